This design comes from an exercise in tuning for small area, a short achievable clock period and few clock cycles per item on the open sky130 flow, not from production work.
Where RTL was checked, it was by simulation tests only, not by an equivalence proof against the original.
The runs stand in the order in which they began. Some may have run side by side, so a run need not build on the results above it, and the first need not be the original design.
The series may have gaps, and a smaller design here may also do less where the tests do not look.
Only the layout flow was run in runs 3 to 5; the RTL was not checked for function there.

==> flow/design.v <==
`default_nettype none
module screen_reader (
  input  logic        clk,
  input  logic        reset,
  input  logic        start,                                   
  input  logic        done,                                    
  input  logic [31:0] frame_base,                              
  output logic [31:0] mem_address,
  output logic        mem_read,
  input  logic        mem_waitrequest,
  input  logic [7:0]  mem_readdata,
  output logic        fetch_done,                              
  output logic        processing,
  output logic        link_valid,                              
  output logic [15:0] link_pixel,                              
  input  logic        link_credit                              
);
  localparam int screen_width  = 32;                           
  localparam int screen_size   = 256;                          
  localparam int fifo_depth    = 8;                            
  localparam int credit_w      = 4;                            
  localparam int count_w       = 8;                            
  localparam logic [1:0] st_idle        = 2'd0;                
  localparam logic [1:0] st_read_mem    = 2'd1;                
  localparam logic [1:0] st_wait_credit = 2'd2;                
  localparam logic [1:0] st_done        = 2'd3;                
  logic [1:0]            state;
  logic [31:0]           base_q;                               
  logic [count_w-1:0]    count;                                
  logic [4:0]            x;
  logic [2:0]            y;
  logic [7:0]            data_q;                               
  logic [credit_w-1:0]   credits;                              
  logic                  accept;                               
  logic                  send;
  logic                  last_px;
  assign accept  = (state == st_read_mem) && !mem_waitrequest;
  assign send    = (state == st_wait_credit) && (credits != '0);
  assign last_px = (count == count_w'(screen_size - 1));
  assign mem_read    = (state == st_read_mem);                 
  assign mem_address = base_q + 32'(count);
  assign link_valid = send;
  assign link_pixel = {x, y, data_q};                          
  always_ff @(posedge clk) begin
    if (reset) begin
      state      <= st_idle;
      base_q     <= '0;
      count      <= '0;
      x          <= '0;
      y          <= '0;
      processing <= 1'b0;
      fetch_done <= 1'b0;
    end else begin
      case (state)
        st_idle: begin
          if (start && !processing) begin
            state      <= st_read_mem;                         
            base_q     <= frame_base;
            count      <= '0;
            x          <= '0;
            y          <= '0;
            processing <= 1'b1;
            fetch_done <= 1'b0;
          end
        end
        st_read_mem: begin
          if (accept) state <= st_wait_credit;                
        end
        st_wait_credit: begin
          if (send) begin
            if (last_px) begin
              state      <= st_done;
              fetch_done <= 1'b1;
            end else begin
              state <= st_read_mem;
              count <= count + 1'b1;
              if (x == 5'(screen_width - 1)) begin             
                x <= '0;
                y <= y + 1'b1;
              end else begin
                x <= x + 1'b1;
              end
            end
          end
        end
        st_done: begin
          if (done) begin                                      
            state      <= st_idle;
            processing <= 1'b0;
          end
        end
        default: state <= st_idle;
      endcase
    end
  end
  always_ff @(posedge clk) begin
    if (accept) data_q <= mem_readdata;                        
  end
  always_ff @(posedge clk) begin
    if (reset) begin
      credits <= credit_w'(fifo_depth);
    end else if (send && !link_credit) begin
      credits <= credits - 1'b1;
    end else if (!send && link_credit) begin
      credits <= credits + 1'b1;
    end
  end
endmodule
`default_nettype wire
`default_nettype none
module pixel_fifo (
  input  logic        clk,
  input  logic        reset,
  input  logic        in_valid,                                
  input  logic [15:0] in_pixel,                                
  output logic        in_credit,
  output logic        out_valid,                               
  output logic [15:0] out_pixel,
  input  logic        out_credit
);
  localparam int fifo_depth   = 8;                             
  localparam int fifo_ptr_w   = 3;                             
  localparam int credit_w     = 4;                             
  localparam int draw_credits = 1;                             
  logic [15:0]           buffer [fifo_depth];                  
  logic [fifo_ptr_w-1:0] wr_ptr;
  logic [fifo_ptr_w-1:0] rd_ptr;
  logic [credit_w-1:0]   fill;                                 
  logic [0:0]            down_credits;                         
  logic                  push;
  logic                  pop;
  assign push = in_valid;                                      
  assign pop  = (fill != '0) && (down_credits != '0);
  assign out_valid = pop;
  assign out_pixel = buffer[rd_ptr];                           
  assign in_credit = pop;                                      
  always_ff @(posedge clk) begin
    if (push) buffer[wr_ptr] <= in_pixel;
  end
  always_ff @(posedge clk) begin
    if (reset) begin
      wr_ptr <= '0;
      rd_ptr <= '0;
    end else begin
      if (push) wr_ptr <= wr_ptr + 1'b1;                       
      if (pop)  rd_ptr <= rd_ptr + 1'b1;
    end
  end
  always_ff @(posedge clk) begin
    if (reset) begin
      fill <= '0;
    end else begin
      case ({push, pop})
        2'b10:   fill <= fill + 1'b1;
        2'b01:   fill <= fill - 1'b1;
        default: fill <= fill;                                 
      endcase
    end
  end
  always_ff @(posedge clk) begin
    if (reset) begin
      down_credits <= 1'(draw_credits);
    end else if (pop && !out_credit) begin
      down_credits <= down_credits - 1'b1;
    end else if (!pop && out_credit) begin
      down_credits <= down_credits + 1'b1;
    end
  end
endmodule
`default_nettype wire
`default_nettype none
module vga_pixel_writer (
  input  logic        clk,
  input  logic        reset,
  input  logic        link_valid,                              
  input  logic [15:0] link_pixel,                              
  output logic        link_credit,
  input  logic        palette_write,
  input  logic [7:0]  palette_index,
  input  logic [23:0] palette_rgb,                             
  input  logic        fetch_done,                              
  output logic [31:0] vga_address,
  output logic        vga_write,
  input  logic        vga_waitrequest,
  output logic [15:0] vga_writedata,                           
  output logic        done
);
  localparam logic [31:0] vga_px_base = 32'h0800_0000;        
  localparam int          vga_x_shift = 1;                    
  localparam int          vga_y_shift = 10;                   
  localparam logic [1:0] wr_idle   = 2'd0;                    
  localparam logic [1:0] wr_lookup = 2'd1;                    
  localparam logic [1:0] wr_write  = 2'd2;                    
  logic [1:0]   state;
  logic [23:0]  palette [256];                                 
  logic [15:0]  pix_q;                                         
  logic [4:0]   pix_x;
  logic [2:0]   pix_y;
  logic [7:0]   pix_idx;
  logic [23:0]  entry_q;                                       
  logic         accept;                                        
  logic         last_px;
  assign pix_x   = pix_q[15:11];
  assign pix_y   = pix_q[10:8];
  assign pix_idx = pix_q[7:0];
  assign accept  = (state == wr_write) && !vga_waitrequest;
  assign last_px = (pix_x == 5'd31) && (pix_y == 3'd7);
  assign link_credit = accept;                                 
  always_ff @(posedge clk) begin
    if (palette_write) palette[palette_index] <= palette_rgb;
  end
  always_ff @(posedge clk) begin
    if (reset) begin
      state <= wr_idle;
    end else begin
      case (state)
        wr_idle:   if (link_valid) state <= wr_lookup;
        wr_lookup: state <= wr_write;                          
        wr_write:  if (accept) state <= wr_idle;
        default:   state <= wr_idle;
      endcase
    end
  end
  always_ff @(posedge clk) begin
    if (state == wr_idle && link_valid) pix_q <= link_pixel;   
  end
  always_ff @(posedge clk) begin
    if (state == wr_lookup) entry_q <= palette[pix_idx];      
  end
  always_ff @(posedge clk) begin
    if (reset) begin
      done <= 1'b0;
    end else begin
      done <= accept && last_px && fetch_done;
    end
  end
  assign vga_write = (state == wr_write);                      
  assign vga_writedata = {entry_q[23:19], entry_q[15:10], entry_q[7:3]};
  assign vga_address = vga_px_base
                     | (32'(pix_y) << vga_y_shift)
                     | (32'(pix_x) << vga_x_shift);
endmodule
`default_nettype wire
`default_nettype none
module framebuffer_update_top (
  input  logic                         clk,
  input  logic                         reset,
  input  logic                         start,
  input  logic [31:0]                  frame_base,             
  input  logic                         palette_write,
  input  logic [7:0]                   palette_index,
  input  logic [23:0]                  palette_rgb,
  output logic [31:0]                  mem_address,
  output logic                         mem_read,
  input  logic                         mem_waitrequest,
  input  logic [7:0]                   mem_readdata,
  output logic [31:0]                  vga_address,
  output logic                         vga_write,
  input  logic                         vga_waitrequest,
  output logic [15:0]                  vga_writedata,          
  output logic                         processing,
  output logic                         done
);
  logic fetch_done;                                            
  logic   fetch_valid;                                         
  logic [15:0] fetch_pixel;
  logic   fetch_credit;
  logic   draw_valid;                                          
  logic [15:0] draw_pixel;
  logic   draw_credit;
  logic [15:0] writedata;
  assign vga_writedata = writedata;
  screen_reader u_reader (
    .clk             (clk),
    .reset           (reset),
    .start           (start),
    .done            (done),                                   
    .frame_base      (frame_base),
    .mem_address     (mem_address),
    .mem_read        (mem_read),
    .mem_waitrequest (mem_waitrequest),
    .mem_readdata    (mem_readdata),
    .fetch_done      (fetch_done),
    .processing      (processing),
    .link_valid      (fetch_valid),
    .link_pixel      (fetch_pixel),
    .link_credit     (fetch_credit)
  );
  pixel_fifo u_fifo (
    .clk        (clk),
    .reset      (reset),
    .in_valid   (fetch_valid),
    .in_pixel   (fetch_pixel),
    .in_credit  (fetch_credit),
    .out_valid  (draw_valid),
    .out_pixel  (draw_pixel),
    .out_credit (draw_credit)
  );
  vga_pixel_writer u_writer (
    .clk             (clk),
    .reset           (reset),
    .link_valid      (draw_valid),
    .link_pixel      (draw_pixel),
    .link_credit     (draw_credit),
    .palette_write   (palette_write),
    .palette_index   (palette_index),
    .palette_rgb     (palette_rgb),
    .fetch_done      (fetch_done),
    .vga_address     (vga_address),
    .vga_write       (vga_write),
    .vga_waitrequest (vga_waitrequest),
    .vga_writedata   (writedata),
    .done            (done)
  );
endmodule
`default_nettype wire
==> flow/run.sh <==
#!/bin/bash
# synth_recipe.tcl (not shown) runs the flow's synth.tcl, then flattens the netlist and writes it again
# the make line also repeats each setting of config.mk as NAME=value (left out here)
make -C /OpenROAD-flow-scripts/flow DESIGN_CONFIG=/design/flow/config.mk WORK_HOME=/design/flow/orfs CLKGATE_MAP_FILE= SYNTH_SCRIPT=/design/flow/synth_recipe.tcl finish
==> flow/config.mk <==
export PLATFORM = sky130hd
export DESIGN_NAME = framebuffer_update_top
export DESIGN_NICKNAME = framebuffer_update_top
export VERILOG_FILES = /design/flow/design.v
export SDC_FILE = /design/flow/constraint.sdc
export NUM_CORES = 4
export LEC_CHECK = 0
export CAP_MARGIN = 20
export CORE_MARGIN = 2
export CORE_UTILIZATION = 45
export SLEW_MARGIN = 20
export SYNTH_MEMORY_MAX_BITS = 16384
==> flow/constraint.sdc <==
create_clock -name core_clock -period 10.0 [get_ports {clk}]
set_input_delay 2.0000 -clock core_clock [delete_from_list [all_inputs] [get_ports {clk}]]
set_output_delay 2.0000 -clock core_clock [all_outputs]
set_load 0.01 [all_outputs]
==> flow_metrics.env, run 1 <==
export IMPL_drive_gt1_share_pct=21.6
export IMPL_synth_seq_cells=4334
export IMPL_pre_cts_ws_ps=4490
export IMPL_setup_viol=0
export IMPL_place_inst=12800
export IMPL_grt_usage_pct=22.1
export IMPL_post_route_period_util_pct=61.9
export IMPL_grt_start_max_net_pins=180
export IMPL_worst_r2r_startpoint="u_writer.pix_q[0]$_DFFE_PP_"
export IMPL_drv_slew=0
export IMPL_syn_area_per_cell_um2=21.0
export IMPL_critPathKind="flop to primary output"
export IMPL_start_kind="flop"
export IMPL_layout_common_cells="4264 x edfxtp_1, 800 x mux4_2, 532 x mux2i_1"
export IMPL_wl_per_cell_um=30.9
export IMPL_cts_resized=0
export IMPL_hp_class="flop to flop"
export IMPL_antenna_found_initial=25
export IMPL_clock_sinks=4334
export IMPL_core_area_um2=368000
export IMPL_numCtsBuffers=432
export IMPL_critPathLaunch="u_reader.count[0]$_SDFFE_PP0P_"
export IMPL_vias=81800
export IMPL_rsz0062_at_grt="no"
export IMPL_postCtsHoldBufs=0
export IMPL_drcViolationCount=0
export IMPL_first_pass_iters=6
export IMPL_final_common_cell="edfxtp_1"
export IMPL_ant_nets=0
export IMPL_drtIter0Drc=9266
export IMPL_clockBufferDepth=4
export IMPL_overflow=0
export IMPL_hold_violations=0
export IMPL_finClkSkew_ps=74.8
export IMPL_dieArea_um2=374000
export IMPL_required_ps=8000
export IMPL_synth_edf_count=4264
export IMPL_final_setup_worst_slack_ps=3810
export IMPL_port_buffers=129
export IMPL_path_clk_slew_ps=60
export IMPL_synthCells=7928
export IMPL_async_flop_share_pct=0
export IMPL_fin_setup_tns_ps=0
export IMPL_yosysWarnings=3
export IMPL_hp_start="u_reader.base_q[3]$_SDFFE_PP0P_"
export IMPL_htree_levels=5
export IMPL_status="timing/DRC/antenna clean"
export IMPL_drv_cap=0
export IMPL_dp_final_hpwl_um=240000
export IMPL_area_growth_pct=13.3
export IMPL_die_x_um=612
export IMPL_yosysSeqAreaShare_pct=77.9
export IMPL_crit_arrival_ps=4190
export IMPL_synth_distinct_cells=52
export IMPL_clk_latency_ps=980
export IMPL_start_util_pct=45.1
export IMPL_slew_headroom_pct=18.4
export IMPL_max_freq_mhz=162
export IMPL_root_buffer="clkbuf_16"
export IMPL_crit_path_end_kind="primary output"
export IMPL_routed_wl_um=421000
export IMPL_nets=8501
export IMPL_synth_area_um2=166000
export IMPL_placementRows=223
export IMPL_fin_hold_ws_ps=461
export IMPL_crit_fanout=7
export IMPL_ys_flop_type="edfxtp_1"
export IMPL_grt_pass1_wl_um=594000
export IMPL_avgViaCountPerCell=6.01
export IMPL_min_period_ps=6190
export IMPL_cts_tree="built"
export IMPL_grt_pass1_vias=80900
export IMPL_final_cells=13600
export IMPL_die_h_um=612
export IMPL_postCtsSetupBuffers=0
export IMPL_pin_count=162
export IMPL_final_fill_count=29000
export IMPL_worst_pin_slew_ps=1220
export IMPL_finalWeightedCongestion=0.831
==> through the flow <==
| stage | utilization, % | area [µm²] |
|---|---|---|
| final | 51.1 | 188000 |
| after global routing | 51.1 | 188000 |
| after CTS | 51.1 | 188000 |
| after detailed placement | 47.3 | 174000 |
| after global placement | 47.3 | 174000 |
| after floorplan | - | 166000 |
==> final timing paths <==
kind / to / slack [ps] / cells after the start
worst max-delay path: mem_address[30] / 3810 / 11
worst min-delay path: u_reader.base_q[3]$_SDFFE_PP0P_ / 460 / 2
worst max register to register: u_writer.entry_q[19]$_DFFE_PN_ / 4780 / 9
worst min register to register: u_reader.base_q[3]$_SDFFE_PP0P_ / 460 / 2
==> routing by layer <==
layer  vias up  wire length, µm  GRT usage (%)
met4         4            12600           6.53
met5         -               27              0
met1     43700           172000           31.0
met2      3418           204000           35.7
li1      34100                -              -
met3       607            32700           3.83
==> final cells by class <==
| cell class | count | area (µm²) | share of cell area (%) |
|---|---|---|---|
| Antenna cell | 18 | 45.0 | 0.0239 |
| Clock buffer | 544 | 11400 | 6.06 |
| Clock inverter | 245 | 2480 | 1.32 |
| Inverter | 9 | 33.8 | 0.0179 |
| Multi-Input combinational cell | 3121 | 34300 | 18.2 |
| Sequential cell | 4334 | 129000 | 68.7 |
| Tap cell | 4837 | 6050 | 3.21 |
| Timing Repair Buffer | 504 | 4490 | 2.39 |
==> synth_stat cells (2+ instances only) <==
cell type  instances  area [µm²]
edfxtp_1        4264      128000
mux4_2           800       18000
mux2i_1          532        5330
nor2_1           306        1150
o22ai_1          288        1800
clkbuf_1         220         826
a22oi_1          194        1460
a21oi_1          184         921
nand2_1          146         548
nor3_1           130         651
a22o_1           112         981
buf_2             91         455
buf_6             87         980
nor4_1            71         444
dfxtp_1           70        1400
buf_4             52         390
a221oi_1          37         324
nor2b_1           36         225
buf_1             34         128
nand3_1           31         155
nand4_1           31         194
xnor2_1           28         245
xor2_1            22         193
ha_1              20         250
mux2_2            16         180
o21ai_1           16        80.1
a311oi_1          15         131
nand2b_1          12        75.1
a221oi_2          11         165
o21ai_0           11        55.1
inv_1              9        33.8
and2_1             8        50.1
and3_1             7        43.8
or3_1              6        37.5
nor4bb_1           4        40.0
and4_1             3        26.3
o21a_1             3        22.5
or2_2              3        18.8
a21o_1             2        15.0
a31oi_1            2        12.5
buf_8              2        30.0
conb_1             2        7.51
==> critical path, cell delays in order (launching register included) <==
cell             delay (ps)
dfxtp_1                 420
ha_1                    210
inv_1                    60
fa_1                    400
nor2b_1                 130
o21ai_0                 100
a21boi_0                260
o21ai_0                 180
a21oi_1                 530
nand3_1                 180
xnor2_1                 200
clkdlybuf4s50_1         560
==> logic make-up (layout without fill, tap and decap cells) <==
logic type	after synthesis	in the layout	synth area share [%]
flip-flops	4334	4334	77.9
multiplexers	1348	1348	14.2
AO/OA/AOI/OAI	879	879	3.61
AND/OR/NAND/NOR	799	799	2.22
buffers and inverters	495	1302	1.71
XOR/XNOR	50	50	0.263
adder cells (fa/ha/maj)	21	21	0.163
other	2	42	0.00452
==> sequential cells by signal, indices dropped and copies added (netlist names), 4 cells and up <==
name	count
u_writer.pix_q	16
u_writer.entry_q	16
u_reader.data_q	8
u_reader.count	8
u_reader.credits	4
u_fifo.fill	4
u_reader.x	5
u_fifo.buffer	128
u_reader.base_q	32
u_writer.palette	4096
Testbench counts, summed over its fixed seeds: cycles 24,704, items 8,192.
Power of run 1 is not shown: the default activity estimate is doubtful for this run.
==> inputs of run 2 (changes only) <==
==> flow/design.v (replaced) <==
`default_nettype none
module screen_reader #(
  parameter int queue_depth = 4                                
) (
  input  logic        clk,
  input  logic        reset,
  input  logic        start,                                   
  input  logic        done,                                    
  input  logic [31:0] frame_base,                              
  output logic [31:0] mem_address,
  output logic        mem_read,
  input  logic        mem_waitrequest,
  input  logic [7:0]  mem_readdata,
  output logic        processing,
  output logic        idx_valid,                               
  output logic [7:0]  idx,
  input  logic        wr_accept                                
);
  logic       accept;                                          
  logic [8:0] rd_cnt;                                          
  logic [2:0] occ;                                             
  logic [2:0] occ_next;
  logic       more;                                            
  assign accept   = mem_read && !mem_waitrequest;
  assign occ_next = occ + 3'(accept) - 3'(wr_accept);
  assign more     = !rd_cnt[8] && !(accept && rd_cnt[7:0] == 8'hff);
  always_ff @(posedge clk) begin
    if (reset) begin
      processing <= 1'b0;
      mem_read   <= 1'b0;
      rd_cnt     <= 9'h100;
      occ        <= '0;
    end else begin
      occ <= occ_next;
      if (start && !processing) begin
        processing <= 1'b1;
        mem_read   <= 1'b1;
        rd_cnt     <= '0;
      end else begin
        if (done) processing <= 1'b0;
        if (accept) rd_cnt <= rd_cnt + 1'b1;
        mem_read <= (mem_read && mem_waitrequest)
                 || (more && occ_next < 3'(queue_depth));
      end
    end
  end
  always_ff @(posedge clk) begin
    if (!processing) mem_address <= frame_base;
    else if (accept) mem_address <= mem_address + 1'b1;
  end
  always_ff @(posedge clk) begin
    if (reset) idx_valid <= 1'b0;
    else       idx_valid <= accept;
  end
  always_ff @(posedge clk) begin
    if (accept) idx <= mem_readdata;                           
  end
endmodule
`default_nettype wire
`default_nettype none
module pixel_fifo #(
  parameter int depth = 3                                      
) (
  input  logic        clk,
  input  logic        reset,
  input  logic        start,                                   
  input  logic        in_valid,
  input  logic [15:0] in_pixel,
  output logic [31:0] vga_address,
  output logic        vga_write,
  input  logic        vga_waitrequest,
  output logic [15:0] vga_writedata,
  output logic        accept,                                  
  output logic        done
);
  localparam int cnt_w = 2;                                   
  logic [15:0]      skid [depth];
  logic [cnt_w-1:0] fill;                                      
  logic [7:0]       wr_n;                                      
  logic             load;                                      
  assign accept = vga_write && !vga_waitrequest;
  assign load   = !vga_write || !vga_waitrequest;
  assign vga_address = 32'h0800_0000 | (32'(wr_n[7:5]) << 10) | (32'(wr_n[4:0]) << 1);
  always_ff @(posedge clk) begin
    if (reset) begin
      vga_write <= 1'b0;
      fill      <= '0;
    end else if (load) begin
      vga_write <= (fill != '0) || in_valid;
      if (fill != '0) fill <= fill - cnt_w'(!in_valid);
    end else begin
      if (in_valid) fill <= fill + 1'b1;
    end
  end
  always_ff @(posedge clk) begin
    if (load) vga_writedata <= (fill != '0) ? skid[0] : in_pixel;
  end
  always_ff @(posedge clk) begin
    for (int i = 0; i < depth; i++) begin
      if (load) begin
        if (in_valid && cnt_w'(i + 1) == fill) skid[i] <= in_pixel;
        else if (i + 1 < depth)                skid[i] <= skid[(i + 1) % depth];
      end else begin
        if (in_valid && cnt_w'(i) == fill) skid[i] <= in_pixel;
      end
    end
  end
  always_ff @(posedge clk) begin
    if (start)       wr_n <= '0;
    else if (accept) wr_n <= wr_n + 1'b1;
  end
  always_ff @(posedge clk) begin
    if (reset) done <= 1'b0;
    else       done <= accept && wr_n == 8'hff;
  end
endmodule
`default_nettype wire
`default_nettype none
module vga_pixel_writer #(
  parameter int lookup_stages = 2                              
) (
  input  logic        clk,
  input  logic        reset,
  input  logic        idx_valid,                               
  input  logic [7:0]  idx,
  input  logic        palette_write,
  input  logic [7:0]  palette_index,
  input  logic [23:0] palette_rgb,                             
  output logic        pix_valid,                               
  output logic [15:0] pix_data                                 
);
  logic [15:0] palette [256];                                  
  logic        pw_en;                                          
  logic [7:0]  pw_idx;
  logic [15:0] pw_data;
  always_ff @(posedge clk) begin
    pw_en   <= palette_write;
    pw_idx  <= palette_index;
    pw_data <= {palette_rgb[23:19], palette_rgb[15:10], palette_rgb[7:3]};
  end
  always_ff @(posedge clk) begin
    if (pw_en) palette[pw_idx] <= pw_data;
  end
  if (lookup_stages == 1) begin : g_one
    assign pix_valid = idx_valid;
    assign pix_data  = palette[idx];
  end else begin : g_two
    logic [15:0] grp [4];                                      
    logic [1:0]  hi;
    logic        v;
    always_ff @(posedge clk) begin
      for (int g = 0; g < 4; g++) grp[g] <= palette[{2'(g), idx[5:0]}];
      hi <= idx[7:6];
    end
    always_ff @(posedge clk) begin
      if (reset) v <= 1'b0;
      else       v <= idx_valid;
    end
    assign pix_valid = v;
    assign pix_data  = grp[hi];
  end
endmodule
`default_nettype wire
`default_nettype none
module framebuffer_update_top (
  input  logic                         clk,
  input  logic                         reset,
  input  logic                         start,
  input  logic [31:0]                  frame_base,             
  input  logic                         palette_write,
  input  logic [7:0]                   palette_index,
  input  logic [23:0]                  palette_rgb,
  output logic [31:0]                  mem_address,
  output logic                         mem_read,
  input  logic                         mem_waitrequest,
  input  logic [7:0]                   mem_readdata,
  output logic [31:0]                  vga_address,
  output logic                         vga_write,
  input  logic                         vga_waitrequest,
  output logic [15:0]                  vga_writedata,          
  output logic                         processing,
  output logic                         done
);
  localparam int lookup_stages = 2;                            
  localparam int queue_depth   = lookup_stages + 2;            
  logic        idx_valid;                                      
  logic [7:0]  idx;
  logic        wr_accept;                                      
  logic        pix_valid;                                      
  logic [15:0] pix_data;
  screen_reader #(.queue_depth(queue_depth)) u_reader (
    .clk             (clk),
    .reset           (reset),
    .start           (start),
    .done            (done),
    .frame_base      (frame_base),
    .mem_address     (mem_address),
    .mem_read        (mem_read),
    .mem_waitrequest (mem_waitrequest),
    .mem_readdata    (mem_readdata),
    .processing      (processing),
    .idx_valid       (idx_valid),
    .idx             (idx),
    .wr_accept       (wr_accept)
  );
  vga_pixel_writer #(.lookup_stages(lookup_stages)) u_writer (
    .clk           (clk),
    .reset         (reset),
    .idx_valid     (idx_valid),
    .idx           (idx),
    .palette_write (palette_write),
    .palette_index (palette_index),
    .palette_rgb   (palette_rgb),
    .pix_valid     (pix_valid),
    .pix_data      (pix_data)
  );
  pixel_fifo #(.depth(queue_depth - 1)) u_fifo (
    .clk             (clk),
    .reset           (reset),
    .start           (start && !processing),
    .in_valid        (pix_valid),
    .in_pixel        (pix_data),
    .vga_address     (vga_address),
    .vga_write       (vga_write),
    .vga_waitrequest (vga_waitrequest),
    .vga_writedata   (vga_writedata),
    .accept          (wr_accept),
    .done            (done)
  );
endmodule
`default_nettype wire
==> flow_metrics.env, run 2 <==
export IMPL_synth_area_um2=164000
export IMPL_start_kind="flop"
export IMPL_dp_final_hpwl_um=251000
export IMPL_min_period_ps=5010
export IMPL_use_met3_pct=4.53
export IMPL_critPathCapture="u_writer.g_two.grp[0][12]$_DFF_P_"
export IMPL_critPathLaunch="u_reader.idx[3]$_DFFE_PP_"
export IMPL_overflow=0
export IMPL_busiest_layer="met2"
export IMPL_r2r_end="u_writer.g_two.grp[0][12]$_DFF_P_"
export IMPL_port_buffers=129
export IMPL_slew_headroom_pct=16.3
export IMPL_ys_top_cells_by_count="4184 x edfxtp_1, 992 x mux4_2, 431 x nor2_1"
export IMPL_drive_gt1_share_pct=26.2
export IMPL_postCtsHoldBufs=0
export IMPL_finalWeightedCongestion=0.831
export IMPL_root_buffer="clkbuf_16"
export IMPL_cts_resized=0
export IMPL_ant_nets=0
export IMPL_avgViaCountPerCell=6.08
export IMPL_drcViolationCount=0
export IMPL_worst_pin_slew_ps=1260
export IMPL_fin_setup_tns_ps=0
export IMPL_synth_top_cell_by_area="edfxtp_1"
export IMPL_grt_start_max_net_pins=195
export IMPL_async_flop_share_pct=0
export IMPL_pin_count=162
export IMPL_die_x_um=607
export IMPL_yosysWarnings=5
export IMPL_critPathKind="flop to flop"
export IMPL_numCtsBuffers=436
export IMPL_yosysSeqAreaShare_pct=78.4
export IMPL_reg2reg_depth=7
export IMPL_htree_levels=5
export IMPL_cts_tree="built"
export IMPL_dieArea_um2=369000
export IMPL_max_freq_mhz=200
export IMPL_required_ps=10910
export IMPL_grt_usage_pct=23.0
export IMPL_drtIter0Drc=9690
export IMPL_post_route_period_util_pct=50.1
export IMPL_reg_top3="u_writer.palette (4096), u_writer.g_two.grp (64), u_fifo.skid (48)"
export IMPL_area_growth_pct=14.1
export IMPL_path_clk_slew_ps=60
export IMPL_antenna_found_initial=19
export IMPL_placementRows=221
export IMPL_status="timing/DRC/antenna clean"
export IMPL_finClkSkew_ps=41.6
export IMPL_largest_reg_flops=4096
export IMPL_postCtsSetupBuffers=0
export IMPL_hp_class="flop to flop"
export IMPL_clock_sinks=4319
export IMPL_die_h_um=607
export IMPL_start_util_pct=45.2
export IMPL_core_area_um2=362000
export IMPL_grt_util_met2_pct=37.3
export IMPL_routed_wl_um=429000
export IMPL_clk_latency_ps=980
export IMPL_hold_violations=0
export IMPL_rsz0062_at_grt="no"
export IMPL_final_fill_count=28000
export IMPL_crit_fanout=38
export IMPL_place_inst=12400
export IMPL_grt_pass1_vias=80400
export IMPL_largest_register="u_writer.palette"
export IMPL_drv_cap=0
export IMPL_syn_area_per_cell_um2=21.8
export IMPL_synth_most_common_cell="edfxtp_1"
export IMPL_vias=80100
export IMPL_fin_hold_ws_ps=346
export IMPL_crit_arrival_ps=5930
export IMPL_synthCells=7517
export IMPL_worst_r2r_startpoint="u_reader.idx[3]$_DFFE_PP_"
export IMPL_clockBufferDepth=4
export IMPL_grt_pass1_wl_um=602000
export IMPL_drv_slew=0
export IMPL_setup_viol=0
export IMPL_synth_area_leaders="edfxtp_1 77%, mux4_2 14%, dfxtp_1 1.7%, o22ai_1 1.2%, nor2_1 0.99%"
export IMPL_final_cells=13200
export IMPL_final_common_cell="edfxtp_1"
export IMPL_synth_edf_count=4184
export IMPL_nets=8104
export IMPL_yosysTopAreaCellShare_pct=76.7
export IMPL_first_pass_iters=6
export IMPL_ys_flop_type="edfxtp_1"
export IMPL_synth_distinct_cells=59
export IMPL_synth_seq_cells=4319
export IMPL_r2r_slack_ps=4990
export IMPL_layout_common_cells="4184 x edfxtp_1, 992 x mux4_2, 444 x clkbuf_16"
export IMPL_wl_per_cell_um=32.5
export IMPL_crit_path_end_kind="flop"
export IMPL_grt_use_met1_pct=31.9
[run 2: cell types whose count changed in the layout (fill, tap and decap cells not counted), sizes merged, moves of 45 or more]
cell and change:
mux2 +62, mux2i -383, a22o -109, o21ai +52
nor3 -65, edfxtp -80, a22oi -191, o22a +52
mux4 +192, dfxtp +65, nand2 -45, o221ai +75
a21oi -107, nor2 +124
[run 2: cell type report]
class / count / area (µm²) / share of cell area [%]
timing repair buffer: 498 / 4420 / 2.37
tap: 4794 / 6000 / 3.21
clock buffer: 568 / 11800 / 6.32
antenna: 16 / 40.0 / 0.0214
multi-input combinational: 2751 / 33800 / 18.1
inverter: 13 / 48.8 / 0.0261
sequential: 4319 / 128000 / 68.8
clock inverter: 233 / 2260 / 1.21
[run 2: stage by stage]
step	worst slack [ps]	area [µm²]	utilization (%)
final	4990	187000	51.6
after global routing	4970	187000	51.5
after floorplan	5770	164000	-
after global placement	5190	172000	47.6
after CTS	5120	186000	51.5
after detailed placement	5170	172000	47.6
[run 2: cells by family after synthesis]
family                   count (synthesis)  share of synthesized area, %
AO/OA/AOI/OAI                          666                          2.69
XOR/XNOR                                39                         0.209
adder cells (fa/ha/maj)                  7                        0.0581
buffers and inverters                  469                          1.37
flip-flops                            4319                          78.4
multiplexers                          1219                          15.1
other                                    2                       0.00459
AND/OR/NAND/NOR                        796                          2.18
[run 2: per-layer routing]
metal	up-vias	routed length, µm
li1	32700	-
met1	43300	173000
met2	3554	206000
met3	635	36000
met4	11	13600
met5	-	330
[run 2: critical path, cell delays in order, from the launching register on]
cell and delay (ps):
edfxtp_1 900, buf_4 710, nor2b_1 460, nand2b_2 500
buf_4 730, o22ai_1 290, nor4_2 1070, o22a_1 240
[run 2: how the worst min path moves through the flow]
stage,startpoint,to,cells after the start
2_1_floorplan,u_reader.idx[6]$_DFFE_PP_,u_writer.g_two.hi[0]$_DFF_P_,0
3_3_place_gp,u_reader.idx[6]$_DFFE_PP_,u_writer.g_two.hi[0]$_DFF_P_,0
3_5_place_dp,u_reader.idx[6]$_DFFE_PP_,u_writer.g_two.hi[0]$_DFF_P_,0
4_1_cts,u_reader.idx[6]$_DFFE_PP_,u_writer.g_two.hi[0]$_DFF_P_,0
5_1_grt,u_reader.idx[6]$_DFFE_PP_,u_writer.g_two.hi[0]$_DFF_P_,0
6_report,u_reader.idx[6]$_DFFE_PP_,u_writer.g_two.hi[0]$_DFF_P_,0
Testbench counts for the RTL of run 2, summed over its fixed seeds: cycles 8,352, items 8,192.
Power of run 2 is not shown: the default activity estimate is doubtful for this run.
==> inputs of run 3 (changes only) <==
--- a/flow/design.v
+++ b/flow/design.v
@@ -150,4 +150,14 @@
     logic        v;
+    logic [63:0] sel;                                          
+    logic [15:0] cand [4];
+    always_comb begin
+      sel = '0;
+      sel[idx[5:0]] = 1'b1;
+      for (int g = 0; g < 4; g++) begin
+        cand[g] = '0;
+        for (int i = 0; i < 64; i++) cand[g] = cand[g] | ({16{sel[i]}} & palette[g*64 + i]);
+      end
+    end
     always_ff @(posedge clk) begin
-      for (int g = 0; g < 4; g++) grp[g] <= palette[{2'(g), idx[5:0]}];
+      for (int g = 0; g < 4; g++) grp[g] <= cand[g];
       hi <= idx[7:6];
--- a/flow/config.mk
+++ b/flow/config.mk
@@ -10,2 +10,3 @@
 export CORE_UTILIZATION = 45
+export SETUP_SLACK_MARGIN = 5
 export SLEW_MARGIN = 20
==> flow_metrics.env, run 3 <==
export IMPL_fin_setup_tns_ps=0
export IMPL_hp_start="u_reader.idx[7]$_DFFE_PP_"
export IMPL_met3_length_um=121000
export IMPL_post_route_period_util_pct=51.8
export IMPL_path_clk_slew_ps=70
export IMPL_wl_per_cell_um=47.6
export IMPL_start_util_pct=45.3
export IMPL_final_common_cell="edfxtp_1"
export IMPL_drive_gt1_share_pct=16.2
export IMPL_dieArea_um2=357000
export IMPL_min_to="u_writer.g_two.hi[1]$_DFF_P_"
export IMPL_core_area_um2=350000
export IMPL_first_pass_iters=13
export IMPL_pin_count=162
export IMPL_die_x_um=597
export IMPL_async_flop_share_pct=0
export IMPL_top_layer="met5"
export IMPL_clk_latency_ps=1020
export IMPL_yosysWarnings=6
export IMPL_grt_start_max_net_pins=221
export IMPL_largest_register="u_writer.palette"
export IMPL_routed_wl_um=684000
export IMPL_synth_seq_cells=4319
export IMPL_worst_pin_slew_ps=1300
export IMPL_clockBufferDepth=4
export IMPL_drv_slew=0
export IMPL_layout_common_cells="4184 x edfxtp_1, 1191 x a22oi_1, 426 x clkbuf_16"
export IMPL_yosysTopAreaCellShare_pct=79.3
export IMPL_grt_usage_pct=37.5
export IMPL_numCtsBuffers=421
export IMPL_synth_area_leaders="edfxtp_1 79%, a22oi_1 5.6%, dfxtp_1 1.7%, a221oi_1 1.6%, a22o_1 1.2%"
export IMPL_crit_fanout=59
export IMPL_synth_top_cell_by_area="edfxtp_1"
export IMPL_port_buffers=129
export IMPL_reg2reg_depth=14
export IMPL_synth_most_common_cell="edfxtp_1"
export IMPL_ys_flop_type="edfxtp_1"
export IMPL_synth_area_um2=158000
export IMPL_syn_area_per_cell_um2=17.7
export IMPL_ant_nets=0
export IMPL_worst_path_most_repeated_cell="buf_4"
export IMPL_cp_slowest_cell="buf_4"
export IMPL_required_ps=10930
export IMPL_m1WireLength_um=226000
export IMPL_max_freq_mhz=193
export IMPL_cp_top_family="buffers and inverters"
export IMPL_finalWeightedCongestion=0.983
export IMPL_yosysSeqAreaShare_pct=81.0
export IMPL_setup_viol=0
export IMPL_cts_tree="built"
export IMPL_r2r_slack_ps=4820
export IMPL_root_buffer="clkbuf_16"
export IMPL_ys_top_cells_by_count="4184 x edfxtp_1, 1191 x a22oi_1, 465 x nor2_1"
export IMPL_area_growth_pct=16.0
export IMPL_synth_edf_count=4184
export IMPL_crit_arrival_ps=6110
export IMPL_largest_reg_flops=4096
export IMPL_placementRows=217
export IMPL_min_path_cells=0
export IMPL_final_setup_worst_slack_ps=4820
export IMPL_min_period_ps=5180
export IMPL_hold_violations=0
export IMPL_overflow=0
export IMPL_rsz0062_at_grt="yes"
export IMPL_crit_path_end_kind="flop"
export IMPL_pre_cts_ws_ps=3760
export IMPL_htree_levels=5
export IMPL_nets=9458
export IMPL_crit_buf_inv=7
export IMPL_start_kind="flop"
export IMPL_finClkSkew_ps=66.9
export IMPL_dp_final_hpwl_um=390000
export IMPL_wl_met2_um=281000
export IMPL_drv_cap=0
export IMPL_grt_pass1_vias=94400
export IMPL_vias=106000
export IMPL_reg_top3="u_writer.palette (4096), u_writer.g_two.grp (64), u_fifo.skid (48)"
export IMPL_hp_class="flop to flop"
export IMPL_antenna_found_initial=52
export IMPL_cpPeakStageDelay_ps=610
export IMPL_r2r_end="u_writer.g_two.grp[0][1]$_DFF_P_"
export IMPL_slew_headroom_pct=13.3
export IMPL_avgViaCountPerCell=7.34
export IMPL_synth_distinct_cells=87
export IMPL_postCtsHoldBufs=0
export IMPL_synthCells=8926
export IMPL_grt_pass1_wl_um=883000
export IMPL_drcViolationCount=0
export IMPL_status="timing/DRC/antenna clean"
export IMPL_drtIter0Drc=25200
export IMPL_critPathKind="flop to flop"
export IMPL_clock_sinks=4319
export IMPL_path_cells="buf_4, inv_1, ha_4, buf_12, clkinvlp_4, buf_4, a221oi_4, buf_4, buf_4, a22o_1, a221oi_1, and3_1, nand4_1, or4_1"
export IMPL_worst_r2r_startpoint="u_reader.idx[0]$_DFFE_PP_"
export IMPL_die_h_um=597
==> run 3: cell types whose count changed after synthesis, moves of 130 or more <==
cell / previous run / this run
nand4_1: 23 / 230
o22ai_1: 309 / 71
a221oi_1: 18 / 292
a22oi_1: 3 / 1191
a22o_1: 3 / 216
mux4_2: 992 / 16
nand2_1: 101 / 356
mux2i_1: 149 / 19
==> run 3: layer usage <==
layer	global-route usage, %	up-vias
met2	51.9	11300
met3	16.3	2487
met4	24.8	40
met5	0.784	-
li1	-	38200
met1	47.5	53400
==> run 3: final cells by class <==
cell class	count	area [µm²]
diodes	52	130
well taps	4599	5750
clock buffers	512	11100
repair buffers	573	4990
multi-input cells	4036	30200
flip-flops and latches	4319	128000
fillers	27400	166000
inverters	18	71.3
clock inverters	274	3080
==> run 3: worst register-to-register path: cells and delay by family, from the launching register on <==
| kind | cells | cell delay (ps) |
|---|---|---|
| simple gates | 3 | 570 |
| compound gates | 3 | 730 |
| fa+ha+maj | 1 | 590 |
| flops | 1 | 370 |
| buf+inv | 7 | 2870 |
==> run 3: what timing repair did <==
action | 4_1_cts | 5_1_grt
setup buffers | 10 | 5
pin swaps | 2 | 2
gates resized for setup | 29 | 14
setup endpoints to repair | 64 | 29
==> run 3: worst max-delay path by stage <==
stage	startpoint	end	slack, ps	cells after the start
after global placement	u_reader.idx[1]$_DFFE_PP_	u_writer.g_two.grp[2][0]$_DFF_P_	3710	14
after CTS	u_reader.idx[1]$_DFFE_PP_	u_writer.g_two.grp[2][2]$_DFF_P_	5050	11
final	u_reader.idx[0]$_DFFE_PP_	u_writer.g_two.grp[0][1]$_DFF_P_	4820	14
after detailed placement	u_reader.idx[1]$_DFFE_PP_	u_writer.g_two.grp[2][0]$_DFF_P_	3760	14
after global routing	u_reader.idx[1]$_DFFE_PP_	u_writer.g_two.grp[2][1]$_DFF_P_	4980	12
after floorplan	u_writer.pw_data[0]$_DFF_P_	u_writer.palette[0][0]$_DFFE_PP_	5770	0
==> run 3: cells by family (layout without fill, tap and decap cells) <==
kind of cell,count (synthesis),count (layout),share of synthesized area [%]
mux,89,89,0.732
other cells,2,76,0.00474
xor+xnor,46,46,0.254
buf+inv,593,1377,1.67
fa+ha+maj,11,11,0.0916
flops,4319,4319,81.0
compound gates,2405,2405,11.8
simple gates,1461,1461,4.38
==> run 3: metrics by stage <==
stage,cells,cell area (µm²),util [%],hold WS [ps]
CTS,14300,183000,52.4,352
detailed placement,13500,169000,48.3,332
global placement,13500,169000,48.2,339
global route,14300,184000,52.5,360
floorplan,8948,158000,-,323
finish,14400,184000,52.5,345
Power of run 3 is not shown: the default activity estimate is doubtful for this run.
==> inputs of run 4 (changes only) <==
--- a/flow/design.v
+++ b/flow/design.v
@@ -2,3 +2,3 @@
 module screen_reader #(
-  parameter int queue_depth = 4                                
+  parameter int queue_depth = 2                                
 ) (
@@ -12,9 +12,6 @@
   input  logic        mem_waitrequest,
-  input  logic [7:0]  mem_readdata,
   output logic        processing,
-  output logic        idx_valid,                               
-  output logic [7:0]  idx,
+  output logic        accept,                                  
   input  logic        wr_accept                                
 );
-  logic       accept;                                          
   logic [8:0] rd_cnt;                                          
@@ -49,9 +46,2 @@
     else if (accept) mem_address <= mem_address + 1'b1;
-  end
-  always_ff @(posedge clk) begin
-    if (reset) idx_valid <= 1'b0;
-    else       idx_valid <= accept;
-  end
-  always_ff @(posedge clk) begin
-    if (accept) idx <= mem_readdata;                           
   end
@@ -118,9 +108,5 @@
 `default_nettype none
-module vga_pixel_writer #(
-  parameter int lookup_stages = 2                              
-) (
+module vga_pixel_writer (
   input  logic        clk,
-  input  logic        reset,
-  input  logic        idx_valid,                               
-  input  logic [7:0]  idx,
+  input  logic [7:0]  idx,                                     
   input  logic        palette_write,
@@ -128,44 +114,17 @@
   input  logic [23:0] palette_rgb,                             
-  output logic        pix_valid,                               
   output logic [15:0] pix_data                                 
 );
-  logic [15:0] palette [256];                                  
-  logic        pw_en;                                          
-  logic [7:0]  pw_idx;
-  logic [15:0] pw_data;
+  logic [15:0]  palette [256];                                 
+  logic [255:0] sel;                                           
   always_ff @(posedge clk) begin
-    pw_en   <= palette_write;
-    pw_idx  <= palette_index;
-    pw_data <= {palette_rgb[23:19], palette_rgb[15:10], palette_rgb[7:3]};
+    if (palette_write)
+      palette[palette_index] <= {palette_rgb[23:19], palette_rgb[15:10], palette_rgb[7:3]};
   end
-  always_ff @(posedge clk) begin
-    if (pw_en) palette[pw_idx] <= pw_data;
-  end
-  if (lookup_stages == 1) begin : g_one
-    assign pix_valid = idx_valid;
-    assign pix_data  = palette[idx];
-  end else begin : g_two
-    logic [15:0] grp [4];                                      
-    logic [1:0]  hi;
-    logic        v;
-    logic [63:0] sel;                                          
-    logic [15:0] cand [4];
-    always_comb begin
-      sel = '0;
-      sel[idx[5:0]] = 1'b1;
-      for (int g = 0; g < 4; g++) begin
-        cand[g] = '0;
-        for (int i = 0; i < 64; i++) cand[g] = cand[g] | ({16{sel[i]}} & palette[g*64 + i]);
-      end
+  logic [255:0] terms [16];
+  always_comb begin
+    for (int i = 0; i < 256; i++) sel[i] = (idx == 8'(i));
+    for (int b = 0; b < 16; b++) begin
+      for (int i = 0; i < 256; i++) terms[b][i] = sel[i] & palette[i][b];
+      pix_data[b] = |terms[b];
     end
-    always_ff @(posedge clk) begin
-      for (int g = 0; g < 4; g++) grp[g] <= cand[g];
-      hi <= idx[7:6];
-    end
-    always_ff @(posedge clk) begin
-      if (reset) v <= 1'b0;
-      else       v <= idx_valid;
-    end
-    assign pix_valid = v;
-    assign pix_data  = grp[hi];
   end
@@ -193,9 +152,6 @@
 );
-  localparam int lookup_stages = 2;                            
-  localparam int queue_depth   = lookup_stages + 2;            
-  logic        idx_valid;                                      
-  logic [7:0]  idx;
+  localparam int queue_depth = 2;                              
+  logic        rd_accept;                                      
   logic        wr_accept;                                      
-  logic        pix_valid;                                      
-  logic [15:0] pix_data;
+  logic [15:0] pix_data;                                       
   screen_reader #(.queue_depth(queue_depth)) u_reader (
@@ -209,13 +165,9 @@
     .mem_waitrequest (mem_waitrequest),
-    .mem_readdata    (mem_readdata),
     .processing      (processing),
-    .idx_valid       (idx_valid),
-    .idx             (idx),
+    .accept          (rd_accept),
     .wr_accept       (wr_accept)
   );
-  vga_pixel_writer #(.lookup_stages(lookup_stages)) u_writer (
+  vga_pixel_writer u_writer (
     .clk           (clk),
-    .reset         (reset),
-    .idx_valid     (idx_valid),
-    .idx           (idx),
+    .idx           (mem_readdata),
     .palette_write (palette_write),
@@ -223,3 +175,2 @@
     .palette_rgb   (palette_rgb),
-    .pix_valid     (pix_valid),
     .pix_data      (pix_data)
@@ -230,3 +181,3 @@
     .start           (start && !processing),
-    .in_valid        (pix_valid),
+    .in_valid        (rd_accept),
     .in_pixel        (pix_data),
==> flow_metrics.env, run 4 <==
export IMPL_final_fill_count=27300
export IMPL_path_clk_slew_ps=60
export IMPL_critPathKind="input port to flop"
export IMPL_drv_cap=0
export IMPL_muxShareOfSynthArea_pct=0.714
export IMPL_path_cells="clkbuf_4, buf_12, and4b_4, buf_12, buf_8, a22oi_2, o22ai_1, nor4_4, nand4_1, nor4_4, a31oi_2"
export IMPL_slew_headroom_pct=3.01
export IMPL_dp_final_hpwl_um=388000
export IMPL_post_route_period_util_pct=54.1
export IMPL_grt_pass1_vias=93200
export IMPL_port_buffers=129
export IMPL_die_h_um=593
export IMPL_yosys_area_share_adder_pct=0.0609
export IMPL_postCtsHoldBufs=0
export IMPL_finalWeightedCongestion=1.05
export IMPL_rsz0062_at_grt="yes"
export IMPL_ys_top_cells_by_count="4160 x edfxtp_1, 957 x a22oi_1, 524 x nor2_1"
export IMPL_clockBufferDepth=4
export IMPL_wl_met2_um=264000
export IMPL_required_ps=10670
export IMPL_cp_slowest_cell="nor4_4"
export IMPL_syn_area_per_cell_um2=17.3
export IMPL_area_growth_pct=16.7
export IMPL_root_buffer="clkbuf_16"
export IMPL_start_kind="input port"
export IMPL_drcViolationCount=0
export IMPL_wl_per_cell_um=43.9
export IMPL_clk_latency_ps=1050
export IMPL_hold_violations=0
export IMPL_htree_levels=5
export IMPL_final_common_cell="edfxtp_1"
export IMPL_drtIter0Drc=21600
export IMPL_synth_distinct_cells=70
export IMPL_synth_comb_area_leader="compound AO/OA/AOI/OAI gates"
export IMPL_numCtsBuffers=421
export IMPL_cpPeakStageDelay_ps=790
export IMPL_drive_gt1_share_pct=16.7
export IMPL_synth_area_leaders="edfxtp_1 80%, a22oi_1 4.6%, nand3_1 1.5%, a222oi_1 1.4%, nor2_1 1.3%"
export IMPL_synth_seq_cells=4186
export IMPL_nets=9542
export IMPL_grt_pass1_wl_um=828000
export IMPL_layout_common_cells="4160 x edfxtp_1, 953 x a22oi_1, 464 x nand3_1"
export IMPL_worst_pin_slew_ps=1450
export IMPL_grt_start_max_net_pins=137
export IMPL_ys_flop_type="edfxtp_1"
export IMPL_reg_top3="u_writer.palette (4096), u_reader.mem_address (32)"
export IMPL_vias=102000
export IMPL_min_period_ps=5410
export IMPL_first_pass_iters=8
export IMPL_ant_nets=0
export IMPL_synth_top_cell_by_area="edfxtp_1"
export IMPL_largest_reg_flops=4096
export IMPL_async_flop_share_pct=0
export IMPL_cp_top_family="simple AND/OR/NAND/NOR gates"
export IMPL_met3_length_um=101000
export IMPL_cts_tree="built"
export IMPL_yosysSeqAreaShare_pct=80.3
export IMPL_synthXorXnorAreaFrac_pct=0.241
export IMPL_m1WireLength_um=216000
export IMPL_yosysWarnings=5
export IMPL_crit_fanout=74
export IMPL_synth_most_common_cell="edfxtp_1"
export IMPL_placementRows=216
export IMPL_overflow=0
export IMPL_core_area_um2=346000
export IMPL_clock_sinks=4186
export IMPL_die_x_um=593
export IMPL_routed_wl_um=633000
export IMPL_largest_register="u_writer.palette"
export IMPL_grt_usage_pct=35.1
export IMPL_hp_class="flop to flop"
export IMPL_pin_count=162
export IMPL_synthCells=9015
export IMPL_dieArea_um2=352000
export IMPL_synth_edf_count=4160
export IMPL_status="timing/DRC/antenna clean"
export IMPL_finClkSkew_ps=57.6
export IMPL_synth_compound_area_share_pct=11.2
export IMPL_crit_path_end_kind="flop"
export IMPL_top_layer="met5"
export IMPL_setup_viol=0
export IMPL_yosysTopAreaCellShare_pct=80.0
export IMPL_crit_arrival_ps=6080
export IMPL_synth_simple_area_share_pct=5.57
export IMPL_drv_slew=0
export IMPL_crit_buf_inv=4
export IMPL_fin_setup_tns_ps=0
export IMPL_antenna_found_initial=55
export IMPL_start_util_pct=45.2
export IMPL_avgViaCountPerCell=7.09
export IMPL_synth_area_um2=156000
export IMPL_max_freq_mhz=185
[run 4: repair_timing]
item	CTS	global route
resized for setup	152	82
pin swaps	58	29
cloned	3	3
endpoints found under the setup margin	453	129
setup buffers	74	15
[run 4: cells by family (layout without fill, tap and decap cells)]
kind of cell	after synthesis	count (layout)
other	2	67
buffers and inverters	705	1474
XOR/XNOR	43	43
flip-flops	4186	4186
AO/OA/AOI/OAI	2287	2287
AND/OR/NAND/NOR	1676	1679
adder cells (fa/ha/maj)	7	7
multiplexers	109	109
[run 4: final cells by class]
type | count | area (µm²) | area share, %
Antenna cell | 43 | 108 | 0.0590
Clock buffer | 503 | 10900 | 5.98
Clock inverter | 272 | 2560 | 1.40
Inverter | 10 | 37.5 | 0.0206
Multi-Input combinational cell | 4149 | 30700 | 16.8
Sequential cell | 4186 | 125000 | 68.8
Tap cell | 4578 | 5730 | 3.14
Timing Repair Buffer | 689 | 6810 | 3.74
[run 4: per-layer routing]
layer	GRT usage, %	vias up
met2	49.3	9510
met5	0.866	-
met1	44.3	52100
li1	-	38700
met4	23.3	25
met3	14.5	2008
[run 4: final timing paths]
kind,start,to,slack [ps],depth (start not counted)
worst max-delay path,mem_readdata[7],u_fifo.vga_writedata[15]$_DFFE_PN_,4590,11
worst max register to register,u_writer.palette[53][6]$_DFFE_PP_,u_fifo.vga_writedata[6]$_DFFE_PN_,6360,7
worst min-delay path,u_fifo.done$_SDFF_PP0_,u_reader.processing$_SDFFE_PP0P_,420,1
worst min register to register,u_fifo.done$_SDFF_PP0_,u_reader.processing$_SDFFE_PP0P_,420,1
[run 4: per-stage QoR]
stage / utilization [%] / setup WS (ps) / std cells / hold slack, ps / instance area (µm²)
after floorplan: - / 5450 / 9037 / 454 / 156000
after global placement: 48.0 / 2500 / 13500 / 426 / 166000
after detailed placement: 48.0 / 2460 / 13500 / 424 / 166000
after CTS: 52.4 / 4770 / 14400 / 429 / 181000
after global routing: 52.7 / 4900 / 14400 / 447 / 182000
final: 52.7 / 4590 / 14400 / 425 / 182000
Power of run 4 is not shown: the default activity estimate is doubtful for this run.
==> inputs of run 5 (changes only) <==
--- a/flow/design.v
+++ b/flow/design.v
@@ -2,3 +2,3 @@
 module screen_reader #(
-  parameter int queue_depth = 2                                
+  parameter int queue_depth = 3                                
 ) (
@@ -13,2 +13,3 @@
   output logic        processing,
+  output logic        frame_start,                             
   output logic        accept,                                  
@@ -16,2 +17,3 @@
 );
+  logic       busy;                                            
   logic [8:0] rd_cnt;                                          
@@ -20,5 +22,6 @@
   logic       more;                                            
-  assign accept   = mem_read && !mem_waitrequest;
-  assign occ_next = occ + 3'(accept) - 3'(wr_accept);
-  assign more     = !rd_cnt[8] && !(accept && rd_cnt[7:0] == 8'hff);
+  assign frame_start = start && !busy;
+  assign accept      = mem_read && !mem_waitrequest;
+  assign occ_next    = occ + 3'(accept) - 3'(wr_accept);
+  assign more        = !rd_cnt[8] && !(accept && rd_cnt[7:0] == 8'hff);
   always_ff @(posedge clk) begin
@@ -26,2 +29,3 @@
       processing <= 1'b0;
+      busy       <= 1'b0;
       mem_read   <= 1'b0;
@@ -31,4 +35,5 @@
       occ <= occ_next;
-      if (start && !processing) begin
+      if (frame_start) begin
         processing <= 1'b1;
+        busy       <= 1'b1;
         mem_read   <= 1'b1;
@@ -36,3 +41,6 @@
       end else begin
-        if (done) processing <= 1'b0;
+        if (done) begin
+          processing <= 1'b0;
+          busy       <= 1'b0;
+        end
         if (accept) rd_cnt <= rd_cnt + 1'b1;
@@ -44,3 +52,3 @@
   always_ff @(posedge clk) begin
-    if (!processing) mem_address <= frame_base;
+    if (!busy)       mem_address <= frame_base;
     else if (accept) mem_address <= mem_address + 1'b1;
@@ -110,2 +118,4 @@
   input  logic        clk,
+  input  logic        reset,
+  input  logic        idx_valid,                               
   input  logic [7:0]  idx,                                     
@@ -114,6 +124,11 @@
   input  logic [23:0] palette_rgb,                             
+  output logic        pix_valid,                               
   output logic [15:0] pix_data                                 
 );
-  logic [15:0]  palette [256];                                 
-  logic [255:0] sel;                                           
+  localparam int n_grp = 85;                                   
+  logic [15:0]      palette [256];                             
+  logic [15:0]      hi_oh;                                     
+  logic [15:0]      lo_oh;                                     
+  logic [255:0]     sel;                                       
+  logic [n_grp-1:0] grp_n [16];                                
   always_ff @(posedge clk) begin
@@ -122,10 +137,32 @@
   end
-  logic [255:0] terms [16];
+  always_ff @(posedge clk) begin
+    for (int j = 0; j < 16; j++) begin
+      hi_oh[j] <= (idx[7:4] == 4'(j));
+      lo_oh[j] <= (idx[3:0] == 4'(j));
+    end
+  end
+  always_ff @(posedge clk) begin
+    if (reset) pix_valid <= 1'b0;
+    else       pix_valid <= idx_valid;
+  end
   always_comb begin
-    for (int i = 0; i < 256; i++) sel[i] = (idx == 8'(i));
-    for (int b = 0; b < 16; b++) begin
-      for (int i = 0; i < 256; i++) terms[b][i] = sel[i] & palette[i][b];
-      pix_data[b] = |terms[b];
-    end
-  end
+    for (int i = 0; i < 256; i++) sel[i] = hi_oh[i / 16] && lo_oh[i % 16];
+  end
+  for (genvar b = 0; b < 16; b++) begin : g_bit
+    for (genvar k = 0; k < n_grp; k++) begin : g_grp
+      palette_sel3 u_sel (
+        .d   ({palette[3*k + 2][b], palette[3*k + 1][b], palette[3*k][b]}),
+        .s   (sel[3*k + 2 : 3*k]),
+        .y_n (grp_n[b][k])
+      );
+    end
+    assign pix_data[b] = !(&grp_n[b]) || (sel[255] && palette[255][b]);
+  end
+endmodule
+module palette_sel3 (
+  input  logic [2:0] d,
+  input  logic [2:0] s,
+  output logic       y_n
+);
+  assign y_n = !(|(d & s));
 endmodule
@@ -152,6 +189,8 @@
 );
-  localparam int queue_depth = 2;                              
+  localparam int queue_depth = 3;                              
+  logic        frame_start;
   logic        rd_accept;                                      
   logic        wr_accept;                                      
-  logic [15:0] pix_data;                                       
+  logic        pix_valid;                                      
+  logic [15:0] pix_data;
   screen_reader #(.queue_depth(queue_depth)) u_reader (
@@ -166,2 +205,3 @@
     .processing      (processing),
+    .frame_start     (frame_start),
     .accept          (rd_accept),
@@ -171,2 +211,4 @@
     .clk           (clk),
+    .reset         (reset),
+    .idx_valid     (rd_accept),
     .idx           (mem_readdata),
@@ -175,2 +217,3 @@
     .palette_rgb   (palette_rgb),
+    .pix_valid     (pix_valid),
     .pix_data      (pix_data)
@@ -180,4 +223,4 @@
     .reset           (reset),
-    .start           (start && !processing),
-    .in_valid        (rd_accept),
+    .start           (frame_start),
+    .in_valid        (pix_valid),
     .in_pixel        (pix_data),
==> flow/flow/run.sh (new file) <==
#!/bin/bash
set -euo pipefail
bash standard.sh SETUP_SLACK_MARGIN=6.4 finish > standard.log 2>&1
==> flow/standard.sh (new file) <==
#!/bin/bash
# synth_recipe.tcl (not shown) runs the flow's synth.tcl, then flattens the netlist and writes it again
# the make line also repeats each setting of config.mk as NAME=value (left out here)
make -C /OpenROAD-flow-scripts/flow DESIGN_CONFIG=/design/flow/config.mk WORK_HOME=/design/flow/orfs CLKGATE_MAP_FILE= SYNTH_SCRIPT=/design/flow/synth_recipe.tcl "${@:-finish}"
--- a/flow/config.mk
+++ b/flow/config.mk
@@ -10,4 +10,7 @@
 export CORE_UTILIZATION = 45
+export CTS_CLUSTER_DIAMETER = 127
+export CTS_CLUSTER_SIZE = 24
 export SETUP_SLACK_MARGIN = 5
 export SLEW_MARGIN = 20
+export SYNTH_HIERARCHICAL = 1
 export SYNTH_MEMORY_MAX_BITS = 16384
removed: flow/run.sh
==> flow_metrics.env, run 5 <==
export IMPL_status="timing/DRC/antenna clean"
export IMPL_first_pass_iters=12
export IMPL_cts_tree="built"
export IMPL_postCtsHoldBufs=0
export IMPL_dp_final_hpwl_um=257000
export IMPL_largest_register="u_writer.palette"
export IMPL_clockBufferDepth=4
export IMPL_layout_common_cells="4176 x edfxtp_1, 1360 x a222oi_1, 337 x nand4_1"
export IMPL_synth_most_common_cell="edfxtp_1"
export IMPL_finClkSkew_ps=78.0
export IMPL_pin_count=162
export IMPL_grt_pass1_wl_um=594000
export IMPL_slew_headroom_pct=17.8
export IMPL_numCtsBuffers=199
export IMPL_routed_wl_um=432000
export IMPL_antenna_found_initial=42
export IMPL_max_freq_mhz=267
export IMPL_crit_arrival_ps=4450
export IMPL_reg2reg_depth=9
export IMPL_root_buffer="clkbuf_16"
export IMPL_synth_area_leaders="edfxtp_1 84%, a222oi_1 9.1%, nand4_1 1.4%, and2_1 1.1%, nor2_1 0.79%"
export IMPL_drive_gt1_share_pct=15.3
export IMPL_grt_usage_pct=24.7
export IMPL_area_growth_pct=12.3
export IMPL_synthCells=7146
export IMPL_async_flop_share_pct=0
export IMPL_avgViaCountPerCell=6.72
export IMPL_ys_top_cells_by_count="4176 x edfxtp_1, 1360 x a222oi_1, 337 x nand4_1"
export IMPL_nets=7883
export IMPL_crit_fanout=15
export IMPL_overflow=0
export IMPL_synth_edf_count=4176
export IMPL_required_ps=10700
export IMPL_yosysWarnings=11
export IMPL_synth_top_cell_by_area="edfxtp_1"
export IMPL_setup_viol=0
export IMPL_hold_violations=0
export IMPL_path_clk_slew_ps=100
export IMPL_ant_nets=0
export IMPL_core_area_um2=331000
export IMPL_critPathKind="flop to flop"
export IMPL_min_path_cells=2
export IMPL_final_common_cell="edfxtp_1"
export IMPL_ys_flop_type="edfxtp_1"
export IMPL_yosysSeqAreaShare_pct=84.7
export IMPL_synth_seq_cells=4235
export IMPL_drtIter0Drc=17800
export IMPL_drcViolationCount=0
export IMPL_die_x_um=580
export IMPL_vias=82600
export IMPL_worst_pin_slew_ps=1230
export IMPL_r2r_slack_ps=6250
export IMPL_grt_start_max_net_pins=186
export IMPL_post_route_period_util_pct=37.5
export IMPL_htree_levels=4
export IMPL_rsz0062_at_grt="yes"
export IMPL_syn_area_per_cell_um2=20.9
export IMPL_drv_slew=0
export IMPL_wl_per_cell_um=35.1
export IMPL_min_period_ps=3750
export IMPL_clock_sinks=4235
export IMPL_start_kind="flop"
export IMPL_grt_pass1_vias=78100
export IMPL_largest_reg_flops=4096
export IMPL_dieArea_um2=337000
export IMPL_yosysTopAreaCellShare_pct=83.9
export IMPL_start_util_pct=45.2
export IMPL_clk_latency_ps=930
export IMPL_reg_top3="u_writer.palette (4096), u_fifo.skid (32), u_reader.mem_address (32)"
export IMPL_port_buffers=129
export IMPL_drv_cap=0
export IMPL_synth_area_um2=150000
export IMPL_crit_path_end_kind="flop"
export IMPL_fin_setup_tns_ps=0
export IMPL_hp_class="flop to flop"
export IMPL_finalWeightedCongestion=0.884
export IMPL_synth_distinct_cells=64
export IMPL_die_h_um=580
export IMPL_placementRows=211
==> run 5: worst max-delay path, cell delays in order, from the launching register on <==
cell and delay, ps:
dfxtp_4 390, buf_12 170, buf_4 200, and2_4 190, a222oi_1 600, nand4_1 440, nor4_4 540, and4_4 380
nand3_2 180, mux2_2 340
==> run 5: metal layers <==
| layer | track usage [%] | wire, µm |
|---|---|---|
| met3 | 3.93 | 45500 |
| met2 | 39.2 | 205000 |
| met1 | 34.6 | 165000 |
| met4 | 9.20 | 17100 |
| met5 | 0 | 26 |
==> run 5: cell families after synthesis <==
family                   Yosys count  synth area share, %
other                              2              0.00502
flip-flops                      4235                 84.7
buffers and inverters            140                0.514
XOR/XNOR                          24                0.141
AND/OR/NAND/NOR                 1240                 4.68
multiplexers                      53                0.422
AO/OA/AOI/OAI                   1445                 9.51
adder cells (fa/ha/maj)            7               0.0636
==> run 5: worst paths after layout <==
kind,startpoint,end
worst max-delay path,u_writer.lo_oh[15]$_DFF_P_,u_fifo.vga_writedata[7]$_DFFE_PN_
worst min-delay path,u_fifo.wr_n[7]$_SDFFE_PP0P_,u_fifo.done$_SDFF_PP0_
worst max register to register,u_writer.lo_oh[15]$_DFF_P_,u_fifo.vga_writedata[7]$_DFFE_PN_
worst min register to register,u_fifo.wr_n[7]$_SDFFE_PP0P_,u_fifo.done$_SDFF_PP0_
==> run 5: per-module statistics from Yosys (local to each module, per instance), a selection <==
module,cells inside,times used
vga_pixel_writer,5303,1
palette_sel3,1,1360
==> run 5: final cells by class <==
class                   instances  area [µm²]
diodes                         52         130
fillers                     26100      163000
multi-input cells            2798       24600
inverters                      15        56.3
flip-flops and latches       4235      127000
well taps                    4366        5460
repair buffers                549        5470
clock buffers                 279        5370
clock inverters                 9         159
==> run 5: repair_timing <==
action,CTS,global route
setup buffers,142,46
cloned,5,2
pin swaps,207,99
endpoints found under the setup margin,4140,856
hold endpoints to repair,0,0
gates resized for setup,708,93
==> run 5: through the flow <==
stage	worst slack, ps	utilization (%)	hold WS [ps]	cell area [µm²]	instances
2_1_floorplan	6140	-	472	150000	7168
3_3_place_gp	3520	47.8	495	158000	11800
3_5_place_dp	3450	47.8	492	158000	11800
4_1_cts	6300	50.5	490	167000	12200
5_1_grt	6270	50.8	512	168000	12300
6_report	6250	50.8	494	168000	12300
Power of run 5 is not shown: the default activity estimate is doubtful for this run.
==> inputs of run 6 (changes only) <==
==> flow/design.v (replaced) <==
`default_nettype none
module screen_reader #(
  parameter int queue_depth = 3                                
) (
  input  logic        clk,
  input  logic        reset,
  input  logic        start,                                   
  input  logic        done,                                    
  input  logic [31:0] frame_base,                              
  output logic [31:0] mem_address,
  output logic        mem_read,
  input  logic        mem_waitrequest,
  output logic        processing,
  output logic        frame_start,                             
  output logic        accept,                                  
  input  logic        wr_accept                                
);
  logic       busy;                                            
  logic [8:0] rd_cnt;                                          
  logic [2:0] occ;                                             
  logic [2:0] occ_next;
  logic       more;                                            
  assign frame_start = start && !busy;
  assign accept      = mem_read && !mem_waitrequest;
  assign occ_next    = occ + 3'(accept) - 3'(wr_accept);
  assign more        = !rd_cnt[8] && !(accept && rd_cnt[7:0] == 8'hff);
  always_ff @(posedge clk) begin
    if (reset) begin
      processing <= 1'b0;
      busy       <= 1'b0;
      mem_read   <= 1'b0;
      rd_cnt     <= 9'h100;
      occ        <= '0;
    end else begin
      occ <= occ_next;
      if (frame_start) begin
        processing <= 1'b1;
        busy       <= 1'b1;
        mem_read   <= 1'b1;
        rd_cnt     <= '0;
      end else begin
        if (done) begin
          processing <= 1'b0;
          busy       <= 1'b0;
        end
        if (accept) rd_cnt <= rd_cnt + 1'b1;
        mem_read <= (mem_read && mem_waitrequest)
                 || (more && occ_next < 3'(queue_depth));
      end
    end
  end
  always_ff @(posedge clk) begin
    if (!busy) mem_address <= frame_base;
    else       mem_address <= mem_address + 32'(accept);
  end
endmodule
`default_nettype wire
`default_nettype none
module pixel_fifo (
  input  logic        clk,
  input  logic        reset,
  input  logic        in_valid,                                
  input  logic [7:0]  in_idx,                                  
  input  logic        take,                                    
  output logic        head_valid,
  output logic [15:0] head_hi,                                 
  output logic [15:0] head_lo                                  
);
  logic       q_valid;                                         
  logic [7:0] q_idx;
  logic       advance;                                         
  logic [7:0] next_idx;
  logic [7:0] head_idx;                                        
  logic [7:0] dec_idx;                                         
  assign advance  = take || !head_valid;
  assign next_idx = q_valid ? q_idx : in_idx;
  always_ff @(posedge clk) begin
    if (reset) begin
      head_valid <= 1'b0;
      q_valid    <= 1'b0;
    end else if (advance) begin
      head_valid <= q_valid || in_valid;
      q_valid    <= q_valid && in_valid;
    end else begin
      if (in_valid) q_valid <= 1'b1;
    end
  end
  always_ff @(posedge clk) begin
    if (in_valid && (q_valid || !advance)) q_idx <= in_idx;
  end
  assign dec_idx = advance ? next_idx : head_idx;
  always_ff @(posedge clk) begin
    if (advance) head_idx <= next_idx;
  end
  always_ff @(posedge clk) begin
    for (int j = 0; j < 16; j++) begin
      head_hi[j] <= (dec_idx[7:4] == 4'(j));
      head_lo[j] <= (dec_idx[3:0] == 4'(j));
    end
  end
endmodule
`default_nettype wire
`default_nettype none
module vga_pixel_writer (
  input  logic        clk,
  input  logic        reset,
  input  logic        start,                                   
  input  logic        head_valid,                              
  input  logic [15:0] head_hi,                                 
  input  logic [15:0] head_lo,                                 
  output logic        load,                                    
  input  logic        palette_write,
  input  logic [7:0]  palette_index,
  input  logic [23:0] palette_rgb,                             
  output logic [31:0] vga_address,
  output logic        vga_write,
  input  logic        vga_waitrequest,
  output logic [15:0] vga_writedata,                           
  output logic        accept,                                  
  output logic        done
);
  localparam int n_grp = 85;                                   
  logic [255:0] sel;                                           
  logic [15:0]  grp_n [n_grp];                                 
  logic [15:0]  last;                                          
  logic [15:0]  pix;                                           
  logic [7:0]   wr_n;                                          
  logic [15:0]  held;                                          
  logic         pw_en;                                         
  logic [7:0]   pw_idx;
  logic [15:0]  pw_rgb;
  always_ff @(posedge clk) begin
    pw_en  <= palette_write;
    pw_idx <= palette_index;
    pw_rgb <= {palette_rgb[23:19], palette_rgb[15:10], palette_rgb[7:3]};
  end
  always_comb begin
    for (int i = 0; i < 256; i++) sel[i] = head_hi[i / 16] && head_lo[i % 16];
  end
  for (genvar k = 0; k < n_grp; k++) begin : g_grp
    palette_group u_grp (
      .clk   (clk),
      .we    ({pw_en && pw_idx == 8'(3*k + 2), pw_en && pw_idx == 8'(3*k + 1),
               pw_en && pw_idx == 8'(3*k)}),
      .wdata (pw_rgb),
      .s     (sel[3*k + 2 : 3*k]),
      .y_n   (grp_n[k])
    );
  end
  always_ff @(posedge clk) begin
    if (pw_en && pw_idx == 8'hff) last <= pw_rgb;
  end
  always_comb begin
    pix = {16{sel[255]}} & last;
    for (int k = 0; k < n_grp; k++) pix = pix | ~grp_n[k];
  end
  assign accept = vga_write && !vga_waitrequest;
  assign load   = !vga_write || !vga_waitrequest;
  assign vga_address = 32'h0800_0000 | (32'(wr_n[7:5]) << 10) | (32'(wr_n[4:0]) << 1);
  always_ff @(posedge clk) begin
    if (reset)     vga_write <= 1'b0;
    else if (load) vga_write <= head_valid;
  end
  always_ff @(posedge clk) begin
    if (load && head_valid) held <= pix;
  end
  always_ff @(posedge clk) begin
    vga_writedata <= load ? pix : held;
  end
  always_ff @(posedge clk) begin
    if (start) wr_n <= '0;
    else       wr_n <= wr_n + 8'(accept);
  end
  always_ff @(posedge clk) begin
    if (reset) done <= 1'b0;
    else       done <= accept && wr_n == 8'hff;
  end
endmodule
module palette_group (
  input  logic        clk,
  input  logic [2:0]  we,                                      
  input  logic [15:0] wdata,
  input  logic [2:0]  s,                                       
  output logic [15:0] y_n                                      
);
  logic [15:0] ent0;
  logic [15:0] ent1;
  logic [15:0] ent2;
  always_ff @(posedge clk) begin
    if (we[0]) ent0 <= wdata;
  end
  always_ff @(posedge clk) begin
    if (we[1]) ent1 <= wdata;
  end
  always_ff @(posedge clk) begin
    if (we[2]) ent2 <= wdata;
  end
  assign y_n = ~(({16{s[0]}} & ent0) | ({16{s[1]}} & ent1) | ({16{s[2]}} & ent2));
endmodule
`default_nettype wire
`default_nettype none
module framebuffer_update_top (
  input  logic                         clk,
  input  logic                         reset,
  input  logic                         start,
  input  logic [31:0]                  frame_base,             
  input  logic                         palette_write,
  input  logic [7:0]                   palette_index,
  input  logic [23:0]                  palette_rgb,
  output logic [31:0]                  mem_address,
  output logic                         mem_read,
  input  logic                         mem_waitrequest,
  input  logic [7:0]                   mem_readdata,
  output logic [31:0]                  vga_address,
  output logic                         vga_write,
  input  logic                         vga_waitrequest,
  output logic [15:0]                  vga_writedata,          
  output logic                         processing,
  output logic                         done
);
  localparam int queue_depth = 3;                              
  logic        frame_start;
  logic        rd_accept;                                      
  logic        wr_accept;                                      
  logic        load;                                           
  logic        head_valid;                                     
  logic [15:0] head_hi;                                        
  logic [15:0] head_lo;                                        
  screen_reader #(.queue_depth(queue_depth)) u_reader (
    .clk             (clk),
    .reset           (reset),
    .start           (start),
    .done            (done),
    .frame_base      (frame_base),
    .mem_address     (mem_address),
    .mem_read        (mem_read),
    .mem_waitrequest (mem_waitrequest),
    .processing      (processing),
    .frame_start     (frame_start),
    .accept          (rd_accept),
    .wr_accept       (wr_accept)
  );
  pixel_fifo u_fifo (
    .clk        (clk),
    .reset      (reset),
    .in_valid   (rd_accept),
    .in_idx     (mem_readdata),
    .take       (load),
    .head_valid (head_valid),
    .head_hi    (head_hi),
    .head_lo    (head_lo)
  );
  vga_pixel_writer u_writer (
    .clk             (clk),
    .reset           (reset),
    .start           (frame_start),
    .head_valid      (head_valid),
    .head_hi         (head_hi),
    .head_lo         (head_lo),
    .load            (load),
    .palette_write   (palette_write),
    .palette_index   (palette_index),
    .palette_rgb     (palette_rgb),
    .vga_address     (vga_address),
    .vga_write       (vga_write),
    .vga_waitrequest (vga_waitrequest),
    .vga_writedata   (vga_writedata),
    .accept          (wr_accept),
    .done            (done)
  );
endmodule
`default_nettype wire
==> flow/flow/run.sh (replaced) <==
#!/bin/bash
set -euo pipefail
bash standard.sh SETUP_SLACK_MARGIN=6.6 finish > standard.log 2>&1
==> flow_metrics.env, run 6 <==
export IMPL_antenna_found_initial=32
export IMPL_finalWeightedCongestion=0.888
export IMPL_dp_final_hpwl_um=249000
export IMPL_numCtsBuffers=199
export IMPL_hp_class="flop to flop"
export IMPL_synth_distinct_cells=56
export IMPL_routed_wl_um=413000
export IMPL_synth_seq_cells=4259
export IMPL_port_buffers=129
export IMPL_grt_usage_pct=23.4
export IMPL_synth_area_leaders="edfxtp_1 82%, a222oi_1 9.0%, dfxtp_1 1.8%, nand4_1 1.5%, buf_6 1.3%"
export IMPL_setup_viol=0
export IMPL_yosysWarnings=11
export IMPL_grt_start_max_net_pins=203
export IMPL_fin_setup_tns_ps=0
export IMPL_drcViolationCount=0
export IMPL_core_area_um2=334000
export IMPL_reg_top3="u_writer.g_grp.u_grp.ent0 (1360), u_writer.g_grp.u_grp.ent1 (1360), u_writer.g_grp.u_grp.ent2 (1360)"
export IMPL_worst_pin_slew_ps=1320
export IMPL_slew_headroom_pct=11.9
export IMPL_crit_arrival_ps=4220
export IMPL_nets=7895
export IMPL_final_cells=12300
export IMPL_ant_nets=0
export IMPL_final_setup_worst_slack_ps=6460
export IMPL_synth_edf_count=4120
export IMPL_grt_pass1_vias=76600
export IMPL_final_common_cell="edfxtp_1"
export IMPL_synth_top_cell_by_area="edfxtp_1"
export IMPL_start_util_pct=45.3
export IMPL_post_route_period_util_pct=35.4
export IMPL_vias=81600
export IMPL_first_pass_iters=13
export IMPL_required_ps=10680
export IMPL_drv_cap=0
export IMPL_place_inst=11900
export IMPL_ys_top_cells_by_count="4120 x edfxtp_1, 1360 x a222oi_1, 353 x nand4_1"
export IMPL_synth_most_common_cell="edfxtp_1"
export IMPL_async_flop_share_pct=0
export IMPL_clockBufferDepth=4
export IMPL_htree_levels=4
export IMPL_wl_per_cell_um=33.5
export IMPL_pin_count=162
export IMPL_drv_slew=0
export IMPL_clock_sinks=4259
export IMPL_placementRows=212
export IMPL_overflow=0
export IMPL_crit_fanout=16
export IMPL_avgViaCountPerCell=6.62
export IMPL_multi_input_area_um2=22700
export IMPL_rsz0062_at_grt="yes"
export IMPL_finClkSkew_ps=80.7
export IMPL_dieArea_um2=341000
export IMPL_root_buffer="clkbuf_16"
export IMPL_drtIter0Drc=17300
export IMPL_final_fill_count=26700
export IMPL_max_freq_mhz=283
export IMPL_grt_pass1_wl_um=569000
export IMPL_yosysSeqAreaShare_pct=83.7
export IMPL_synthCells=7370
export IMPL_ys_flop_type="edfxtp_1"
export IMPL_cts_tree="built"
export IMPL_crit_path_end_kind="flop"
export IMPL_drive_gt1_share_pct=13.4
export IMPL_area_growth_pct=9.59
export IMPL_die_h_um=584
export IMPL_path_clk_slew_ps=100
export IMPL_critPathKind="flop to flop"
export IMPL_synth_area_um2=151000
export IMPL_syn_area_per_cell_um2=20.5
export IMPL_layout_common_cells="4120 x edfxtp_1, 1360 x a222oi_1, 424 x buf_4"
export IMPL_status="timing/DRC/antenna clean"
export IMPL_yosysTopAreaCellShare_pct=81.8
export IMPL_start_kind="flop"
export IMPL_min_period_ps=3540
export IMPL_clk_latency_ps=960
export IMPL_seq_area_um2=127000
export IMPL_hold_violations=0
export IMPL_die_x_um=584
export IMPL_pre_cts_ws_ps=4530
## run 6: Yosys stat by module (local to each module, per instance), excerpt
module            copies in the design  cells inside
vga_pixel_writer                     1          1287
pixel_fifo                           1           116
palette_group                       85            67
## run 6: final timing paths
kind / start / endpoint / slack (ps) / cells past startpoint
worst max-delay path: u_fifo.head_hi[2]$_DFF_P_ / u_writer.held[15]$_DFFE_PP_ / 6460 / 8
worst min-delay path: u_writer.held[14]$_DFFE_PP_ / u_writer.vga_writedata[14]$_DFF_P_ / 480 / 1
worst max register to register: u_fifo.head_hi[2]$_DFF_P_ / u_writer.held[15]$_DFFE_PP_ / 6460 / 8
worst min register to register: u_writer.held[14]$_DFFE_PP_ / u_writer.vga_writedata[14]$_DFF_P_ / 480 / 1
## run 6: cell type report
cell class	instances	share of cell area, %
multi-input cells	2748	13.7
repair buffers	584	3.05
flip-flops and latches	4259	76.5
clock buffers	289	3.26
diodes	31	0.0468
well taps	4387	3.31
inverters	17	0.0446
clock inverters	10	0.0755
## run 6: kinds of logic after synthesis
| family | share of synthesized area, % |
|---|---|
| mux | 0.210 |
| xor+xnor | 0.156 |
| other cells | 0.00497 |
| simple gates | 4.49 |
| buf+inv | 1.97 |
| compound gates | 9.42 |
| fa+ha+maj | 0.0712 |
| flops | 83.7 |
## run 6: routing by layer
layer / GRT usage [%] / wire [µm]
met4: 7.54 / 14400
met3: 4.19 / 44800
met5: 0 / 41
met2: 36.6 / 193000
met1: 33.3 / 161000
## run 6: what timing repair did
item                                    4_1_cts  5_1_grt
gates resized for setup                     549       83
pin swaps                                    77       57
setup buffers                                72       10
endpoints found under the setup margin      287      169
hold buffers                                  0        0
## run 6: critical path, cell delays in order, from the launching register on
cell and delay (ps):
dfxtp_2 400, buf_4 230, and2_2 340, a222oi_1 670, nand4_1 440, nor4_4 640, nand4_1 160, buf_4 210
nand3b_1 170
## run 6: stage by stage
step	instance area (µm²)	utilization (%)	hold WS, ps
finish	166000	49.6	477
floorplan	151000	-	449
global route	166000	49.6	506
CTS	165000	49.4	478
global placement	158000	47.4	465
detailed placement	158000	47.4	470
Testbench counts for the RTL of run 6, summed over its fixed seeds: cycles 8,320, items 8,192.
Power of run 6 is not shown: the default activity estimate is doubtful for this run.
==> inputs of run 7 (changes only) <==
==> flow/flow/run.sh (replaced) <==
#!/bin/bash
set -euo pipefail
bash standard.sh SETUP_SLACK_MARGIN=6.7 finish > standard.log 2>&1
--- a/flow/config.mk
+++ b/flow/config.mk
@@ -9,3 +9,3 @@
 export CORE_MARGIN = 2
-export CORE_UTILIZATION = 45
+export CORE_UTILIZATION = 55
 export CTS_CLUSTER_DIAMETER = 127
==> flow_metrics.env, run 7 <==
export IMPL_synth_edf_count=4120
export IMPL_dieArea_um2=279000
export IMPL_critPathLaunch="u_reader.processing$_SDFFE_PP0P_"
export IMPL_max_freq_mhz=287
export IMPL_synthCells=7370
export IMPL_finClkSkew_ps=49.5
export IMPL_r2r_end="u_writer.held[3]$_DFFE_PP_"
export IMPL_grt_pass1_vias=77500
export IMPL_yosysSeqAreaShare_pct=83.7
export IMPL_drive_gt1_share_pct=14.4
export IMPL_start_util_pct=55.2
export IMPL_overflow=0
export IMPL_htree_levels=4
export IMPL_path_clk_slew_ps=90
export IMPL_postCtsHoldBufs=0
export IMPL_grt_usage_pct=29.2
export IMPL_ys_flop_type="edfxtp_1"
export IMPL_wl_per_cell_um=36.0
export IMPL_clockBufferDepth=4
export IMPL_synth_area_um2=151000
export IMPL_synth_most_common_cell="edfxtp_1"
export IMPL_drv_cap=0
export IMPL_r2r_slack_ps=6550
export IMPL_antenna_found_initial=30
export IMPL_pin_count=162
export IMPL_reg2reg_depth=9
export IMPL_syn_area_per_cell_um2=20.5
export IMPL_avgViaCountPerCell=7.04
export IMPL_nets=7953
export IMPL_crit_arrival_ps=1490
export IMPL_ant_nets=0
export IMPL_area_growth_pct=9.45
export IMPL_core_area_um2=274000
export IMPL_reg_top3="u_writer.g_grp.u_grp.ent0 (1360), u_writer.g_grp.u_grp.ent1 (1360), u_writer.g_grp.u_grp.ent2 (1360)"
export IMPL_worst_r2r_startpoint="u_fifo.head_lo[12]$_DFF_P_"
export IMPL_vias=81700
export IMPL_setup_viol=0
export IMPL_drtIter0Drc=16500
export IMPL_post_route_period_util_pct=34.9
export IMPL_die_x_um=528
export IMPL_drv_slew=0
export IMPL_placementRows=192
export IMPL_worst_pin_slew_ps=1260
export IMPL_root_buffer="clkbuf_16"
export IMPL_critPathKind="flop to primary output"
export IMPL_synth_distinct_cells=56
export IMPL_layout_common_cells="4120 x edfxtp_1, 1360 x a222oi_1, 472 x buf_4"
export IMPL_final_common_cell="edfxtp_1"
export IMPL_required_ps=8000
export IMPL_numCtsBuffers=199
export IMPL_port_buffers=129
export IMPL_crit_fanout=2
export IMPL_critPathCapture="processing"
export IMPL_clk_latency_ps=930
export IMPL_grt_util_met2_pct=46.2
export IMPL_busiest_layer="met2"
export IMPL_fin_setup_tns_ps=0
export IMPL_yosysTopAreaCellShare_pct=81.8
export IMPL_first_pass_iters=13
export IMPL_hp_class="flop to flop"
export IMPL_routed_wl_um=418000
export IMPL_grt_pass1_wl_um=577000
export IMPL_hp_start="u_writer.held[1]$_DFFE_PP_"
export IMPL_rsz0062_at_grt="yes"
export IMPL_synth_top_cell_by_area="edfxtp_1"
export IMPL_status="timing/DRC/antenna clean"
export IMPL_die_h_um=528
export IMPL_yosysWarnings=11
export IMPL_finalWeightedCongestion=0.864
export IMPL_dp_final_hpwl_um=254000
export IMPL_crit_path_end_kind="primary output"
export IMPL_grt_use_met1_pct=40.7
export IMPL_cts_tree="built"
export IMPL_drcViolationCount=0
export IMPL_hold_violations=0
export IMPL_ys_top_cells_by_count="4120 x edfxtp_1, 1360 x a222oi_1, 353 x nand4_1"
export IMPL_min_period_ps=3490
export IMPL_slew_headroom_pct=16.0
export IMPL_grt_start_max_net_pins=175
export IMPL_clock_sinks=4259
export IMPL_use_met3_pct=6.08
export IMPL_start_kind="flop"
export IMPL_synth_area_leaders="edfxtp_1 82%, a222oi_1 9.0%, dfxtp_1 1.8%, nand4_1 1.5%, buf_6 1.3%"
export IMPL_async_flop_share_pct=0
export IMPL_synth_seq_cells=4259
run 7: cell types whose count changed in the layout (fill, tap and decap cells not counted), sizes merged:
cell / before / now
inv: 24 / 20
clkbuf: 289 / 309
diode: 31 / 38
bufbuf: 0 / 2
clkdlybuf4s50: 68 / 67
buf: 515 / 570
run 7: Yosys stat by module, one instance, submodules excluded, excerpt:
module / cells inside / copies in the design
vga_pixel_writer: 1287 / 1
pixel_fifo: 116 / 1
palette_group: 67 / 85
run 7: through the flow:
step	instances	hold slack (ps)	area (µm²)	util (%)	setup slack, ps
6_report	11600	485	165000	60.5	6510
5_1_grt	11600	500	165000	60.4	6470
4_1_cts	11500	487	165000	60.2	6460
3_5_place_dp	11100	466	157000	57.5	4970
3_3_place_gp	11100	460	157000	57.5	4960
2_1_floorplan	7392	451	151000	-	6330
run 7: layout make-up:
cell class                      count  area, µm²
Antenna cell                       38       95.1
Clock buffer                      307       5510
Clock inverter                      6       75.1
Fill cell                       19400     108000
Inverter                           17       73.8
Multi-Input combinational cell   2748      22900
Sequential cell                  4259     127000
Tap cell                         3589       4490
Timing Repair Buffer              642       5550
run 7: what timing repair did:
action                     in CTS  in global routing
setup endpoints to repair     179                129
pin swaps                     130                 86
setup buffers                  78                 48
gates cloned                    2                  0
hold endpoints to repair        0                  0
gates resized for setup       654                 87
run 7: kinds of logic (layout without fill, tap and decap cells):
group	after synthesis	in the layout	share of synthesized area [%]
flip-flops	4259	4259	83.7
multiplexers	19	19	0.210
buffers and inverters	385	972	1.97
AO/OA/AOI/OAI	1452	1452	9.42
AND/OR/NAND/NOR	1218	1218	4.49
XOR/XNOR	27	27	0.156
adder cells (fa/ha/maj)	8	8	0.0712
other	2	62	0.00497
run 7: worst min-delay path by stage:
stage | endpoint | slack [ps] | cells after the start
6_report | u_writer.vga_writedata[1]$_DFF_P_ | 490 | 1
3_3_place_gp | u_writer.vga_writedata[1]$_DFF_P_ | 460 | 1
3_5_place_dp | u_writer.vga_writedata[14]$_DFF_P_ | 470 | 1
2_1_floorplan | u_writer.vga_writedata[0]$_DFF_P_ | 450 | 1
4_1_cts | u_writer.vga_writedata[14]$_DFF_P_ | 490 | 1
5_1_grt | u_writer.vga_writedata[6]$_DFF_P_ | 500 | 1
run 7: per-layer routing:
metal  vias up  routed length (µm)
met4        12               15500
met5         -                  86
met2      4814              200000
li1      33900                   -
met3       587               45600
met1     42400              157000
run 7: worst max-delay path: stages, from the launching register on:
cell	delay (ps)
dfxtp_4	360
buf_12	120
buf_6	110
Power of run 7 is not shown: the default activity estimate is doubtful for this run.
==> inputs of run 8 (changes only) <==
==> flow/flow/run.sh (replaced) <==
#!/bin/bash
set -euo pipefail
bash standard.sh SETUP_SLACK_MARGIN=6.8 finish > standard.log 2>&1
--- a/flow/config.mk
+++ b/flow/config.mk
@@ -9,3 +9,3 @@
 export CORE_MARGIN = 2
-export CORE_UTILIZATION = 55
+export CORE_UTILIZATION = 62
 export CTS_CLUSTER_DIAMETER = 127
==> flow_metrics.env, run 8 <==
export IMPL_synth_simple_area_share_pct=4.49
export IMPL_synth_area_leaders="edfxtp_1 82%, a222oi_1 9.0%, dfxtp_1 1.8%, nand4_1 1.5%, buf_6 1.3%"
export IMPL_avgViaCountPerCell=7.37
export IMPL_clockBufferDepth=3
export IMPL_setup_viol=0
export IMPL_yosys_area_share_adder_pct=0.0712
export IMPL_start_kind="flop"
export IMPL_ys_top_cells_by_count="4120 x edfxtp_1, 1360 x a222oi_1, 353 x nand4_1"
export IMPL_area_growth_pct=9.79
export IMPL_synth_edf_count=4120
export IMPL_synth_most_common_cell="edfxtp_1"
export IMPL_muxShareOfSynthArea_pct=0.210
export IMPL_slew_headroom_pct=17.2
export IMPL_drive_gt1_share_pct=15.2
export IMPL_synth_compound_area_share_pct=9.42
export IMPL_overflow=0
export IMPL_critPathKind="flop to flop"
export IMPL_final_fill_count=15500
export IMPL_port_buffers=129
export IMPL_grt_pass1_vias=77200
export IMPL_vias=83000
export IMPL_status="timing/DRC/antenna clean"
export IMPL_crit_arrival_ps=4140
export IMPL_crit_fanout=5
export IMPL_grt_usage_pct=33.1
export IMPL_hp_class="flop to flop"
export IMPL_r2r_slack_ps=6450
export IMPL_ys_flop_type="edfxtp_1"
export IMPL_syn_area_per_cell_um2=20.5
export IMPL_required_ps=10600
export IMPL_nets=8019
export IMPL_ant_nets=0
export IMPL_reg_top3="u_writer.g_grp.u_grp.ent0 (1360), u_writer.g_grp.u_grp.ent1 (1360), u_writer.g_grp.u_grp.ent2 (1360)"
export IMPL_async_flop_share_pct=0
export IMPL_clock_sinks=4259
export IMPL_multi_input_area_um2=23200
export IMPL_numCtsBuffers=195
export IMPL_core_area_um2=243000
export IMPL_htree_levels=4
export IMPL_yosysSeqAreaShare_pct=83.7
export IMPL_final_common_cell="edfxtp_1"
export IMPL_rsz0062_at_grt="yes"
export IMPL_worst_pin_slew_ps=1240
export IMPL_min_period_ps=3550
export IMPL_synth_distinct_cells=56
export IMPL_synthXorXnorAreaFrac_pct=0.156
export IMPL_wl_per_cell_um=37.4
export IMPL_pin_count=162
export IMPL_max_freq_mhz=282
export IMPL_drv_slew=0
export IMPL_synth_comb_area_leader="compound AO/OA/AOI/OAI gates"
export IMPL_synthCells=7370
export IMPL_fin_setup_tns_ps=0
export IMPL_die_x_um=498
export IMPL_cts_tree="built"
export IMPL_crit_path_end_kind="flop"
export IMPL_routed_wl_um=422000
export IMPL_grt_start_max_net_pins=182
export IMPL_layout_common_cells="4120 x edfxtp_1, 1360 x a222oi_1, 485 x buf_4"
export IMPL_path_clk_slew_ps=100
export IMPL_finalWeightedCongestion=0.866
export IMPL_root_buffer="clkbuf_16"
export IMPL_yosysWarnings=11
export IMPL_clk_latency_ps=880
export IMPL_synth_area_um2=151000
export IMPL_seq_area_um2=127000
export IMPL_grt_pass1_wl_um=580000
export IMPL_post_route_period_util_pct=35.5
export IMPL_synth_seq_cells=4259
export IMPL_postCtsHoldBufs=0
export IMPL_hold_violations=0
export IMPL_die_h_um=498
export IMPL_yosysTopAreaCellShare_pct=81.8
export IMPL_drv_cap=0
export IMPL_dp_final_hpwl_um=256000
export IMPL_first_pass_iters=13
export IMPL_placementRows=181
export IMPL_drcViolationCount=0
export IMPL_start_util_pct=62.3
export IMPL_dieArea_um2=248000
export IMPL_finClkSkew_ps=47.1
export IMPL_synth_top_cell_by_area="edfxtp_1"
export IMPL_drtIter0Drc=18000
export IMPL_antenna_found_initial=27
-- run 8: per-module statistics from Yosys (local to each module, per instance), excerpt --
module	copies in the design	cell area, µm²	flops+latches
pixel_fifo	1	1670	50
vga_pixel_writer	1	8750	83
palette_group	85	1630	48
-- run 8: stage by stage --
stage | setup WS (ps) | area (µm²) | instances | utilization (%) | hold WS (ps)
6_report | 6450 | 166000 | 11300 | 68.4 | 481
2_1_floorplan | 6330 | 151000 | 7392 | - | 451
4_1_cts | 6490 | 165000 | 11200 | 67.9 | 488
3_3_place_gp | 5060 | 157000 | 10700 | 64.6 | 461
5_1_grt | 6480 | 166000 | 11200 | 68.3 | 494
3_5_place_dp | 5010 | 157000 | 10700 | 64.6 | 462
-- run 8: repair_timing --
action	in CTS	in global routing
endpoints found under the hold margin	0	0
gates resized for setup	716	105
pin swaps	166	107
setup endpoints to repair	267	139
gates cloned	4	1
setup buffers	149	47
-- run 8: routing by layer --
layer / up-vias / part of all wire [%] / track usage (%) / wire length (µm)
met5: - / 0.0026 / 0 / 11
met4: 2 / 3.4 / 10.4 / 14400
met3: 563 / 11 / 5.64 / 46800
met2: 5444 / 48 / 52.1 / 202000
met1: 43000 / 38 / 48.3 / 158000
li1: 34000 / - / - / -
-- run 8: path summary, 6_finish.rpt --
| check | start | endpoint | cells after the start |
|---|---|---|---|
| max | u_fifo.head_lo[6]$_DFF_P_ | u_writer.held[9]$_DFFE_PP_ | 10 |
| min | u_writer.held[5]$_DFFE_PP_ | u_writer.vga_writedata[5]$_DFF_P_ | 1 |
| max reg2reg | u_fifo.head_lo[6]$_DFF_P_ | u_writer.held[9]$_DFFE_PP_ | 10 |
| min reg2reg | u_writer.held[5]$_DFFE_PP_ | u_writer.vga_writedata[5]$_DFF_P_ | 1 |
-- run 8: cell type report --
| type | count | share of cell area (%) |
|---|---|---|
| sequential | 4259 | 76.4 |
| clock inverter | 5 | 0.0309 |
| antenna | 35 | 0.0528 |
| clock buffer | 282 | 3.21 |
| inverter | 17 | 0.0445 |
| timing repair buffer | 708 | 3.90 |
| multi-input combinational | 2752 | 14.0 |
| tap | 3202 | 2.41 |
-- run 8: critical path, stage by stage, from the launching register on --
cell,delay (ps)
dfxtp_4,420
buf_12,150
and2_4,180
buf_6,120
buf_6,110
a222oi_1,650
nand4_1,430
nor4_4,670
nand4_1,190
buf_6,180
nand3b_1,150
-- run 8: cells by family after synthesis --
family                     after synthesis
buffers and inverters                  385
DFF                                   4259
other                                    2
adders and majority gates                8
and+or+nand+nor                       1218
xor gates and xnor gates                27
AOI/OAI and AO/OA                     1452
muxes                                   19
Power of run 8 is not shown: the default activity estimate is doubtful for this run.
==> inputs of run 9 (changes only) <==
==> flow/flow/run.sh (replaced) <==
#!/bin/bash
set -euo pipefail
bash standard.sh SETUP_SLACK_MARGIN=6.55 finish > standard.log 2>&1
--- a/flow/config.mk
+++ b/flow/config.mk
@@ -9,3 +9,3 @@
 export CORE_MARGIN = 2
-export CORE_UTILIZATION = 62
+export CORE_UTILIZATION = 55
 export CTS_CLUSTER_DIAMETER = 127
==> flow_metrics.env, run 9 <==
export IMPL_synth_distinct_cells=56
export IMPL_finalWeightedCongestion=0.904
export IMPL_syn_area_per_cell_um2=20.5
export IMPL_antenna_found_initial=32
export IMPL_min_period_ps=3540
export IMPL_numCtsBuffers=199
export IMPL_worst_r2r_startpoint="u_fifo.head_lo[2]$_DFF_P_"
export IMPL_drv_cap=0
export IMPL_overflow=0
export IMPL_routed_wl_um=413000
export IMPL_synth_area_leaders="edfxtp_1 82%, a222oi_1 9.0%, dfxtp_1 1.8%, nand4_1 1.5%, buf_6 1.3%"
export IMPL_required_ps=10660
export IMPL_finClkSkew_ps=65.0
export IMPL_port_buffers=129
export IMPL_htree_levels=4
export IMPL_path_clk_slew_ps=110
export IMPL_fin_setup_tns_ps=0
export IMPL_vias=81300
export IMPL_layout_common_cells="4120 x edfxtp_1, 1360 x a222oi_1, 439 x buf_4"
export IMPL_grt_start_max_net_pins=191
export IMPL_worst_pin_slew_ps=1340
export IMPL_ys_flop_type="edfxtp_1"
export IMPL_crit_fanout=12
export IMPL_critPathCapture="u_writer.held[3]$_DFFE_PP_"
export IMPL_synth_most_common_cell="edfxtp_1"
export IMPL_status="timing/DRC/antenna clean"
export IMPL_start_util_pct=55.2
export IMPL_dieArea_um2=279000
export IMPL_die_h_um=528
export IMPL_synthCells=7370
export IMPL_wl_per_cell_um=35.8
export IMPL_clock_sinks=4259
export IMPL_drv_slew=0
export IMPL_avgViaCountPerCell=7.05
export IMPL_r2r_end="u_writer.held[3]$_DFFE_PP_"
export IMPL_core_area_um2=274000
export IMPL_hold_violations=0
export IMPL_clk_latency_ps=930
export IMPL_r2r_slack_ps=6460
export IMPL_start_kind="flop"
export IMPL_critPathLaunch="u_fifo.head_lo[2]$_DFF_P_"
export IMPL_reg_top3="u_writer.g_grp.u_grp.ent0 (1360), u_writer.g_grp.u_grp.ent1 (1360), u_writer.g_grp.u_grp.ent2 (1360)"
export IMPL_crit_arrival_ps=4200
export IMPL_grt_pass1_wl_um=573000
export IMPL_grt_usage_pct=28.9
export IMPL_synth_top_cell_by_area="edfxtp_1"
export IMPL_drtIter0Drc=16600
export IMPL_clockBufferDepth=4
export IMPL_placementRows=192
export IMPL_yosysWarnings=11
export IMPL_hp_start="u_writer.held[1]$_DFFE_PP_"
export IMPL_first_pass_iters=13
export IMPL_ant_nets=0
export IMPL_pin_count=162
export IMPL_grt_pass1_vias=76700
export IMPL_final_common_cell="edfxtp_1"
export IMPL_drcViolationCount=0
export IMPL_post_route_period_util_pct=35.4
export IMPL_cts_tree="built"
export IMPL_rsz0062_at_grt="yes"
export IMPL_yosysTopAreaCellShare_pct=81.8
export IMPL_async_flop_share_pct=0
export IMPL_ys_top_cells_by_count="4120 x edfxtp_1, 1360 x a222oi_1, 353 x nand4_1"
export IMPL_max_freq_mhz=282
export IMPL_postCtsHoldBufs=0
export IMPL_crit_path_end_kind="flop"
export IMPL_reg2reg_depth=9
export IMPL_synth_edf_count=4120
export IMPL_slew_headroom_pct=10.8
export IMPL_area_growth_pct=8.76
export IMPL_yosysSeqAreaShare_pct=83.7
export IMPL_critPathKind="flop to flop"
export IMPL_setup_viol=0
export IMPL_hp_class="flop to flop"
export IMPL_die_x_um=528
export IMPL_root_buffer="clkbuf_16"
export IMPL_place_inst=11100
export IMPL_dp_final_hpwl_um=252000
export IMPL_final_cells=11500
export IMPL_synth_seq_cells=4259
export IMPL_nets=7903
export IMPL_synth_area_um2=151000
export IMPL_drive_gt1_share_pct=13.4
run 9: per-module statistics from Yosys, one instance, submodules excluded, excerpt:
module,flops+latches,cells inside,area (µm²)
palette_group,48,67,1630
pixel_fifo,50,116,1670
vga_pixel_writer,83,1287,8750
run 9: worst min path at each step:
stage,end,slack [ps],cells after the start
floorplan,u_writer.vga_write$_SDFFE_PP0N_,450,2
global placement,u_writer.vga_writedata[12]$_DFF_P_,460,1
detailed placement,u_writer.vga_writedata[13]$_DFF_P_,470,1
CTS,u_writer.vga_writedata[1]$_DFF_P_,490,1
global route,u_writer.vga_writedata[13]$_DFF_P_,500,1
finish,u_writer.vga_writedata[1]$_DFF_P_,490,1
run 9: cell type report:
| cell class | count | area [µm²] |
|---|---|---|
| sequential | 4259 | 127000 |
| fill | 19500 | 109000 |
| multi-input combinational | 2749 | 22800 |
| clock buffer | 290 | 5360 |
| timing repair buffer | 591 | 4800 |
| tap | 3589 | 4490 |
| clock inverter | 8 | 98.8 |
| inverter | 17 | 73.8 |
| antenna | 23 | 57.6 |
run 9: worst max-delay path: stages (launching register included):
cell,delay [ps]
dfxtp_4,430
buf_8,220
and2_4,210
buf_4,150
a222oi_1,620
nand4_1,370
nor4_4,710
nand4_1,170
buf_4,220
nand3b_1,150
run 9: repair_timing:
item / CTS / global route
endpoints found under the hold margin: 0 / 0
setup buffers: 69 / 26
resized for setup: 527 / 54
pin swaps: 81 / 36
cloned: 2 / 1
endpoints found under the setup margin: 147 / 66
run 9: logic make-up after synthesis:
group	synth area share, %
flops	83.7
fa+ha+maj	0.0712
mux	0.210
buf+inv	1.97
simple gates	4.49
compound gates	9.42
other cells	0.00497
xor+xnor	0.156
run 9: metrics by stage:
| step | utilization, % | hold slack (ps) | area, µm² | setup WS [ps] |
|---|---|---|---|---|
| 5_1_grt | 60.1 | 500 | 164000 | 6420 |
| 6_report | 60.1 | 490 | 164000 | 6460 |
| 3_3_place_gp | 57.4 | 463 | 157000 | 5090 |
| 2_1_floorplan | - | 449 | 151000 | 6330 |
| 4_1_cts | 59.9 | 494 | 164000 | 6440 |
| 3_5_place_dp | 57.4 | 467 | 157000 | 5020 |
run 9: layer usage:
layer	track usage, %	part of all wire [%]	vias up
met4	9.55	3.6	6
met1	42.1	39	42300
li1	-	-	33800
met3	4.23	10	529
met5	0	0.011	-
met2	45.2	47	4677
Power of run 9 is not shown: the default activity estimate is doubtful for this run.

-- separate check: timing with driven ports --
Ports are ideal in the flow. The routed layouts listed here were re-timed in OpenROAD.
Step 1 assumes that a clkbuf_16 drives the clock port and a buf_2 every other input.
Step 2 times the ports against the registers' clock, not the clock port: input delays grow and output delays shrink by t, the midpoint of the rising clock arrivals with the driver on.
Slacks: ideal ports / drivers / drivers and shift; pairs: ideal ports / drivers.
run	t (ns)	setup WS [ns]	worst setup path after step 2	latest minus earliest clock arrival (ns)
run 1	1.054	3.810 / 3.704 / 4.130	input to register	0.081 / 0.082
run 2	1.062	4.988 / 4.988 / 4.988	register to register	0.047 / 0.047
run 3	1.100	4.824 / 4.824 / 4.824	register to register	0.071 / 0.072
run 4	1.119	4.593 / 4.605 / 3.486	input to register	0.069 / 0.069
run 5	0.996	6.250 / 6.250 / 5.277	input to register	0.091 / 0.090
run 6	1.022	6.460 / 6.460 / 5.749	input to register	0.084 / 0.085
run 7	1.006	6.514 / 6.417 / 5.872	input to register	0.061 / 0.061
run 8	0.951	6.454 / 6.454 / 5.970	input to register	0.048 / 0.048
run 9	0.997	6.456 / 6.428 / 5.721	input to register	0.067 / 0.068
After both steps every run listed still meets setup and hold. For run 4, which loses most, drivers alone change the setup slack by +0.012 ns; drivers and shift together by -1.107 ns.
